Background: an optimization exercise with open tools, aiming at small area and a short achievable clock period. Do not read the settings as production practice.
At most, simulation tests tie the RTL to the original design; equivalence was not proved.
Order is by start time. A run may have started before the one above it ended, and the first run may already hold edits.
Some runs may be left out. An edit can pass the tests and still lose a function that they never use.
No functional check of the RTL was part of runs 1 to 6.
Power and IR drop assume default switching activity.

==> flow/design.v <==
`default_nettype none
package denise_pkg;
  localparam int ADDR_W      = 9;
  localparam int DATA_W      = 16;
  localparam int RGB_W       = 12;
  localparam int COMP_W      = 4;
  localparam int NUM_PLANES  = 6;
  localparam int PLANE_SEL_W = 3;
  localparam int CLUT_DEPTH  = 32;
  localparam int CLUT_IDX_W  = 5;
  localparam int PIX_IDX_W   = 6;
  localparam int LINE_PIXELS = 16;
  localparam int PIX_CNT_W   = 4;
  localparam logic [ADDR_W-1:0] BPLCON0_ADDR = 9'h100;
  localparam logic [ADDR_W-1:0] BPLCON2_ADDR = 9'h104;
  localparam logic [ADDR_W-1:0] BPLDAT_BASE  = 9'h110;
  localparam logic [ADDR_W-1:0] COLOR_BASE   = 9'h180;
  localparam int BPU_W      = 3;
  localparam int BPU_LSB    = 12;
  localparam int DBLPF_BIT  = 10;
  localparam int PF2PRI_BIT = 6;
  typedef enum logic [2:0] {
    OP_NONE    = 3'd0,
    OP_BPLCON0 = 3'd1,
    OP_BPLCON2 = 3'd2,
    OP_BPLDAT  = 3'd3,
    OP_COLOR   = 3'd4,
    OP_BAD     = 3'd5
  } reg_op_e;
  typedef struct packed {
    logic [BPU_W-1:0] bpu;
    logic             dblpf;
    logic             pf2pri;
  } bplcon_t;
endpackage
`default_nettype wire
`timescale 1ns/10ps
`default_nettype none
module denise_top (
  input  wire         clk,
  input  wire         rst_n,
  input  wire  [8:0]  paddr,
  input  wire         psel,
  input  wire         penable,
  input  wire         pwrite,
  input  wire  [15:0] pwdata,
  output logic [15:0] prdata,
  output logic        pready,
  output logic        pslverr,
  output logic [11:0] rgb,
  output logic        pix_valid
);
  logic        is_con0, is_con2, is_bpl, is_col;
  logic [2:0]  bsel;
  logic [4:0]  csel;
  logic        wr;
  logic [31:0] cdec;
  assign is_con0 = paddr == 9'h100;
  assign is_con2 = paddr == 9'h104;
  assign bsel    = paddr[3:1];
  assign csel    = paddr[5:1];
  assign is_bpl  = paddr[8:4] == 5'h11 && !paddr[0] && bsel < 3'd6;
  assign is_col  = paddr[8:6] == 3'b110 && !paddr[0];
  assign wr      = psel && penable && pwrite;
  always_comb begin
    for (int i = 0; i < 32; i++) cdec[i] = csel == 5'(i);
  end
  logic [2:0] bpu_q;
  logic       dblpf_q;
  logic       pf2pri_q;
  always_ff @(posedge clk) begin
    if (!rst_n) begin
      bpu_q    <= '0;
      dblpf_q  <= 1'b0;
      pf2pri_q <= 1'b0;
    end else begin
      if (wr && is_con0) begin
        bpu_q   <= pwdata[14:12];
        dblpf_q <= pwdata[10];
      end
      if (wr && is_con2) pf2pri_q <= pwdata[6];
    end
  end
  logic [11:0] clut [32];
  always_ff @(posedge clk) begin
    for (int i = 0; i < 32; i++) begin
      if (wr && is_col && cdec[i]) clut[i] <= pwdata[11:0];
    end
  end
  logic [11:0] rd_col;
  logic [14:0] rd_word;
  logic [14:0] prdata_q;
  logic        pslverr_q;
  logic        pready_q;
  always_comb begin
    rd_col = '0;
    for (int i = 0; i < 32; i++) rd_col = rd_col | (clut[i] & {12{cdec[i]}});
    rd_word = '0;
    if (is_col) rd_word[11:0] = rd_col;
    if (is_con0) begin
      rd_word[14:12] = bpu_q;
      rd_word[10]    = dblpf_q;
    end
    if (is_con2) rd_word[6] = pf2pri_q;
  end
  always_ff @(posedge clk) begin
    pready_q  <= psel;
    pslverr_q <= !(is_con0 || is_con2 || is_col || (is_bpl && pwrite));
    prdata_q  <= rd_word;
  end
  assign pready  = pready_q;
  assign pslverr = pslverr_q;
  assign prdata  = {1'b0, prdata_q};
  logic [15:0] bpl_dat [1:5];
  logic [15:0] shift_q [6];
  logic [15:0] src     [6];
  logic        load;
  logic [3:0]  cnt_q;
  logic        active_q;
  assign load = wr && is_bpl && bsel == 3'd0;
  always_ff @(posedge clk) begin
    for (int p = 1; p < 6; p++) begin
      if (wr && is_bpl && bsel == 3'(p)) bpl_dat[p] <= pwdata;
    end
  end
  always_comb begin
    src[0] = pwdata;
    for (int p = 1; p < 6; p++) src[p] = bpl_dat[p];
  end
  always_ff @(posedge clk) begin
    for (int p = 0; p < 6; p++) begin
      if (load) shift_q[p] <= src[p] & {16{3'(p) < bpu_q}};
      else      shift_q[p] <= {shift_q[p][14:0], 1'b0};
    end
  end
  always_ff @(posedge clk) begin
    if (!rst_n) begin
      active_q <= 1'b0;
      cnt_q    <= '0;
    end else if (load) begin
      active_q <= 1'b1;
      cnt_q    <= '0;
    end else if (active_q) begin
      cnt_q <= cnt_q + 1'b1;
      if (cnt_q == 4'd15) active_q <= 1'b0;
    end
  end
  logic [5:0]  b;
  logic [2:0]  pf1, pf2;
  logic [4:0]  idx;
  logic        ehb;
  logic [11:0] look;
  logic [11:0] pix;
  logic [11:0] rgb_q;
  logic        pv_q;
  always_comb begin
    for (int p = 0; p < 6; p++) b[p] = shift_q[p][15];
    pf1 = {b[4], b[2], b[0]};
    pf2 = {b[5], b[3], b[1]};
    ehb = 1'b0;
    if (!dblpf_q) begin
      idx = b[4:0];
      ehb = b[5] && bpu_q == 3'd6;
    end else if (pf2 != 3'd0 && (pf1 == 3'd0 || pf2pri_q)) begin
      idx = {2'b01, pf2};
    end else begin
      idx = {2'b00, pf1};
    end
    look = '0;
    for (int i = 0; i < 32; i++) look = look | (clut[i] & {12{idx == 5'(i)}});
    if (ehb) pix = {1'b0, look[11:9], 1'b0, look[7:5], 1'b0, look[3:1]};
    else     pix = look;
  end
  always_ff @(posedge clk) begin
    if (!rst_n || !active_q) begin
      rgb_q <= '0;
    end else begin
      rgb_q <= pix;
    end
    pv_q <= rst_n && active_q;
  end
  assign rgb       = rgb_q;
  assign pix_valid = pv_q;
endmodule
`default_nettype wire
==> flow/run.sh <==
#!/bin/bash
# synth_recipe.tcl (not shown) runs the flow's synth.tcl, then flattens the netlist and writes it again
# the make line also repeats each setting of config.mk as NAME=value (left out here)
make -C /OpenROAD-flow-scripts/flow DESIGN_CONFIG=/design/flow/config.mk WORK_HOME=/design/flow/orfs CLKGATE_MAP_FILE= SYNTH_SCRIPT=/design/flow/synth_recipe.tcl finish
==> flow/config.mk <==
export PLATFORM = sky130hd
export DESIGN_NAME = denise_top
export DESIGN_NICKNAME = denise_top
export VERILOG_FILES = /design/flow/design.v
export SDC_FILE = /design/flow/constraint.sdc
export NUM_CORES = 4
export LEC_CHECK = 0
export CAP_MARGIN = 20
export CORE_MARGIN = 2
export CORE_UTILIZATION = 40
export SETUP_SLACK_MARGIN = 3.5
export SLEW_MARGIN = 20
==> flow/constraint.sdc <==
create_clock -name core_clock -period 7.0 [get_ports {clk}]
set_input_delay 1.4000 -clock core_clock [delete_from_list [all_inputs] [get_ports {clk}]]
set_output_delay 1.4000 -clock core_clock [all_outputs]
set_load 0.01 [all_outputs]
==> impl_metrics.ini, run 1 <==
[clock_network]
cts_tree = built
clkSinkCount = 600
clkTransAtPathRegs_ns = 0.06
holdBufCountCts = 0
cts-buffers-inserted = 66
clockBufferDepth = 3
worstSkewPairLatency_ns = 0.63
cts_root_buffer = clkbuf_16
cts_max_level = 3

[worst_hold_path]
holdPathEnd = shift_q[5][12]
whs_path_depth = 2
hp-class = reg -> reg
hp-start = shift_q[5][11]

[synthesis]
syn_inst = 1896
synth_edf_count = 464
synth_flop_cell = edfxtp_1
yosysWarningCount = 5
ys_types = 79
synth-seq-cells = 600
syn-num-nets = 1927
synth.avg_cell_area_sq_um = 12.86
synth_area_sq_um = 24380
async_flop_share_pct = 0
ys_seq_area_share_pct = 68.31

[sta]
rsz0062_at_grt = true
tightest_slew_ns = 1.064
slew_viol_final = 0
hold_violations = 0
relSlewSlack_pct = 28.83
fin_crit_sh_pct = 52.15
fin_skew_ns = 0.02521
max_freq_mhz = 274.0
tns_ns = 0
setup_ws_ns = 3.350
finalSetupViolations = 0
fin_crit_ns = 3.650

[cells_and_area]
drive_gt1_share_pct = 19.25
final_area_sq_um = 29650
mostFrequentLayoutCells = edfxtp_1 (464), nand2_1 (244), nand3_1 (146), buf_4 (146), dfxtp_1 (130)
fillCellCount = 5214
layout.nets = 2076
area_growth_pct = 21.60
final_common_cell = edfxtp_1

[worst_setup_path]
start_kind = input port
cp.required_ns = 7.30
cp_max_fo = 32
reg2reg_slack_ns = 3.50
critical_path_arrival_ns = 3.95
endpoint_kind = register
r2r-start = shift_q[0][15]
reg2reg_to = rgb_q[4]
reg2reg_depth = 10
worstSetupPathType = in -> reg

[floorplan]
ios = 61
die_w_microns = 250.9
num_rows = 90
start_util_pct = 40.40
core_area_sq_um = 60360
die_h_microns = 250.9
dieArea_sq_um = 62950

[routing]
wirelength_microns = 106700
wl_per_cell_microns = 37.03
drtAntennaViolNets = 0
vias = 19737
drc = 0
viasPerCell = 6.848
drtIter0Drc = 3612
drt_pre_antenna_iters = 7

[grt]
grt_pass1_wl_microns = 145600
grt_overflow = 0
antenna_found_initial = 4
grt_max_degree = 97
grt_pass1_vias = 18625
track_usage_pct = 33.33

[placed_design]
gp_congestion = 1.028
place_hpwl_microns = 68040
io_buffers = 59
pre_cts_ws_ns = 2.272
dpl-instance-area_sq_um = 26560

[job]
maxCapViolCount = 0

[power_and_ir_drop]
leakagePower_uw = 0.01017
p_per_area_nw_per_um2 = 257.6
ir_worst_vdd_uv = 153.7

[outcome]
outcome = finished clean
-- worst max-delay path, stage by stage --
cell	delay (ns)
clkdlybuf4s50_1	0.42
nand4bb_1	0.19
buf_4	0.26
inv_1	0.16
nand2_4	0.36
nor3_2	0.70
buf_4	0.41
-- area by class of cell --
cell class,count,area (sq um),share of cell area [%]
flip-flops and latches,600,16670,56.20
multi-input cells,1154,7843,26.45
repair buffers,217,1883,6.350
clock buffers,89,1821,6.140
well taps,782,978.4,3.300
clock inverters,33,436.7,1.473
inverters,6,22.52,0.07595
diodes,1,2.502,0.008439
-- per-layer routing --
metal	wire length, microns	global-route usage [%]	vias up
met5	69	0.6950	-
met4	7425	19.20	4
met3	15600	12.15	435
met2	44700	48.17	1765
met1	38920	43.10	9754
li1	-	-	7779
-- flip-flops by register name, summed over array words and instances (netlist names) --
signal	count
bpu_q	3
pready_q	1
cnt_q	4
rgb_q	12
active_q	1
prdata_q	15
shift_q	96
dblpf_q	1
clut	384
pslverr_q	1
pv_q	1
bpl_dat	80
pf2pri_q	1
-- logic make-up (layout without fill, tap and decap cells) --
family                     after synthesis  in the layout  synth area share (%)
and+or+nand+nor                        655            657                 12.67
DFF                                    600            600                 68.31
AOI/OAI and AO/OA                      454            454                 14.73
buffers and inverters                  144            345                 2.494
muxes                                   38             38                 1.627
xor gates and xnor gates                 3              3                0.1078
adders and majority gates                1              1               0.05130
other                                    1              2               0.01538
-- cells in the mapped netlist, types with 3 or more instances --
cell type / n / share of area (%)
a2111oi_0: 11 / 0.40
a211oi_1: 15 / 0.46
a21boi_0: 6 / 0.18
a21o_1: 5 / 0.15
a21oi_1: 37 / 0.76
a221oi_1: 82 / 2.9
a222oi_1: 8 / 0.33
a22o_1: 78 / 2.8
a22oi_1: 115 / 3.5
a31o_1: 3 / 0.11
a31oi_1: 9 / 0.23
a32o_1: 4 / 0.16
a32oi_1: 11 / 0.40
and2_1: 13 / 0.33
and3_1: 27 / 0.69
and4_1: 9 / 0.32
buf_1: 5 / 0.077
buf_2: 17 / 0.35
buf_4: 5 / 0.15
clkbuf_1: 107 / 1.6
dfxtp_1: 136 / 11
edfxtp_1: 464 / 57
inv_1: 6 / 0.092
mux2_2: 12 / 0.55
mux2i_1: 25 / 1.0
nand2_1: 247 / 3.8
nand2b_1: 5 / 0.13
nand3_1: 151 / 3.1
nand3b_1: 3 / 0.092
nand4_1: 31 / 0.80
nor2_1: 76 / 1.2
nor2b_1: 4 / 0.10
nor3_1: 58 / 1.2
nor4_1: 7 / 0.18
o21ai_0: 28 / 0.57
o22ai_1: 3 / 0.077
o2bb2ai_1: 14 / 0.50
or2_2: 4 / 0.10
or3_1: 3 / 0.077
or4_1: 3 / 0.092
-- stage by stage --
| stage | power (uW) | cells | hold slack, ns | util (%) |
|---|---|---|---|---|
| 2_1_floorplan | 3967 | 1896 | 0.3918 | - |
| 5_1_grt | 7819 | 2881 | 0.4251 | 49.12 |
| 3_5_place_dp | 4093 | 2712 | 0.3976 | 44.00 |
| 3_3_place_gp | 4092 | 2712 | 0.3947 | 43.97 |
| 4_1_cts | 7652 | 2860 | 0.4137 | 48.57 |
| 6_report | 7640 | 2882 | 0.4074 | 49.13 |
-- where the power goes --
group | leakage, uW | total (uW) | switching, uW | internal, uW
logic | 0.00380 | 208 | 149 | 59.7
clock network | 0.00110 | 3600 | 1540 | 2060
registers | 0.00527 | 3830 | 1.73 | 3830
total | 0.0102 | 7640 | 1690 | 5950
-- how the worst max path moves through the flow --
stage,startpoint,end,slack (ns),depth (start not counted)
after CTS,paddr[0],clut[31][2],3.43,7
after detailed placement,paddr[5],cnt_q[1],2.27,9
final,paddr[0],clut[30][4],3.35,7
after global routing,paddr[0],clut[30][5],3.35,7
after floorplan,paddr[7],bpl_dat[3][0],3.39,5
after global placement,paddr[0],clut[19][11],2.38,7
-- what timing repair did --
item,4_1_cts,5_1_grt
setup buffers,25,20
gates cloned,1,1
setup endpoints to repair,342,186
pin swaps,10,9
gates resized for setup,66,32
==> inputs of run 2 (changes only) <==
--- a/flow/design.v
+++ b/flow/design.v
@@ -55,3 +55,3 @@
   logic [4:0]  csel;
-  logic        wr;
+  logic        wsetup;
   logic [31:0] cdec;
@@ -63,5 +63,17 @@
   assign is_col  = paddr[8:6] == 3'b110 && !paddr[0];
-  assign wr      = psel && penable && pwrite;
+  assign wsetup  = psel && !penable && pwrite;
   always_comb begin
     for (int i = 0; i < 32; i++) cdec[i] = csel == 5'(i);
+  end
+  logic [7:0] wcol_hi_q;
+  logic [3:0] wcol_lo_q;
+  logic [5:0] wbpl_q;
+  logic       wcon0_q;
+  logic       wcon2_q;
+  always_ff @(posedge clk) begin
+    for (int j = 0; j < 8; j++) wcol_hi_q[j] <= wsetup && is_col && paddr[5:3] == 3'(j);
+    for (int k = 0; k < 4; k++) wcol_lo_q[k] <= paddr[2:1] == 2'(k);
+    for (int p = 0; p < 6; p++) wbpl_q[p] <= wsetup && is_bpl && bsel == 3'(p);
+    wcon0_q <= wsetup && is_con0;
+    wcon2_q <= wsetup && is_con2;
   end
@@ -76,3 +88,3 @@
     end else begin
-      if (wr && is_con0) begin
+      if (wcon0_q) begin
         bpu_q   <= pwdata[14:12];
@@ -80,10 +92,14 @@
       end
-      if (wr && is_con2) pf2pri_q <= pwdata[6];
-    end
-  end
-  logic [11:0] clut [32];
+      if (wcon2_q) pf2pri_q <= pwdata[6];
+    end
+  end
+  logic [11:0]  clut [32];
+  logic [383:0] clut_flat;
   always_ff @(posedge clk) begin
     for (int i = 0; i < 32; i++) begin
-      if (wr && is_col && cdec[i]) clut[i] <= pwdata[11:0];
-    end
+      if (wcol_hi_q[i/4] && wcol_lo_q[i%4]) clut[i] <= pwdata[11:0];
+    end
+  end
+  always_comb begin
+    for (int i = 0; i < 32; i++) clut_flat[i*12 +: 12] = clut[i];
   end
@@ -94,5 +110,4 @@
   logic        pready_q;
-  always_comb begin
-    rd_col = '0;
-    for (int i = 0; i < 32; i++) rd_col = rd_col | (clut[i] & {12{cdec[i]}});
+  denise_clut_rd rd_port (.tab(clut_flat), .sel(cdec), .q(rd_col));
+  always_comb begin
     rd_word = '0;
@@ -119,6 +134,6 @@
   logic        active_q;
-  assign load = wr && is_bpl && bsel == 3'd0;
+  assign load = wbpl_q[0];
   always_ff @(posedge clk) begin
     for (int p = 1; p < 6; p++) begin
-      if (wr && is_bpl && bsel == 3'(p)) bpl_dat[p] <= pwdata;
+      if (wbpl_q[p]) bpl_dat[p] <= pwdata;
     end
@@ -151,2 +166,3 @@
   logic        ehb;
+  logic [31:0] pdec;
   logic [11:0] look;
@@ -168,4 +184,6 @@
     end
-    look = '0;
-    for (int i = 0; i < 32; i++) look = look | (clut[i] & {12{idx == 5'(i)}});
+    for (int i = 0; i < 32; i++) pdec[i] = idx == 5'(i);
+  end
+  denise_clut_rd pix_port (.tab(clut_flat), .sel(pdec), .q(look));
+  always_comb begin
     if (ehb) pix = {1'b0, look[11:9], 1'b0, look[7:5], 1'b0, look[3:1]};
@@ -184,2 +202,12 @@
 endmodule
+module denise_clut_rd (
+  input  wire  [383:0] tab,
+  input  wire  [31:0]  sel,
+  output logic [11:0]  q
+);
+  always_comb begin
+    q = '0;
+    for (int i = 0; i < 32; i++) q = q | (tab[i*12 +: 12] & {12{sel[i]}});
+  end
+endmodule
 `default_nettype wire
--- a/flow/config.mk
+++ b/flow/config.mk
@@ -10,3 +10,4 @@
 export CORE_UTILIZATION = 40
-export SETUP_SLACK_MARGIN = 3.5
+export SETUP_SLACK_MARGIN = 4.3
 export SLEW_MARGIN = 20
+export SYNTH_HIERARCHICAL = 1
==> impl_metrics.ini, run 2 <==
[clock_network]
holdBufCountCts = 0
cts_tree = built
clkTransAtPathRegs_ns = 0.06
cts_max_level = 3
clkSinkCount = 620
worstSkewPairLatency_ns = 0.62
cts-buffers-inserted = 67
cts_root_buffer = clkbuf_16
clockBufferDepth = 3

[synthesis]
synth.most_common_cell = edfxtp_1
syn-num-nets = 1786
syn_inst = 1755
synth_largest_area_cell = edfxtp_1
ys_types = 53
yosysWarningCount = 12
synth_area_sq_um = 24000
synth_edf_count = 464
synth-seq-cells = 620
synth_flop_cell = edfxtp_1
synth.avg_cell_area_sq_um = 13.68
synth_top_area_share_pct = 58.05
synth_area_leaders = edfxtp_1 (58%), dfxtp_1 (13%), a22oi_1 (12%)
ys_seq_area_share_pct = 71.06
netlist_top_cells_count = edfxtp_1 (464), a22oi_1 (382), dfxtp_1 (156)
async_flop_share_pct = 0

[cells_and_area]
regMostFlops = clut
reg.largest.list = clut (384), shift_q (96), bpl_dat (80)
layout.nets = 1925
ff_latch_area_sq_um = 17100
fillCellCount = 4989
finalNonFillerCells = 2722
largest_reg_flops = 384
final_common_cell = edfxtp_1
mostFrequentLayoutCells = edfxtp_1 (464), a22oi_1 (295), dfxtp_1 (137), nand2_1 (98), nand4_1 (98)
multi_input_area_sq_um = 7043
drive_gt1_share_pct = 23.36
area_growth_pct = 22.64

[sta]
fin_crit_ns = 3.036
fin_skew_ns = 0.03164
tightest_slew_ns = 1.105
tns_ns = 0
rsz0062_at_grt = true
finalSetupViolations = 0
max_freq_mhz = 329.4
slew_viol_final = 0
fin_crit_sh_pct = 43.37
hold_violations = 0
relSlewSlack_pct = 26.31

[power_and_ir_drop]
intPower_uw = 6225
p_seq_share_pct = 50.1
power_frac_comb_pct = 2.7
ir_worst_vdd_uv = 216.7
leakagePower_uw = 0.009322
p_switching_uw = 1669
p_per_area_nw_per_um2 = 268.2
pwr-share-clk_pct = 47.2
switching_share_pct = 21.14

[placed_design]
gp_congestion = 0.9207
place_hpwl_microns = 48980
dp_cells = 2505
io_buffers = 59

[floorplan]
die_w_microns = 249.0
start_util_pct = 40.59
die_h_microns = 249.0
ios = 61
num_rows = 89
core_area_sq_um = 59130
dieArea_sq_um = 61980

[worst_setup_path]
cp.required_ns = 7.46
endpoint_kind = register
critical_path_arrival_ns = 3.50
worstSetupPathType = reg -> reg
cp_max_fo = 6
start_kind = register

[routing]
vias = 16645
drtAntennaViolNets = 0
viasPerCell = 6.115
drt_pre_antenna_iters = 7
drc = 0
wl_per_cell_microns = 29.03
wirelength_microns = 79020
drtIter0Drc = 2114

[grt]
grt_pass1_wl_microns = 111500
grt_max_degree = 55
antenna_found_initial = 4
track_usage_pct = 24.82
grt_overflow = 0
grt_pass1_vias = 15648

[worst_hold_path]
hp-class = reg -> reg

[outcome]
outcome = finished clean

[job]
maxCapViolCount = 0
run 2: cell types whose count changed in the layout (fill, tap and decap cells not counted), moves of 47 or more:
cell	change
a22oi_1	+180
nand2_1	-146
nand3_1	-143
inv_1	+91
a22oi_2	+89
a221oi_1	-80
a22o_1	-77
buf_4	-68
nand4_1	+67
o21ai_0	+60
clkdlybuf4s50_1	-47
run 2: modules after synthesis (local to each module, per instance):
module,flops+latches,area [sq um]
denise_top,620,19900
denise_clut_rd,0,2051
run 2: power by group through the flow:
stage	Combinational [uW]	Clock (uW)	Sequential, uW
global placement	166	0	4030
CTS	188	3780	3950
floorplan	57.3	0	4030
detailed placement	168	0	4030
global route	221	3930	3950
finish	214	3730	3950
run 2: layout make-up:
type | count | share of cell area, %
clock buffer | 85 | 6.231
antenna | 1 | 0.008501
inverter | 97 | 1.237
sequential | 620 | 58.10
multi-input combinational | 940 | 23.93
timing repair buffer | 168 | 5.509
tap | 773 | 3.286
clock inverter | 38 | 1.700
run 2: kinds of logic (layout without fill, tap and decap cells):
group | after synthesis | count (layout) | synth area share, %
xor+xnor | 3 | 3 | 0.1095
other cells | 1 | 2 | 0.01562
mux | 15 | 15 | 0.6255
simple gates | 418 | 421 | 9.154
compound gates | 499 | 499 | 14.89
flops | 620 | 620 | 71.06
buf+inv | 198 | 388 | 4.092
fa+ha+maj | 1 | 1 | 0.05212
run 2: worst paths after layout:
path	startpoint	end	slack (ns)	cells past startpoint
worst max register to register	shift_q[2][15]	rgb_q[8]	3.96	12
worst min register to register	shift_q[1][9]	shift_q[1][10]	0.43	2
worst max-delay path	shift_q[2][15]	rgb_q[8]	3.96	12
worst min-delay path	shift_q[1][9]	shift_q[1][10]	0.43	2
run 2: repair_timing:
item,in CTS,in global routing
setup endpoints to repair,71,37
gates cloned,4,5
endpoints found under the hold margin,0,0
pin swaps,58,60
gates resized for setup,239,99
setup buffers,47,37
run 2: metrics by stage:
step,setup slack (ns),hold slack (ns),power [uW],utilization (%),area [sq um]
after floorplan,3.952,0.4073,4087,-,24140
after global placement,2.467,0.4144,4199,42.46,25110
after detailed placement,2.460,0.4208,4201,42.50,25130
after CTS,4.048,0.4294,7922,48.44,28640
after global routing,3.899,0.4462,8103,49.78,29440
final,3.964,0.4284,7894,49.78,29440
run 2: metal layers:
metal,global-route usage (%),part of all wire [%],up-vias
met5,0,0.016,-
met4,10.13,4.5,2
met3,6.437,9.8,181
met2,35.91,43,977
met1,35.47,43,8365
li1,-,-,7120
run 2: critical path, cell delays in order (launching register included):
cell	delay [ns]
dfxtp_4	0.36
buf_4	0.14
o21bai_4	0.15
a21oi_4	0.10
buf_4	0.15
o22ai_4	0.28
nor3_2	0.10
buf_4	0.18
a22oi_1	0.27
nand4_1	0.32
or4_4	0.57
mux2i_1	0.16
nor2_1	0.09
==> inputs of run 3 (changes only) <==
--- a/flow/design.v
+++ b/flow/design.v
@@ -54,4 +54,5 @@
   logic [2:0]  bsel;
-  logic [4:0]  csel;
   logic        wsetup;
+  logic [7:0]  chi;
+  logic [3:0]  clo;
   logic [31:0] cdec;
@@ -60,3 +61,2 @@
   assign bsel    = paddr[3:1];
-  assign csel    = paddr[5:1];
   assign is_bpl  = paddr[8:4] == 5'h11 && !paddr[0] && bsel < 3'd6;
@@ -65,3 +65,5 @@
   always_comb begin
-    for (int i = 0; i < 32; i++) cdec[i] = csel == 5'(i);
+    for (int j = 0; j < 8; j++) chi[j] = is_col && paddr[5:3] == 3'(j);
+    for (int k = 0; k < 4; k++) clo[k] = paddr[2:1] == 2'(k);
+    for (int i = 0; i < 32; i++) cdec[i] = chi[i/4] && clo[i%4];
   end
@@ -73,4 +75,4 @@
   always_ff @(posedge clk) begin
-    for (int j = 0; j < 8; j++) wcol_hi_q[j] <= wsetup && is_col && paddr[5:3] == 3'(j);
-    for (int k = 0; k < 4; k++) wcol_lo_q[k] <= paddr[2:1] == 2'(k);
+    for (int j = 0; j < 8; j++) wcol_hi_q[j] <= wsetup && chi[j];
+    wcol_lo_q <= clo;
     for (int p = 0; p < 6; p++) wbpl_q[p] <= wsetup && is_bpl && bsel == 3'(p);
@@ -79,17 +81,24 @@
   end
-  logic [2:0] bpu_q;
-  logic       dblpf_q;
-  logic       pf2pri_q;
-  always_ff @(posedge clk) begin
+  logic [2:0] bpu_q,    bpu_d;
+  logic       dblpf_q,  dblpf_d;
+  logic       pf2pri_q, pf2pri_d;
+  always_comb begin
+    bpu_d    = bpu_q;
+    dblpf_d  = dblpf_q;
+    pf2pri_d = pf2pri_q;
+    if (wcon0_q) begin
+      bpu_d   = pwdata[14:12];
+      dblpf_d = pwdata[10];
+    end
+    if (wcon2_q) pf2pri_d = pwdata[6];
     if (!rst_n) begin
-      bpu_q    <= '0;
-      dblpf_q  <= 1'b0;
-      pf2pri_q <= 1'b0;
-    end else begin
-      if (wcon0_q) begin
-        bpu_q   <= pwdata[14:12];
-        dblpf_q <= pwdata[10];
-      end
-      if (wcon2_q) pf2pri_q <= pwdata[6];
-    end
+      bpu_d    = '0;
+      dblpf_d  = 1'b0;
+      pf2pri_d = 1'b0;
+    end
+  end
+  always_ff @(posedge clk) begin
+    bpu_q    <= bpu_d;
+    dblpf_q  <= dblpf_d;
+    pf2pri_q <= pf2pri_d;
   end
@@ -112,9 +121,8 @@
   always_comb begin
-    rd_word = '0;
-    if (is_col) rd_word[11:0] = rd_col;
+    rd_word = {3'b000, rd_col};
     if (is_con0) begin
       rd_word[14:12] = bpu_q;
-      rd_word[10]    = dblpf_q;
-    end
-    if (is_con2) rd_word[6] = pf2pri_q;
+      rd_word[10]    = rd_word[10] | dblpf_q;
+    end
+    if (is_con2) rd_word[6] = rd_word[6] | pf2pri_q;
   end
@@ -130,2 +138,3 @@
   logic [15:0] shift_q [6];
+  logic [15:0] shift_d [6];
   logic [15:0] src     [6];
@@ -143,8 +152,9 @@
     for (int p = 1; p < 6; p++) src[p] = bpl_dat[p];
-  end
-  always_ff @(posedge clk) begin
     for (int p = 0; p < 6; p++) begin
-      if (load) shift_q[p] <= src[p] & {16{3'(p) < bpu_q}};
-      else      shift_q[p] <= {shift_q[p][14:0], 1'b0};
-    end
+      if (load) shift_d[p] = src[p] & {16{3'(p) < bpu_q}};
+      else      shift_d[p] = {shift_q[p][14:0], 1'b0};
+    end
+  end
+  always_ff @(posedge clk) begin
+    for (int p = 0; p < 6; p++) shift_q[p] <= shift_d[p];
   end
@@ -164,4 +174,22 @@
   logic [2:0]  pf1, pf2;
-  logic [4:0]  idx;
-  logic        ehb;
+  logic [4:0]  idx_d, idx_q;
+  logic        ehb_d, ehb_q;
+  always_comb begin
+    for (int p = 0; p < 6; p++) b[p] = shift_d[p][15];
+    pf1 = {b[4], b[2], b[0]};
+    pf2 = {b[5], b[3], b[1]};
+    ehb_d = 1'b0;
+    if (!dblpf_d) begin
+      idx_d = b[4:0];
+      ehb_d = b[5] && bpu_d == 3'd6;
+    end else if (pf2 != 3'd0 && (pf1 == 3'd0 || pf2pri_d)) begin
+      idx_d = {2'b01, pf2};
+    end else begin
+      idx_d = {2'b00, pf1};
+    end
+  end
+  always_ff @(posedge clk) begin
+    idx_q <= idx_d;
+    ehb_q <= ehb_d;
+  end
   logic [31:0] pdec;
@@ -172,15 +200,3 @@
   always_comb begin
-    for (int p = 0; p < 6; p++) b[p] = shift_q[p][15];
-    pf1 = {b[4], b[2], b[0]};
-    pf2 = {b[5], b[3], b[1]};
-    ehb = 1'b0;
-    if (!dblpf_q) begin
-      idx = b[4:0];
-      ehb = b[5] && bpu_q == 3'd6;
-    end else if (pf2 != 3'd0 && (pf1 == 3'd0 || pf2pri_q)) begin
-      idx = {2'b01, pf2};
-    end else begin
-      idx = {2'b00, pf1};
-    end
-    for (int i = 0; i < 32; i++) pdec[i] = idx == 5'(i);
+    for (int i = 0; i < 32; i++) pdec[i] = idx_q == 5'(i);
   end
@@ -188,4 +204,4 @@
   always_comb begin
-    if (ehb) pix = {1'b0, look[11:9], 1'b0, look[7:5], 1'b0, look[3:1]};
-    else     pix = look;
+    if (ehb_q) pix = {1'b0, look[11:9], 1'b0, look[7:5], 1'b0, look[3:1]};
+    else       pix = look;
   end
@@ -207,6 +223,40 @@
 );
-  always_comb begin
-    q = '0;
-    for (int i = 0; i < 32; i++) q = q | (tab[i*12 +: 12] & {12{sel[i]}});
-  end
+  logic [11:0] g [4];
+  logic [11:0] n01, n23;
+  for (genvar k = 0; k < 4; k++) begin : grp
+    for (genvar c = 0; c < 12; c++) begin : bit_
+      denise_or8 u_or8 (
+        .d ({tab[(8*k+7)*12+c], tab[(8*k+6)*12+c], tab[(8*k+5)*12+c], tab[(8*k+4)*12+c],
+             tab[(8*k+3)*12+c], tab[(8*k+2)*12+c], tab[(8*k+1)*12+c], tab[(8*k+0)*12+c]}),
+        .s (sel[8*k +: 8]),
+        .y (g[k][c])
+      );
+    end
+  end
+  for (genvar c = 0; c < 12; c++) begin : join_
+    denise_nor2  u_n01 (.a(g[0][c]), .b(g[1][c]), .y(n01[c]));
+    denise_nor2  u_n23 (.a(g[2][c]), .b(g[3][c]), .y(n23[c]));
+    denise_nand2 u_q   (.a(n01[c]), .b(n23[c]), .y(q[c]));
+  end
+endmodule
+module denise_or8 (
+  input  wire  [7:0] d,
+  input  wire  [7:0] s,
+  output logic       y
+);
+  assign y = |(d & s);
+endmodule
+module denise_nor2 (
+  input  wire  a,
+  input  wire  b,
+  output logic y
+);
+  assign y = !(a || b);
+endmodule
+module denise_nand2 (
+  input  wire  a,
+  input  wire  b,
+  output logic y
+);
+  assign y = !(a && b);
 endmodule
==> impl_metrics.ini, run 3 <==
[worst_setup_path]
critPathMaxStageDelay_ns = 0.65
start_kind = register
crit_buf_inv = 0
cp_max_fo = 12
cp.required_ns = 7.57
path_cells = or3b_2, nor2_2, a22oi_1, nand4_1, nor2_1, nand2_1, mux2i_1, nor2_1
critical_path_arrival_ns = 3.34
cpMaxStageDelayCell = nor2_2
endpoint_kind = register
worst_path_most_repeated_cell = nor2_1
worstSetupPathType = reg -> reg
critPathTopFamily = simple AND/OR/NAND/NOR gates

[synthesis]
syn-num-nets = 1581
async_flop_share_pct = 0
syn_inst = 1550
synth_area_sq_um = 23150
netlist_top_cells_count = edfxtp_1 (464), a22oi_1 (384), dfxtp_1 (156)
synth_top_area_share_pct = 60.19
ys_seq_area_share_pct = 73.68
synth_edf_count = 464
synth.avg_cell_area_sq_um = 14.93
ys_types = 52
synth-seq-cells = 620
synth.most_common_cell = edfxtp_1
synth_area_leaders = edfxtp_1 (60%), dfxtp_1 (13%), a22oi_1 (12%)
yosysWarningCount = 14
synth_largest_area_cell = edfxtp_1
synth_flop_cell = edfxtp_1

[grt]
antenna_found_initial = 2
track_usage_pct = 23.26
grtUsageMet3_pct = 4.291
grtUsageMet2_pct = 36.25
grt_max_degree = 90
grt_pass1_wl_microns = 102300
grt_pass1_vias = 15284
met1_usage_pct = 32.58
top_usage_layer = met2
grt_overflow = 0

[routing]
viasPerCell = 6.220
drc = 0
wl_per_cell_microns = 27.80
wirelength_microns = 70530
vias = 15779
drtIter0Drc = 2033
drtAntennaViolNets = 0
drt_pre_antenna_iters = 6

[floorplan]
die_h_microns = 244.6
ios = 61
start_util_pct = 40.28
dieArea_sq_um = 59810
core_area_sq_um = 57480
die_w_microns = 244.6
num_rows = 88

[cells_and_area]
finalNonFillerCells = 2537
final_common_cell = edfxtp_1
layout.nets = 1750
largest_reg_flops = 384
mostFrequentLayoutCells = edfxtp_1 (464), a22oi_1 (372), dfxtp_1 (151), nand4_1 (97), a22o_1 (85)
regMostFlops = clut
reg.largest.list = clut (384), shift_q (90), bpl_dat (80)
finish.utilization_pct = 49.03
drive_gt1_share_pct = 17.84
fillCellCount = 4873
area_growth_pct = 21.73

[sta]
finalSetupViolations = 0
rsz0062_at_grt = true
tightest_slew_ns = 1.125
tns_ns = 0
slew_viol_final = 0
hold_violations = 0
fin_crit_sh_pct = 39.61
max_freq_mhz = 360.6
relSlewSlack_pct = 25.01
fin_crit_ns = 2.773
fin_skew_ns = 0.03259

[placed_design]
dp_cells = 2352
place_hpwl_microns = 44330
io_buffers = 59
gp_congestion = 0.9670

[clock_network]
cts-buffers-inserted = 61
worstSkewPairLatency_ns = 0.66
clkTransAtPathRegs_ns = 0.06
cts_root_buffer = clkbuf_16
cts_max_level = 2
clkSinkCount = 620
cts_tree = built
clockBufferDepth = 3

[power_and_ir_drop]
p_switching_uw = 1572
intPower_uw = 5948
pwr-share-clk_pct = 45.6
leakagePower_uw = 0.009164
p_per_area_nw_per_um2 = 266.9
ir_worst_vdd_uv = 222.6
switching_share_pct = 20.91
p_seq_share_pct = 52.6
power_frac_comb_pct = 1.8

[worst_hold_path]
hp-class = reg -> reg

[outcome]
outcome = finished clean

[job]
maxCapViolCount = 0
-- run 3: changes by cell type in the layout (fill, tap and decap cells not counted), sizes merged, moves of 7 or more --
| cell | change |
|---|---|
| buf | -31 |
| o21ai | -91 |
| or4 | -23 |
| nand2 | -58 |
| a22o | +84 |
| nor2 | +66 |
| nor3 | -19 |
| clkbuf | -8 |
| clkinvlp | +7 |
| and2 | -9 |
| inv | -92 |
-- run 3: final timing paths --
check	from	end	slack (ns)	cells after the start
min reg2reg	bpl_dat[2][0]	shift_q[2][0]	0.45	1
max	idx_q[3]	rgb_q[5]	4.23	8
max reg2reg	idx_q[3]	rgb_q[5]	4.23	8
min	bpl_dat[2][0]	shift_q[2][0]	0.45	1
-- run 3: area by class of cell --
type	count	area [sq um]	area share, %
well taps	765	957.2	3.397
clock buffers	81	1718	6.096
flip-flops and latches	620	17070	60.57
clock inverters	34	429.2	1.523
multi-input cells	892	6472	22.97
inverters	8	30.03	0.1066
diodes	1	2.502	0.008880
repair buffers	136	1503	5.333
-- run 3: per-module statistics from Yosys, one instance, submodules excluded, a selection --
module        cells  cell area (sq um)  times used  flops+latches
denise_top      998              19390           1            620
denise_nor2       1              3.754          48              0
denise_nand2      1              3.754          24              0
denise_or8        5              36.28          96              0
-- run 3: power by group through the flow --
stage               registers, uW  clock network, uW  logic (uW)
finish                       3950               3430         134
global route                 3950               3620         140
CTS                          3950               3470         131
detailed placement           4030                  0         122
global placement             4030                  0         121
floorplan                    4030                  0        22.7
-- run 3: through the flow --
stage | setup slack [ns] | power, uW | hold slack (ns) | instance area (sq um)
6_report | 4.227 | 7520 | 0.4473 | 28180
2_1_floorplan | 4.185 | 4053 | 0.4203 | 23470
5_1_grt | 4.238 | 7713 | 0.4702 | 28180
4_1_cts | 4.301 | 7557 | 0.4520 | 27920
3_5_place_dp | 2.954 | 4156 | 0.4352 | 24900
3_3_place_gp | 2.916 | 4155 | 0.4234 | 24900
-- run 3: cells by family (layout without fill, tap and decap cells) --
family                     after synthesis  in the layout  share of synthesized area [%]
other                                    1              2                        0.01620
adders and majority gates                1              1                        0.05404
xor gates and xnor gates                 3              3                         0.1135
and+or+nand+nor                        382            383                          8.356
buffers and inverters                   39            259                         0.7026
AOI/OAI and AO/OA                      489            489                          16.42
muxes                                   15             15                         0.6540
DFF                                    620            620                          73.68
-- run 3: per-layer routing --
metal / wire length [microns] / share of wire [%]
met5: 0 / 0
met4: 2678 / 3.8
met3: 6459 / 9.2
met2: 31770 / 45
met1: 29620 / 42
-- run 3: repair_timing --
action	in CTS	in global routing
cloned	1	0
pin swaps	46	40
hold buffers	0	0
setup endpoints to repair	53	33
setup buffers	60	6
gates resized for setup	111	59
==> inputs of run 4 (changes only) <==
--- a/flow/config.mk
+++ b/flow/config.mk
@@ -10,2 +10,4 @@
 export CORE_UTILIZATION = 40
+export CTS_BUF_LIST = sky130_fd_sc_hd__clkbuf_8
+export CTS_CLUSTER_SIZE = 16
 export SETUP_SLACK_MARGIN = 4.3
==> impl_metrics.ini, run 4 <==
[placed_design]
io_buffers = 59
place_hpwl_microns = 44330
dpl-instance-area_sq_um = 24900
gp_congestion = 0.9670

[clock_network]
cts-buffers-inserted = 100
cts_root_buffer = clkbuf_8
worstSkewPairLatency_ns = 0.72
clkTransAtPathRegs_ns = 0.06
cts_tree = built
cts_max_level = 3
clockBufferDepth = 3
clkSinkCount = 620

[worst_setup_path]
critPathTopFamily = simple AND/OR/NAND/NOR gates
critPathMaxStageDelay_ns = 0.36
reg2reg_slack_ns = 4.36
worstSetupPathType = in -> reg
cp_max_fo = 9
cpMaxStageDelayCell = clkdlybuf4s18_2
reg2reg_depth = 8
crit_buf_inv = 1
r2r-start = idx_q[1]
start_kind = input port
reg2reg_to = rgb_q[1]
cp.required_ns = 7.60
critical_path_arrival_ns = 3.35
path_cells = clkdlybuf4s18_2, nor2b_1, nand2_2, nor2_4, a22oi_1, nand4_1, nor2_2, nand2_1
endpoint_kind = register

[synthesis]
ys_types = 52
synth_comb_area_leader = compound AO/OA/AOI/OAI gates
synth_area_leaders = edfxtp_1 (60%), dfxtp_1 (13%), a22oi_1 (12%)
yosysWarningCount = 14
synth-compound-area-share_pct = 16.42
synth_xor_area_share_pct = 0.1135
synth.avg_cell_area_sq_um = 14.93
muxShareOfSynthArea_pct = 0.6540
synth_area_sq_um = 23150
synth-seq-cells = 620
synth_largest_area_cell = edfxtp_1
async_flop_share_pct = 0
synth.most_common_cell = edfxtp_1
syn_inst = 1550
synth_flop_cell = edfxtp_1
synth_top_area_share_pct = 60.19
synth-simple-area-share_pct = 8.356
ys_seq_area_share_pct = 73.68
synthAdderAreaFrac_pct = 0.05405
syn-num-nets = 1581
synth_edf_count = 464
netlist_top_cells_count = edfxtp_1 (464), a22oi_1 (384), dfxtp_1 (156)

[sta]
relSlewSlack_pct = 23.78
finalSetupViolations = 0
slew_viol_final = 0
rsz0062_at_grt = true
tns_ns = 0
fin_skew_ns = 0.03294
timing.hold.ws_ns = 0.4455
max_freq_mhz = 363.7
fin_crit_sh_pct = 39.27
fin_crit_ns = 2.749
hold_violations = 0
tightest_slew_ns = 1.143

[grt]
grt_overflow = 0
track_usage_pct = 23.68
grt_max_degree = 90
grt_pass1_vias = 15598
antenna_found_initial = 2
grt_pass1_wl_microns = 103800

[worst_hold_path]
holdPathEnd = shift_q[2][0]
hp-start = bpl_dat[2][0]
hp-class = reg -> reg
whs_path_depth = 1

[cells_and_area]
regMostFlops = clut
largest_reg_flops = 384
final_area_sq_um = 27670
reg.largest.list = clut (384), shift_q (90), bpl_dat (80)
drive_gt1_share_pct = 19.65
final_common_cell = edfxtp_1
fillCellCount = 4973
layout.nets = 1777
mostFrequentLayoutCells = edfxtp_1 (464), a22oi_1 (379), dfxtp_1 (147), clkbuf_8 (112), nand4_1 (97)
area_growth_pct = 19.54

[routing]
wirelength_microns = 71240
drt_pre_antenna_iters = 6
vias = 15888
wl_per_cell_microns = 27.41
drc = 0
drtAntennaViolNets = 0
drtIter0Drc = 1923
viasPerCell = 6.113

[floorplan]
dieArea_sq_um = 59810
start_util_pct = 40.28
num_rows = 88
ios = 61
core_area_sq_um = 57480
die_h_microns = 244.6
die_w_microns = 244.6

[power_and_ir_drop]
ir_worst_vdd_uv = 131.3
leakagePower_uw = 0.009159
p_per_area_nw_per_um2 = 257.0

[job]
maxCapViolCount = 0

[outcome]
outcome = finished clean
==> run 4: through the flow <==
stage	cells	setup WS [ns]	total power (uW)	util [%]
final	2599	4.251	7113	48.15
after global placement	2352	2.916	4155	43.32
after floorplan	1550	4.185	4053	-
after detailed placement	2352	2.954	4156	43.32
after CTS	2591	4.273	7169	47.93
after global routing	2598	4.279	7339	48.14
==> run 4: final cells by class <==
cell class              count  area, sq um  share of cell area [%]
multi-input cells         892         6455                   23.33
diodes                      2        5.005                 0.01809
flip-flops and latches    620        17070                   61.69
clock buffers             112         1541                   5.570
clock inverters            76        419.2                   1.515
repair buffers            124         1192                   4.309
well taps                 765        957.2                   3.459
inverters                   8        30.03                  0.1085
==> run 4: per-layer routing <==
metal / routed length (microns) / part of all wire [%] / track usage, %
met5: 0 / 0 / 0
met4: 2073 / 2.9 / 7.855
met3: 6634 / 9.3 / 5.476
met2: 32510 / 46 / 37.01
met1: 30020 / 42 / 32.63
==> run 4: modules after synthesis (local to each module, per instance), excerpt <==
module        area, sq um  times used  flip-flops and latches
denise_top          19390           1                     620
denise_or8          36.28          96                       0
denise_nand2        3.754          24                       0
denise_nor2         3.754          48                       0
==> run 4: worst register-to-register path: cells and delay by family (launching register included) <==
family / cells / cell delay (ns)
multiplexers: 1 / 0.12
AO/OA/AOI/OAI: 1 / 0.16
flip-flops: 1 / 0.40
AND/OR/NAND/NOR: 6 / 1.88
==> run 4: where the power goes <==
part	internal, uW	total (uW)	switching, uW
registers	3950	3960	6.62
clock network	1560	3030	1470
logic	28.0	129	101
total	5540	7110	1580
==> run 4: worst max path at each step <==
stage                     slack (ns)  depth (start not counted)            to  startpoint
after floorplan                 4.19                          9  prdata_q[10]    paddr[6]
after detailed placement        2.95                          8   prdata_q[8]    paddr[3]
final                           4.25                          8   prdata_q[2]    paddr[3]
after CTS                       4.27                          9   prdata_q[8]    paddr[1]
after global placement          2.92                          8   prdata_q[8]    paddr[3]
after global routing            4.28                          8      rgb_q[0]    idx_q[1]
==> run 4: what timing repair did <==
item,in CTS,in global routing
endpoints found under the setup margin,54,37
hold buffers,0,0
setup buffers,50,5
resized for setup,162,57
pin swaps,35,25
gates cloned,1,0
==> run 4: logic make-up after synthesis <==
kind of cell | Yosys count
AND/OR/NAND/NOR | 382
AO/OA/AOI/OAI | 489
other | 1
XOR/XNOR | 3
adder cells (fa/ha/maj) | 1
multiplexers | 15
flip-flops | 620
buffers and inverters | 39
==> inputs of run 5 (changes only) <==
--- a/flow/design.v
+++ b/flow/design.v
@@ -69,11 +69,13 @@
   end
-  logic [7:0] wcol_hi_q;
-  logic [3:0] wcol_lo_q;
-  logic [5:0] wbpl_q;
+  logic       wr;
+  logic [5:0] wbpl;
+  logic       load_q;
   logic       wcon0_q;
   logic       wcon2_q;
-  always_ff @(posedge clk) begin
-    for (int j = 0; j < 8; j++) wcol_hi_q[j] <= wsetup && chi[j];
-    wcol_lo_q <= clo;
-    for (int p = 0; p < 6; p++) wbpl_q[p] <= wsetup && is_bpl && bsel == 3'(p);
+  assign wr = psel && penable && pwrite;
+  always_comb begin
+    for (int p = 0; p < 6; p++) wbpl[p] = wr && is_bpl && bsel == 3'(p);
+  end
+  always_ff @(posedge clk) begin
+    load_q  <= wsetup && is_bpl && bsel == 3'd0;
     wcon0_q <= wsetup && is_con0;
@@ -108,3 +110,3 @@
     for (int i = 0; i < 32; i++) begin
-      if (wcol_hi_q[i/4] && wcol_lo_q[i%4]) clut[i] <= pwdata[11:0];
+      if (wr && cdec[i]) clut[i] <= pwdata[11:0];
     end
@@ -143,6 +145,6 @@
   logic        active_q;
-  assign load = wbpl_q[0];
+  assign load = load_q;
   always_ff @(posedge clk) begin
     for (int p = 1; p < 6; p++) begin
-      if (wbpl_q[p]) bpl_dat[p] <= pwdata;
+      if (wbpl[p]) bpl_dat[p] <= pwdata;
     end
--- a/flow/config.mk
+++ b/flow/config.mk
@@ -10,4 +10,5 @@
 export CORE_UTILIZATION = 40
-export CTS_BUF_LIST = sky130_fd_sc_hd__clkbuf_8
-export CTS_CLUSTER_SIZE = 16
+export CTS_BUF_LIST = sky130_fd_sc_hd__clkbuf_16
+export CTS_CLUSTER_DIAMETER = 100
+export CTS_CLUSTER_SIZE = 20
 export SETUP_SLACK_MARGIN = 4.3
==> impl_metrics.ini, run 5 <==
[outcome]
outcome = finished clean

[cells_and_area]
final_common_cell = edfxtp_1
regMostFlops = clut
layout.nets = 1775
reg.largest.list = clut (384), shift_q (90), bpl_dat (80)
fillCellCount = 4717
area_growth_pct = 23.34
final_area_sq_um = 27990
largest_reg_flops = 384
drive_gt1_share_pct = 20.72
mostFrequentLayoutCells = edfxtp_1 (464), a22oi_1 (367), dfxtp_1 (134), nand4_1 (99), nor2_4 (94)

[grt]
track_usage_pct = 23.59
grt_pass1_wl_microns = 102300
grt_max_degree = 91
grt_overflow = 0
grt_pass1_vias = 15273
antenna_found_initial = 2

[synthesis]
synth_edf_count = 464
ys_seq_area_share_pct = 73.65
syn_inst = 1533
synth_top_area_share_pct = 61.39
synth-seq-cells = 603
synth_flop_cell = edfxtp_1
async_flop_share_pct = 0
synth_area_sq_um = 22700
yosysWarningCount = 14
synth.most_common_cell = edfxtp_1
ys_types = 51
synth.avg_cell_area_sq_um = 14.81
synth_largest_area_cell = edfxtp_1
netlist_top_cells_count = edfxtp_1 (464), a22oi_1 (385), nor2_1 (177)
syn-num-nets = 1564
synth_area_leaders = edfxtp_1 (61%), a22oi_1 (13%), dfxtp_1 (12%)

[sta]
relSlewSlack_pct = 27.72
slew_viol_final = 0
finalSetupViolations = 0
fin_crit_sh_pct = 41.29
tightest_slew_ns = 1.084
fin_crit_ns = 2.890
hold_violations = 0
rsz0062_at_grt = true
max_freq_mhz = 346.0
tns_ns = 0
fin_skew_ns = 0.02318

[power_and_ir_drop]
p_per_area_nw_per_um2 = 219.5
ir_worst_vdd_uv = 165.1
finalPower_uw = 6146
leakagePower_uw = 0.008982

[worst_setup_path]
reg2reg_slack_ns = 4.20
reg2reg_to = rgb_q[10]
critical_path_arrival_ns = 3.34
reg2reg_depth = 8
r2r-start = idx_q[1]
cp_max_fo = 9
start_kind = input port
cp.required_ns = 7.44
crit_start = paddr[8]
endpoint_kind = register
worstSetupPathType = in -> reg

[placed_design]
gp_congestion = 0.9571
dpl-instance-area_sq_um = 24760
place_hpwl_microns = 43620
io_buffers = 59

[routing]
drc = 0
drtAntennaViolNets = 0
wirelength_microns = 70980
viasPerCell = 6.271
drt_pre_antenna_iters = 5
drtIter0Drc = 1903
wl_per_cell_microns = 28.08
vias = 15854

[worst_hold_path]
holdPathEnd = shift_q[2][0]
whs_path_depth = 1
hp-class = reg -> reg
hp-start = bpl_dat[2][0]

[clock_network]
clkTransAtPathRegs_ns = 0.08
cts_root_buffer = clkbuf_16
cts_max_level = 2
clkSinkCount = 603
cts_tree = built
cts-buffers-inserted = 36
holdBufCountCts = 0
worstSkewPairLatency_ns = 0.58
clockBufferDepth = 3

[floorplan]
core_area_sq_um = 56280
start_util_pct = 40.33
dieArea_sq_um = 58660
ios = 61
die_w_microns = 242.2
die_h_microns = 242.2
num_rows = 87

[job]
maxCapViolCount = 0
-- run 5: modules after synthesis (local to each module, per instance), excerpt --
module / flip-flops and latches / cells inside / copies in the design / area (sq um)
denise_nand2: 0 / 1 / 24 / 3.754
denise_top: 603 / 981 / 1 / 18940
denise_or8: 0 / 5 / 96 / 36.28
denise_nor2: 0 / 1 / 48 / 3.754
-- run 5: worst max-delay path: stages --
cell and delay (ns):
buf_2 0.09, nor3b_4 0.16, and3b_2 0.24, buf_12 0.16
nand2_8 0.16, nor2_4 0.08, buf_4 0.18, a22oi_1 0.22
nand4_1 0.31, nor2_2 0.22, nand2_1 0.09
-- run 5: layer usage --
metal | track usage [%] | share of wire [%]
met5 | 0 | 0.018
met4 | 8.224 | 3.7
met3 | 3.966 | 9.0
met2 | 36.83 | 46
met1 | 33.43 | 42
-- run 5: power by group --
group          switching [uW]  internal [uW]  total (uW)  leakage, uW
sequential               2.46           3840        3850      0.00529
clock                    1160            995        2160     0.000612
combinational             110           31.9         142      0.00308
-- run 5: cell type report --
type / count / area, sq um / area share (%)
Clock inverter: 27 / 123.9 / 0.4425
Clock buffer: 38 / 950.9 / 3.397
Sequential cell: 603 / 16720 / 59.75
Tap cell: 756 / 945.9 / 3.379
Timing Repair Buffer: 207 / 2366 / 8.452
Antenna cell: 1 / 2.502 / 0.008939
Multi-Input combinational cell: 890 / 6857 / 24.49
Inverter: 6 / 22.52 / 0.08045
-- run 5: worst max path at each step --
stage,to,cells past startpoint
after floorplan,clut[2][0],4
after global placement,clut[17][2],4
after detailed placement,clut[1][1],4
after CTS,prdata_q[7],11
after global routing,prdata_q[0],11
final,prdata_q[0],11
-- run 5: kinds of logic after synthesis --
family                   Yosys count  share of synthesized area (%)
flip-flops                       603                          73.65
AND/OR/NAND/NOR                  377                          8.021
buffers and inverters             42                         0.7883
XOR/XNOR                           3                         0.1158
multiplexers                      15                         0.6670
AO/OA/AOI/OAI                    491                          16.69
other                              1                        0.01652
adder cells (fa/ha/maj)            1                        0.05512
-- run 5: repair_timing --
item / 4_1_cts / 5_1_grt
pin swaps: 87 / 33
setup buffers: 102 / 24
gates resized for setup: 170 / 26
hold endpoints to repair: 0 / 0
cloned: 3 / 0
endpoints found under the setup margin: 537 / 320
-- run 5: stage by stage --
step / hold slack [ns] / utilization, % / std cells / setup slack, ns
6_report: 0.4462 / 49.74 / 2528 / 4.110
3_3_place_gp: 0.4217 / 43.99 / 2333 / 2.861
4_1_cts: 0.4504 / 48.99 / 2503 / 4.223
2_1_floorplan: 0.4203 / - / 1533 / 4.059
3_5_place_dp: 0.4311 / 43.99 / 2333 / 2.844
5_1_grt: 0.4718 / 49.74 / 2527 / 4.106
==> inputs of run 6 (changes only) <==
--- a/flow/config.mk
+++ b/flow/config.mk
@@ -12,3 +12,3 @@
 export CTS_CLUSTER_DIAMETER = 100
-export CTS_CLUSTER_SIZE = 20
+export CTS_CLUSTER_SIZE = 25
 export SETUP_SLACK_MARGIN = 4.3
==> impl_metrics.ini, run 6 <==
[sta]
rsz0062_at_grt = true
relSlewSlack_pct = 27.71
slew_viol_final = 0
tns_ns = 0
tightest_slew_ns = 1.084
fin_crit_ns = 2.835
fin_crit_sh_pct = 40.50
fin_skew_ns = 0.02116
finalSetupViolations = 0
max_freq_mhz = 352.7
hold_violations = 0

[floorplan]
die_w_microns = 242.2
dieArea_sq_um = 58660
core_area_sq_um = 56280
ios = 61
die_h_microns = 242.2
start_util_pct = 40.33
num_rows = 87

[synthesis]
synth_edf_count = 464
async_flop_share_pct = 0
synth_largest_area_cell = edfxtp_1
ys_types = 51
netlist_top_cells_count = edfxtp_1 (464), a22oi_1 (385), nor2_1 (177)
synth-seq-cells = 603
syn-num-nets = 1564
synth_area_leaders = edfxtp_1 (61%), a22oi_1 (13%), dfxtp_1 (12%)
synth.avg_cell_area_sq_um = 14.81
synth_flop_cell = edfxtp_1
synth_top_area_share_pct = 61.39
yosysWarningCount = 14
syn_inst = 1533
synth_area_sq_um = 22700
ys_seq_area_share_pct = 73.65
synth.most_common_cell = edfxtp_1

[power_and_ir_drop]
ir_worst_vdd_uv = 186.0
leakagePower_uw = 0.009016
p_per_area_nw_per_um2 = 209.8
finalPower_uw = 5923

[routing]
drc = 0
drt_pre_antenna_iters = 6
vias = 15883
wirelength_microns = 71450
drtAntennaViolNets = 0
wl_per_cell_microns = 28.19
drtIter0Drc = 2200
viasPerCell = 6.265

[worst_setup_path]
endpoint_kind = register
cp_max_fo = 12
worstSetupPathType = in -> reg
cpMaxStageDelayCell = a22oi_2
critical_path_arrival_ns = 3.35
path_cells = buf_6, nor3b_4, buf_4, and3_4, buf_12, nand2_8, nor2_4, buf_12, a22oi_2, nand4_1, nor2_1, nand2_1, a21o_1
start_kind = input port
cp.required_ns = 7.51
critPathMaxStageDelay_ns = 0.25
worst_path_most_repeated_cell = buf_12

[clock_network]
holdBufCountCts = 0
clkTransAtPathRegs_ns = 0.10
cts_max_level = 1
cts_tree = built
clockBufferDepth = 3
cts-buffers-inserted = 28
cts_root_buffer = clkbuf_16
worstSkewPairLatency_ns = 0.63
clkSinkCount = 603

[cells_and_area]
area_growth_pct = 24.40
finish.utilization_pct = 50.17
diodes = 0
mostFrequentLayoutCells = edfxtp_1 (464), a22oi_1 (344), dfxtp_1 (133), nand4_1 (99), nor2_4 (95)
final_common_cell = edfxtp_1
regMostFlops = clut
reg.largest.list = clut (384), shift_q (90), bpl_dat (80)
fillCellCount = 4723
drive_gt1_share_pct = 22.99
finalNonFillerCells = 2535
layout.nets = 1788
largest_reg_flops = 384

[outcome]
outcome = finished clean

[grt]
track_usage_pct = 23.54
grt_pass1_wl_microns = 102700
antenna_found_initial = 2
grt_max_degree = 91
grt_overflow = 0
grt_pass1_vias = 15267

[placed_design]
io_buffers = 59
gp_congestion = 0.9571
dp_cells = 2333
place_hpwl_microns = 43620

[job]
maxCapViolCount = 0

[worst_hold_path]
hp-class = reg -> reg
[run 6: final cells by class]
class / instances / area, sq um / share of cell area, %
clock inverters: 22 / 118.9 / 0.4210
well taps: 756 / 945.9 / 3.350
inverters: 6 / 22.52 / 0.07976
multi-input cells: 893 / 7005 / 24.81
flip-flops and latches: 603 / 16730 / 59.25
repair buffers: 225 / 2664 / 9.434
clock buffers: 30 / 750.7 / 2.659
[run 6: timing repair]
action	in CTS	in global routing
pin swaps	105	54
resized for setup	196	52
setup buffers	110	34
endpoints found under the hold margin	0	0
endpoints found under the setup margin	537	251
gates cloned	5	1
[run 6: kinds of logic after synthesis]
kind of cell | share of synthesized area [%]
AND/OR/NAND/NOR | 8.021
buffers and inverters | 0.7883
flip-flops | 73.65
other | 0.01652
XOR/XNOR | 0.1158
adder cells (fa/ha/maj) | 0.05512
AO/OA/AOI/OAI | 16.69
multiplexers | 0.6670
[run 6: worst paths after layout]
check	startpoint	end	slack, ns	cells past startpoint
max	paddr[8]	prdata_q[6]	4.16	13
min reg2reg	bpl_dat[2][0]	shift_q[2][0]	0.45	1
min	bpl_dat[2][0]	shift_q[2][0]	0.45	1
max reg2reg	idx_q[3]	rgb_q[10]	4.27	9
[run 6: modules after synthesis (local to each module, per instance), excerpt]
module / times used / flops+latches / area [sq um] / cells inside
denise_top: 1 / 603 / 18940 / 981
denise_nand2: 24 / 0 / 3.754 / 1
denise_or8: 96 / 0 / 36.28 / 5
denise_nor2: 48 / 0 / 3.754 / 1
[run 6: metrics by stage]
step	cell area [sq um]	hold slack [ns]	setup WS, ns
6_report	28240	0.4496	4.165
5_1_grt	28240	0.4753	4.151
4_1_cts	27600	0.4541	4.231
3_5_place_dp	24760	0.4311	2.844
3_3_place_gp	24760	0.4217	2.861
2_1_floorplan	23300	0.4203	4.059
[run 6: routing by layer]
layer / routed length, microns / global-route usage, %
met5: 13 / 0
met4: 2513 / 7.153
met3: 6398 / 3.966
met2: 32620 / 37.06
met1: 29910 / 33.51
[run 6: where the power goes]
group	internal (uW)	switching, uW
Sequential	3840	2.43
Combinational	35.1	111
Clock	820	1110
Total	4700	1220
[run 6: worst max-delay path: cells and delay by family]
family,cells,cell delay [ns]
and+or+nand+nor,7,1.04
AOI/OAI and AO/OA,2,0.40
buffers and inverters,4,0.50
==> inputs of run 7 (changes only) <==
--- a/flow/design.v
+++ b/flow/design.v
@@ -65,3 +65,3 @@
   always_comb begin
-    for (int j = 0; j < 8; j++) chi[j] = is_col && paddr[5:3] == 3'(j);
+    for (int j = 0; j < 8; j++) chi[j] = paddr[5:3] == 3'(j);
     for (int k = 0; k < 4; k++) clo[k] = paddr[2:1] == 2'(k);
@@ -69,13 +69,11 @@
   end
-  logic       wr;
-  logic [5:0] wbpl;
-  logic       load_q;
+  logic [7:0] wcol_hi_q;
+  logic [3:0] wcol_lo_q;
+  logic [5:0] wbpl_q;
   logic       wcon0_q;
   logic       wcon2_q;
-  assign wr = psel && penable && pwrite;
-  always_comb begin
-    for (int p = 0; p < 6; p++) wbpl[p] = wr && is_bpl && bsel == 3'(p);
-  end
-  always_ff @(posedge clk) begin
-    load_q  <= wsetup && is_bpl && bsel == 3'd0;
+  always_ff @(posedge clk) begin
+    for (int j = 0; j < 8; j++) wcol_hi_q[j] <= wsetup && is_col && chi[j];
+    wcol_lo_q <= clo;
+    for (int p = 0; p < 6; p++) wbpl_q[p] <= wsetup && is_bpl && bsel == 3'(p);
     wcon0_q <= wsetup && is_con0;
@@ -110,3 +108,3 @@
     for (int i = 0; i < 32; i++) begin
-      if (wr && cdec[i]) clut[i] <= pwdata[11:0];
+      if (wcol_hi_q[i/4] && wcol_lo_q[i%4]) clut[i] <= pwdata[11:0];
     end
@@ -123,3 +121,3 @@
   always_comb begin
-    rd_word = {3'b000, rd_col};
+    rd_word = {3'b000, rd_col & {12{is_col}}};
     if (is_con0) begin
@@ -145,6 +143,6 @@
   logic        active_q;
-  assign load = load_q;
+  assign load = wbpl_q[0];
   always_ff @(posedge clk) begin
     for (int p = 1; p < 6; p++) begin
-      if (wbpl[p]) bpl_dat[p] <= pwdata;
+      if (wbpl_q[p]) bpl_dat[p] <= pwdata;
     end
--- a/flow/config.mk
+++ b/flow/config.mk
@@ -12,4 +12,4 @@
 export CTS_CLUSTER_DIAMETER = 100
-export CTS_CLUSTER_SIZE = 25
-export SETUP_SLACK_MARGIN = 4.3
+export CTS_CLUSTER_SIZE = 20
+export SETUP_SLACK_MARGIN = 4.4
 export SLEW_MARGIN = 20
==> impl_metrics.ini, run 7 <==
[outcome]
outcome = finished clean

[synthesis]
synth_area_sq_um = 23210
synth_flop_cell = edfxtp_1
ys_seq_area_share_pct = 73.48
syn-num-nets = 1591
async_flop_share_pct = 0
syn_inst = 1560
netlist_top_cells_count = edfxtp_1 (464), a22oi_1 (384), dfxtp_1 (156)
synth_edf_count = 464
synth_top_area_share_pct = 60.03
synth_area_leaders = edfxtp_1 (60%), dfxtp_1 (13%), a22oi_1 (12%)
synth_largest_area_cell = edfxtp_1
synth-seq-cells = 620
yosysWarningCount = 14
synth.avg_cell_area_sq_um = 14.88
ys_types = 50
synth.most_common_cell = edfxtp_1

[floorplan]
dieArea_sq_um = 59970
num_rows = 88
start_util_pct = 40.31
ios = 61
die_h_microns = 244.9
die_w_microns = 244.9
core_area_sq_um = 57590

[sta]
relSlewSlack_pct = 34.23
tightest_slew_ns = 0.9865
fin_skew_ns = 0.03881
hold_violations = 0
setup_ws_ns = 4.325
finalSetupViolations = 0
max_freq_mhz = 373.9
tns_ns = 0
rsz0062_at_grt = true
fin_crit_ns = 2.675
slew_viol_final = 0
timing.hold.ws_ns = 0.4501
fin_crit_sh_pct = 38.21

[grt]
track_usage_pct = 22.56
antenna_found_initial = 1
grt_max_degree = 90
grt_pass1_vias = 15181
grt_overflow = 0
grt_pass1_wl_microns = 100100

[placed_design]
gp_congestion = 0.8865
pre_cts_ws_ns = 2.828
place_hpwl_microns = 42610
io_buffers = 59

[cells_and_area]
diodes = 0
area_growth_pct = 15.64
mostFrequentLayoutCells = edfxtp_1 (464), a22oi_1 (379), dfxtp_1 (148), nand4_1 (97), nor2_1 (92)
largest_reg_flops = 384
reg.largest.list = clut (384), shift_q (90), bpl_dat (80)
drive_gt1_share_pct = 13.41
regMostFlops = clut
layout.nets = 1726
final_common_cell = edfxtp_1
fillCellCount = 4981

[clock_network]
cts-buffers-inserted = 37
clkSinkCount = 620
clockBufferDepth = 3
cts_tree = built
cts_max_level = 2
cts_root_buffer = clkbuf_16
worstSkewPairLatency_ns = 0.59
clkTransAtPathRegs_ns = 0.08

[worst_setup_path]
cp_max_fo = 12
cp.required_ns = 7.41
critical_path_arrival_ns = 3.08
cpMaxStageDelayCell = or3_1
worstSetupPathType = reg -> reg
critPathMaxStageDelay_ns = 0.59
critPathTopFamily = simple AND/OR/NAND/NOR gates
path_cells = or3_1, nor2_4, a22oi_1, nand4_1, nor2_1, nand2_1, nor3b_1
start_kind = register
endpoint_kind = register
crit_buf_inv = 0

[routing]
wirelength_microns = 68740
drc = 0
viasPerCell = 6.228
drtIter0Drc = 1966
wl_per_cell_microns = 27.63
drt_pre_antenna_iters = 6
drtAntennaViolNets = 0
vias = 15495

[power_and_ir_drop]
ir_worst_vdd_uv = 259.6
p_per_area_nw_per_um2 = 235.6
leakagePower_uw = 0.008623

[worst_hold_path]
hp-class = reg -> reg

[job]
maxCapViolCount = 0
-- run 7: worst register-to-register path, delay by kind of cell, from the launching register on --
kind             cells  cell delay (ns)
AND/OR/NAND/NOR      6             1.95
flip-flops           1             0.41
AO/OA/AOI/OAI        1             0.15
-- run 7: cells by family (layout without fill, tap and decap cells) --
kind of cell,Yosys count,count (layout),share of synthesized area [%]
compound gates,488,488,16.29
flops,620,620,73.48
other cells,1,1,0.01616
mux,15,15,0.6522
buf+inv,40,200,0.7277
fa+ha+maj,1,1,0.05390
simple gates,392,395,8.663
xor+xnor,3,3,0.1132
-- run 7: what timing repair did --
action / 4_1_cts / 5_1_grt
hold buffers: 0 / 0
gates cloned: 2 / 1
setup buffers: 29 / 3
gates resized for setup: 156 / 31
pin swaps: 27 / 22
endpoints found under the setup margin: 73 / 30
-- run 7: final timing paths --
check	start	to	slack, ns	cells after the start
setup / recovery	idx_q[4]	rgb_q[3]	4.33	7
hold / removal	bpl_dat[2][0]	shift_q[2][0]	0.45	1
setup reg to reg	idx_q[4]	rgb_q[3]	4.33	7
hold reg to reg	bpl_dat[2][0]	shift_q[2][0]	0.45	1
-- run 7: modules after synthesis (local to each module, per instance), a selection --
module / cells / copies in the design / area, sq um / flops+latches
denise_top: 1008 / 1 / 19460 / 620
denise_nor2: 1 / 48 / 3.754 / 0
denise_or8: 5 / 96 / 36.28 / 0
denise_nand2: 1 / 24 / 3.754 / 0
-- run 7: where the power goes --
part           switching, uW  internal [uW]
registers               4.92           3940
clock network           1190            978
logic                    147           59.0
-- run 7: metal layers --
layer | GRT usage (%) | up-vias | wire (microns)
li1 | - | 6668 | -
met1 | 31.63 | 7782 | 28590
met2 | 35.30 | 916 | 31020
met3 | 4.658 | 127 | 7050
met4 | 7.030 | 2 | 2058
met5 | 0 | - | 14
-- run 7: layout make-up --
class / instances / area, sq um / area share, %
sequential: 620 / 17070 / 63.58
multi-input combinational: 903 / 6510 / 24.25
timing repair buffer: 127 / 1219 / 4.540
tap: 765 / 957.2 / 3.566
clock buffer: 37 / 925.9 / 3.450
clock inverter: 30 / 140.1 / 0.5221
inverter: 6 / 22.52 / 0.08391
-- run 7: stage by stage --
step	power, uW	util (%)	cells	area (sq um)
finish	6324	46.61	2488	26840
CTS	6354	46.39	2484	26720
global placement	4207	43.56	2385	25080
global route	6506	46.61	2488	26840
floorplan	4089	-	1560	23480
detailed placement	4209	43.58	2386	25090
==> inputs of run 8 (changes only) <==
--- a/flow/config.mk
+++ b/flow/config.mk
@@ -13,3 +13,3 @@
 export CTS_CLUSTER_SIZE = 20
-export SETUP_SLACK_MARGIN = 4.4
+export SETUP_SLACK_MARGIN = 4.5
 export SLEW_MARGIN = 20
==> impl_metrics.ini, run 8 <==
[power_and_ir_drop]
leakagePower_uw = 0.008765
power_frac_comb_pct = 3.5
finalPower_uw = 6331
p_switching_uw = 1358
p_seq_share_pct = 62.3
switching_share_pct = 21.45
intPower_uw = 4973
ir_worst_vdd_uv = 152.2
pwr-share-clk_pct = 34.2
p_per_area_nw_per_um2 = 231.3

[sta]
rsz0062_at_grt = true
fin_crit_sh_pct = 36.57
hold_violations = 0
relSlewSlack_pct = 27.63
fin_crit_ns = 2.560
finalSetupViolations = 0
timing.hold.ws_ns = 0.4450
slew_viol_final = 0
max_freq_mhz = 390.6
fin_skew_ns = 0.03560
tightest_slew_ns = 1.085
tns_ns = 0

[synthesis]
netlist_top_cells_count = edfxtp_1 (464), a22oi_1 (384), dfxtp_1 (156)
ys_seq_area_share_pct = 73.48
yosysWarningCount = 14
synth-seq-cells = 620
synth_top_area_share_pct = 60.03
synth.avg_cell_area_sq_um = 14.88
synth_largest_area_cell = edfxtp_1
syn-num-nets = 1591
synth.most_common_cell = edfxtp_1
synth_flop_cell = edfxtp_1
synth_edf_count = 464
synth_area_sq_um = 23210
ys_types = 50
syn_inst = 1560
async_flop_share_pct = 0
synth_area_leaders = edfxtp_1 (60%), dfxtp_1 (13%), a22oi_1 (12%)

[floorplan]
die_w_microns = 244.9
ios = 61
dieArea_sq_um = 59970
die_h_microns = 244.9
start_util_pct = 40.31
core_area_sq_um = 57590
num_rows = 88

[cells_and_area]
final_area_sq_um = 27370
finalNonFillerCells = 2497
fillCellCount = 4931
diodes = 0
largest_reg_flops = 384
final_common_cell = edfxtp_1
layout.nets = 1735
reg.largest.list = clut (384), shift_q (90), bpl_dat (80)
area_growth_pct = 17.93
regMostFlops = clut
mostFrequentLayoutCells = edfxtp_1 (464), a22oi_1 (351), dfxtp_1 (140), nand4_1 (97), a22o_1 (87)
drive_gt1_share_pct = 19.52

[clock_network]
clockBufferDepth = 3
clkTransAtPathRegs_ns = 0.09
worstSkewPairLatency_ns = 0.59
cts_root_buffer = clkbuf_16
cts_tree = built
cts_max_level = 2
cts-buffers-inserted = 36
clkSinkCount = 620

[worst_setup_path]
reg2reg_slack_ns = 4.47
cp_max_fo = 6
cp.required_ns = 7.49
r2r-start = idx_q[0]
critical_path_arrival_ns = 3.05
start_kind = input port
endpoint_kind = register
worstSetupPathType = in -> reg
reg2reg_to = rgb_q[2]
reg2reg_depth = 9

[worst_hold_path]
hp-start = bpl_dat[5][0]
holdPathEnd = shift_q[5][0]
hp-class = reg -> reg
whs_path_depth = 1

[outcome]
outcome = finished clean

[routing]
vias = 15780
wl_per_cell_microns = 28.94
drtAntennaViolNets = 0
drc = 0
wirelength_microns = 72260
drtIter0Drc = 2057
viasPerCell = 6.320
drt_pre_antenna_iters = 6

[grt]
grt_pass1_wl_microns = 103400
grt_max_degree = 61
antenna_found_initial = 0
grt_pass1_vias = 15166
track_usage_pct = 23.55
grt_overflow = 0

[placed_design]
place_hpwl_microns = 44760
gp_congestion = 0.9300
dp_cells = 2357
dpl-instance-area_sq_um = 24840
io_buffers = 59

[job]
maxCapViolCount = 0
[run 8: worst max-delay path by stage]
stage                     cells after the start  slack, ns     start            to
after CTS                                    11       4.46  paddr[1]   prdata_q[5]
after detailed placement                      8       2.76  paddr[5]   prdata_q[0]
after global routing                         12       4.42  paddr[1]  prdata_q[11]
final                                        11       4.44  paddr[1]   prdata_q[5]
after floorplan                               9       4.40  paddr[1]  prdata_q[10]
after global placement                        8       2.78  paddr[5]   prdata_q[0]
[run 8: power by group through the flow]
| stage | logic (uW) | clock network, uW | registers [uW] |
|---|---|---|---|
| floorplan | 59.8 | 0 | 4030 |
| global placement | 179 | 0 | 4030 |
| detailed placement | 181 | 0 | 4030 |
| CTS | 207 | 2200 | 3950 |
| global route | 229 | 2320 | 3950 |
| finish | 220 | 2160 | 3950 |
[run 8: logic make-up (layout without fill, tap and decap cells)]
logic type | after synthesis | after routing | share of synthesized area, %
compound gates | 488 | 488 | 16.29
xor+xnor | 3 | 3 | 0.1132
fa+ha+maj | 1 | 1 | 0.05390
buf+inv | 40 | 210 | 0.7277
flops | 620 | 620 | 73.48
mux | 15 | 15 | 0.6522
other cells | 1 | 1 | 0.01616
simple gates | 392 | 394 | 8.663
[run 8: Yosys stat by module, one instance, submodules excluded, a selection]
| module | flip-flops and latches | times used |
|---|---|---|
| denise_nor2 | 0 | 48 |
| denise_nand2 | 0 | 24 |
| denise_top | 620 | 1 |
| denise_or8 | 0 | 96 |
[run 8: layout make-up]
| class | instances | area [sq um] | share of cell area (%) |
|---|---|---|---|
| inverters | 6 | 22.52 | 0.08227 |
| well taps | 765 | 957.2 | 3.497 |
| flip-flops and latches | 620 | 17090 | 62.44 |
| clock inverters | 29 | 118.9 | 0.4342 |
| repair buffers | 138 | 1336 | 4.882 |
| clock buffers | 37 | 925.9 | 3.382 |
| multi-input cells | 902 | 6922 | 25.29 |
[run 8: stage by stage]
step           util [%]  setup WS, ns
2_1_floorplan         -         4.399
6_report          47.54         4.440
3_5_place_dp      43.13         2.762
5_1_grt           47.54         4.422
4_1_cts           46.53         4.460
3_3_place_gp      43.12         2.776
[run 8: per-layer routing]
layer	track usage [%]	vias to the layer above	wire, microns
met5	0	-	0
met4	9.792	0	3242
met3	4.920	180	7738
met2	36.56	989	32350
met1	32.22	7927	28930
li1	-	6684	-
[run 8: worst max-delay path, cell delays in order]
cell and delay, ns:
buf_12 0.10, nand2b_4 0.13, or2_4 0.17, buf_12 0.13, nor2_4 0.05, buf_12 0.15, a22oi_2 0.19, nand4_1 0.26
nor2_4 0.24, nand2_1 0.08, and2_1 0.14
[run 8: repair_timing]
| item | CTS | global route |
|---|---|---|
| setup buffers | 46 | 25 |
| cloned | 2 | 1 |
| gates resized for setup | 300 | 76 |
| pin swaps | 45 | 48 |
| hold buffers | 0 | 0 |
| setup endpoints to repair | 106 | 75 |
| hold endpoints to repair | 0 | 0 |
==> inputs of run 9 (changes only) <==
--- a/flow/design.v
+++ b/flow/design.v
@@ -69,11 +69,16 @@
   end
-  logic [7:0] wcol_hi_q;
-  logic [3:0] wcol_lo_q;
-  logic [5:0] wbpl_q;
-  logic       wcon0_q;
-  logic       wcon2_q;
-  always_ff @(posedge clk) begin
-    for (int j = 0; j < 8; j++) wcol_hi_q[j] <= wsetup && is_col && chi[j];
-    wcol_lo_q <= clo;
-    for (int p = 0; p < 6; p++) wbpl_q[p] <= wsetup && is_bpl && bsel == 3'(p);
+  logic        wbpl_q;
+  logic        load_q;
+  logic        wcon0_q;
+  logic        wcon2_q;
+  logic [31:0] wcol;
+  logic [5:1]  wbpl;
+  logic        wdec_bpl_nc, wdec_bpl_nc_n;
+  logic [7:0]  wchi_q;
+  logic [3:0]  wclo_q;
+  always_ff @(posedge clk) begin
+    for (int j = 0; j < 8; j++) wchi_q[j] <= wsetup && is_col && chi[j];
+    wclo_q  <= clo;
+    wbpl_q  <= wsetup && is_bpl && bsel != 3'd0;
+    load_q  <= wsetup && is_bpl && bsel == 3'd0;
     wcon0_q <= wsetup && is_con0;
@@ -81,2 +86,6 @@
   end
+  logic [31:0] wcol_n;
+  logic [5:1]  wbpl_n;
+  denise_wsel wsel_col (.hi(wchi_q), .lo(wclo_q), .y(wcol), .y_n(wcol_n));
+  denise_wdec #(.N(6),  .W(3)) wdec_bpl (.en(wbpl_q), .a(paddr[3:1]), .y({wbpl, wdec_bpl_nc}), .y_n({wbpl_n, wdec_bpl_nc_n}));
   logic [2:0] bpu_q,    bpu_d;
@@ -108,3 +117,3 @@
     for (int i = 0; i < 32; i++) begin
-      if (wcol_hi_q[i/4] && wcol_lo_q[i%4]) clut[i] <= pwdata[11:0];
+      clut[i] <= (pwdata[11:0] & {12{wcol[i]}}) | (clut[i] & {12{wcol_n[i]}});
     end
@@ -143,6 +152,6 @@
   logic        active_q;
-  assign load = wbpl_q[0];
+  assign load = load_q;
   always_ff @(posedge clk) begin
     for (int p = 1; p < 6; p++) begin
-      if (wbpl_q[p]) bpl_dat[p] <= pwdata;
+      bpl_dat[p] <= (pwdata & {16{wbpl[p]}}) | (bpl_dat[p] & {16{wbpl_n[p]}});
     end
@@ -174,3 +183,3 @@
   logic [2:0]  pf1, pf2;
-  logic [4:0]  idx_d, idx_q;
+  logic [4:0]  idx_d;
   logic        ehb_d, ehb_q;
@@ -190,4 +199,7 @@
   end
-  always_ff @(posedge clk) begin
-    idx_q <= idx_d;
+  logic [7:0] ihi_q;
+  logic [3:0] ilo_q;
+  always_ff @(posedge clk) begin
+    for (int j = 0; j < 8; j++) ihi_q[j] <= idx_d[4:2] == 3'(j);
+    for (int k = 0; k < 4; k++) ilo_q[k] <= idx_d[1:0] == 2'(k);
     ehb_q <= ehb_d;
@@ -200,3 +212,3 @@
   always_comb begin
-    for (int i = 0; i < 32; i++) pdec[i] = idx_q == 5'(i);
+    for (int i = 0; i < 32; i++) pdec[i] = ihi_q[i/4] && ilo_q[i%4];
   end
@@ -217,2 +229,31 @@
   assign pix_valid = pv_q;
+endmodule
+module denise_wsel (
+  input  wire  [7:0]  hi,
+  input  wire  [3:0]  lo,
+  output logic [31:0] y,
+  output logic [31:0] y_n
+);
+  always_comb begin
+    for (int i = 0; i < 32; i++) begin
+      y[i]   = hi[i/4] && lo[i%4];
+      y_n[i] = !(hi[i/4] && lo[i%4]);
+    end
+  end
+endmodule
+module denise_wdec #(
+  parameter int N = 32,
+  parameter int W = 5
+) (
+  input  wire          en,
+  input  wire  [W-1:0] a,
+  output logic [N-1:0] y,
+  output logic [N-1:0] y_n
+);
+  always_comb begin
+    for (int i = 0; i < N; i++) begin
+      y[i]   = en && a == W'(i);
+      y_n[i] = !en || a != W'(i);
+    end
+  end
 endmodule
==> impl_metrics.ini, run 9 <==
[cells_and_area]
regMostFlops = clut
drive_gt1_share_pct = 13.43
largest_reg_flops = 384
mostFrequentLayoutCells = dfxtp_1 (606), a22o_1 (551), a22oi_1 (351), nand4_1 (98), and2_1 (71)
ff_latch_area_sq_um = 12520
area_growth_pct = 12.53
fillCellCount = 5341
layout.nets = 2209
reg.largest.list = clut (384), shift_q (90), bpl_dat (80)
final_area_sq_um = 26520
final_common_cell = dfxtp_1
multi_input_area_sq_um = 10970
finish.utilization_pct = 45.70

[sta]
fin_skew_ns = 0.02951
tightest_slew_ns = 0.9182
relSlewSlack_pct = 38.70
slew_viol_final = 0
finalSetupViolations = 0
tns_ns = 0
hold_violations = 0
setup_ws_ns = 4.447
fin_crit_ns = 2.553
fin_crit_sh_pct = 36.47
timing.hold.ws_ns = 0.4554
rsz0062_at_grt = true
max_freq_mhz = 391.7

[synthesis]
syn_inst = 2199
synth.avg_cell_area_sq_um = 10.72
yosysWarningCount = 16
synth_area_sq_um = 23570
syn-num-nets = 2230

[worst_setup_path]
worst_path_most_repeated_cell = buf_12
worstSetupEndpoint = prdata_q[6]
reg2reg_depth = 6
start_kind = input port
crit_start = paddr[5]
cp.required_ns = 7.47
reg2reg_slack_ns = 4.51
cpMaxStageDelayCell = or3b_4
worstSetupPathType = in -> reg
cp_max_fo = 7
critPathMaxStageDelay_ns = 0.33
r2r-start = ilo_q[2]
reg2reg_to = rgb_q[3]
critical_path_arrival_ns = 3.02
path_cells = buf_12, or3b_4, nor2_4, buf_12, a22oi_2, nand4_1, nor2_2, nand2_1, a22o_1
endpoint_kind = register

[grt]
grt_pass1_wl_microns = 128900
track_usage_pct = 28.69
grt_max_degree = 64
antenna_found_initial = 0
grt_pass1_vias = 18428
grt_overflow = 0

[routing]
wirelength_microns = 90090
drtAntennaViolNets = 0
drc = 0
drtIter0Drc = 2529
wl_per_cell_microns = 30.57
viasPerCell = 6.758
vias = 19917
drt_pre_antenna_iters = 7

[job]
maxCapViolCount = 0

[clock_network]
cts_max_level = 2
cts-buffers-inserted = 37
cts_tree = built
clockBufferDepth = 3
cts_root_buffer = clkbuf_16
clkSinkCount = 623
holdBufCountCts = 0
worstSkewPairLatency_ns = 0.59
clkTransAtPathRegs_ns = 0.09

[placed_design]
dpl-instance-area_sq_um = 24650
gp_congestion = 1.006
place_hpwl_microns = 58910
pre_cts_ws_ns = 2.473
io_buffers = 59

[power_and_ir_drop]
leakagePower_uw = 0.009655
ir_worst_vdd_uv = 183.0
p_per_area_nw_per_um2 = 226.5

[floorplan]
dieArea_sq_um = 60870
start_util_pct = 40.61
num_rows = 88
core_area_sq_um = 58030
die_w_microns = 246.7
ios = 61
die_h_microns = 246.7

[worst_hold_path]
hp-class = reg -> reg

[outcome]
outcome = finished clean
==> run 9: timing repair <==
action / 4_1_cts / 5_1_grt
resized for setup: 267 / 48
cloned: 1 / 2
pin swaps: 32 / 29
setup buffers: 23 / 12
endpoints found under the setup margin: 178 / 42
==> run 9: layer usage <==
metal  global-route usage [%]  wire length [microns]  vias to the layer above
met5                        0                      0                        -
met3                    5.101                   8143                      179
met4                    9.745                   3131                        0
li1                         -                      -                     8647
met2                    42.51                  38510                     1150
met1                    41.83                  40310                     9941
==> run 9: worst min-delay path by stage <==
stage	startpoint	to	slack, ns	cells past startpoint
floorplan	shift_q[0][13]	shift_q[0][14]	0.43	1
detailed placement	shift_q[3][1]	shift_q[3][2]	0.44	1
global route	shift_q[2][11]	shift_q[2][12]	0.46	1
CTS	shift_q[3][1]	shift_q[3][2]	0.46	1
global placement	shift_q[4][1]	shift_q[4][2]	0.43	1
finish	shift_q[0][1]	shift_q[0][2]	0.46	1
==> run 9: cell type report <==
class | count | area share (%)
Inverter | 8 | 0.1227
Timing Repair Buffer | 108 | 3.883
Tap cell | 765 | 3.610
Clock inverter | 3 | 0.1085
Antenna cell | 1 | 0.009437
Sequential cell | 623 | 47.20
Multi-Input combinational cell | 1400 | 41.39
Clock buffer | 39 | 3.680
==> run 9: worst max-delay path, delay by kind of cell <==
family	cells	cell delay, ns
buf+inv	2	0.26
compound gates	2	0.45
simple gates	5	0.90
==> run 9: power breakdown <==
part / total (uW) / internal, uW / switching (uW)
combinational: 213 / 62.8 / 150
sequential: 3590 / 3560 / 30.4
clock: 2200 / 1000 / 1200
==> run 9: per-stage QoR <==
stage / std cells / power [uW]
after floorplan: 2199 / 3753
after global placement: 2866 / 3852
after detailed placement: 2866 / 3853
after CTS: 2932 / 6035
after global routing: 2946 / 6184
final: 2947 / 6007
==> inputs of run 10 (changes only) <==
--- a/flow/config.mk
+++ b/flow/config.mk
@@ -13,2 +13,3 @@
 export CTS_CLUSTER_SIZE = 20
+export PLACE_DENSITY = 0.8
 export SETUP_SLACK_MARGIN = 4.5
==> impl_metrics.ini, run 10 <==
[worst_setup_path]
critPathTopFamily = simple AND/OR/NAND/NOR gates
endpoint_kind = register
crit_buf_inv = 2
critPathMaxStageDelay_ns = 0.62
start_kind = input port
critical_path_arrival_ns = 3.01
cpMaxStageDelayCell = nor4_1
cp_max_fo = 11
cp.required_ns = 7.42
path_cells = buf_2, mux2_1, nand2_2, inv_2, nor4_1
worstSetupPathType = in -> reg

[placed_design]
place_hpwl_microns = 56300
io_buffers = 59
pre_cts_ws_ns = 2.574
gp_congestion = 1.073

[sta]
hold_violations = 0
tightest_slew_ns = 1.083
relSlewSlack_pct = 27.69
finalSetupViolations = 0
tns_ns = 0
fin_crit_ns = 2.592
setup_ws_ns = 4.408
fin_skew_ns = 0.03450
rsz0062_at_grt = true
max_freq_mhz = 385.8
slew_viol_final = 0
timing.hold.ws_ns = 0.4506
fin_crit_sh_pct = 37.02

[cells_and_area]
layout.nets = 2196
mostFrequentLayoutCells = dfxtp_1 (610), a22o_1 (551), a22oi_1 (353), nand4_1 (98), and2_1 (85)
largest_reg_flops = 384
final_common_cell = dfxtp_1
reg.largest.list = clut (384), shift_q (90), bpl_dat (80)
fillCellCount = 5295
diodes = 0
regMostFlops = clut
drive_gt1_share_pct = 11.58
area_growth_pct = 11.31

[grt]
grt_overflow = 0
grt_max_degree = 94
track_usage_pct = 26.85
grt_pass1_vias = 18768
antenna_found_initial = 1
grt_pass1_wl_microns = 123400

[clock_network]
cts_root_buffer = clkbuf_16
clkTransAtPathRegs_ns = 0.08
cts_tree = built
cts_max_level = 2
cts-buffers-inserted = 37
clkSinkCount = 623
clockBufferDepth = 3
worstSkewPairLatency_ns = 0.60

[floorplan]
dieArea_sq_um = 60870
die_h_microns = 246.7
start_util_pct = 40.61
die_w_microns = 246.7
core_area_sq_um = 58030
ios = 61
num_rows = 88

[routing]
wl_per_cell_microns = 28.91
vias = 20029
drc = 0
drtAntennaViolNets = 0
drt_pre_antenna_iters = 7
viasPerCell = 6.829
drtIter0Drc = 2909
wirelength_microns = 84810

[synthesis]
yosysWarningCount = 16
syn-num-nets = 2230
synth.avg_cell_area_sq_um = 10.72
syn_inst = 2199
synth_area_sq_um = 23570

[outcome]
outcome = finished clean

[power_and_ir_drop]
ir_worst_vdd_uv = 260.3
leakagePower_uw = 0.009518
p_per_area_nw_per_um2 = 226.5

[job]
maxCapViolCount = 0

[worst_hold_path]
hp-class = reg -> reg
==> run 10: cell count changes in the layout (fill, tap and decap cells not counted), sizes merged <==
cell / before / now
dlygate4sd2: 0 / 1
or2: 1 / 2
diode: 1 / 0
buf: 94 / 80
clkbuf: 43 / 37
clkdlybuf4s15: 0 / 1
clkinv: 0 / 2
nand2b: 4 / 5
nor2: 118 / 119
==> run 10: worst paths after layout <==
path | startpoint | to | slack (ns) | depth (start not counted)
setup / recovery | pwdata[10] | ihi_q[7] | 4.41 | 5
hold / removal | shift_q[2][4] | shift_q[2][5] | 0.45 | 1
setup reg to reg | ilo_q[0] | rgb_q[4] | 4.56 | 7
hold reg to reg | shift_q[2][4] | shift_q[2][5] | 0.45 | 1
==> run 10: layer usage <==
metal / part of all wire, % / up-vias / routed length [microns] / global-route usage [%]
li1: - / 8612 / - / -
met1: 42 / 9864 / 35790 / 37.27
met2: 42 / 1308 / 35820 / 39.66
met3: 11 / 243 / 8948 / 6.089
met4: 5.0 / 2 / 4226 / 12.00
met5: 0.015 / - / 13 / 0
==> run 10: per-stage QoR <==
stage               utilization [%]  instances  area (sq um)  power, uW
finish                        45.21       2933         26230       5941
global route                  45.21       2933         26230       6100
CTS                           44.71       2924         25950       5945
detailed placement            42.48       2866         24650       3845
global placement              42.48       2866         24650       3841
floorplan                         -       2199         23790       3753
==> run 10: what timing repair did <==
action | CTS | global route
gates resized for setup | 243 | 45
pin swaps | 20 | 25
setup endpoints to repair | 147 | 37
hold buffers | 0 | 0
gates cloned | 0 | 5
setup buffers | 16 | 4
==> run 10: final cells by class <==
class / instances / area (sq um) / share of cell area [%]
clock buffers: 37 / 925.9 / 3.530
clock inverters: 5 / 61.31 / 0.2337
inverters: 8 / 30.03 / 0.1145
multi-input cells: 1403 / 10970 / 41.83
flip-flops and latches: 623 / 12510 / 47.69
well taps: 765 / 957.2 / 3.649
repair buffers: 92 / 773.2 / 2.948
==> run 10: power by group <==
part | switching, uW | internal (uW) | total [uW]
clock network | 1180 | 963 | 2150
logic | 145 | 58.1 | 203
registers | 31.3 | 3560 | 3590
total | 1360 | 4580 | 5940
==> inputs of run 11 (changes only) <==
--- a/flow/design.v
+++ b/flow/design.v
@@ -123,3 +123,3 @@
   end
-  logic [11:0] rd_col;
+  logic [11:0] rd_nh, rd_nl;
   logic [14:0] rd_word;
@@ -128,11 +128,18 @@
   logic        pready_q;
-  denise_clut_rd rd_port (.tab(clut_flat), .sel(cdec), .q(rd_col));
-  always_comb begin
-    rd_word = {3'b000, rd_col & {12{is_col}}};
-    if (is_con0) begin
-      rd_word[14:12] = bpu_q;
-      rd_word[10]    = rd_word[10] | dblpf_q;
+  logic        rd_ncol;
+  logic        rd_c10, rd_c6;
+  denise_clut_rd rd_port (.tab(clut_flat), .sel(cdec), .nh(rd_nh), .nl(rd_nl));
+  assign rd_ncol = !is_col;
+  assign rd_c10  = is_con0 && dblpf_q;
+  assign rd_c6   = is_con2 && pf2pri_q;
+  for (genvar c = 0; c < 12; c++) begin : rdq
+    if (c == 10) begin : b10
+      denise_aoi31 u (.a1(rd_nh[c]), .a2(rd_nl[c]), .a3(!rd_c10), .b1(rd_ncol && !rd_c10), .y(rd_word[c]));
+    end else if (c == 6) begin : b6
+      denise_aoi31 u (.a1(rd_nh[c]), .a2(rd_nl[c]), .a3(!rd_c6), .b1(rd_ncol && !rd_c6), .y(rd_word[c]));
+    end else begin : bx
+      denise_aoi21 u (.a1(rd_nh[c]), .a2(rd_nl[c]), .b1(rd_ncol), .y(rd_word[c]));
     end
-    if (is_con2) rd_word[6] = rd_word[6] | pf2pri_q;
   end
+  assign rd_word[14:12] = bpu_q & {3{is_con0}};
   always_ff @(posedge clk) begin
@@ -207,3 +214,3 @@
   logic [31:0] pdec;
-  logic [11:0] look;
+  logic [11:0] pix_nh, pix_nl;
   logic [11:0] pix;
@@ -211,2 +218,3 @@
   logic        pv_q;
+  logic        show, sa, sb;
   always_comb begin
@@ -214,14 +222,17 @@
   end
-  denise_clut_rd pix_port (.tab(clut_flat), .sel(pdec), .q(look));
-  always_comb begin
-    if (ehb_q) pix = {1'b0, look[11:9], 1'b0, look[7:5], 1'b0, look[3:1]};
-    else       pix = look;
+  denise_clut_rd pix_port (.tab(clut_flat), .sel(pdec), .nh(pix_nh), .nl(pix_nl));
+  assign show = rst_n && active_q;
+  assign sa   = show && !ehb_q;
+  assign sb   = show && ehb_q;
+  for (genvar c = 0; c < 12; c++) begin : pixq
+    if (c % 4 == 3) begin : top
+      denise_aoi21 u (.a1(pix_nh[c]), .a2(pix_nl[c]), .b1(!sa), .y(pix[c]));
+    end else begin : low
+      denise_pixbit u (.ah(pix_nh[c]), .al(pix_nl[c]), .bh(pix_nh[c+1]), .bl(pix_nl[c+1]),
+                       .sa(sa), .sb(sb), .y(pix[c]));
+    end
   end
   always_ff @(posedge clk) begin
-    if (!rst_n || !active_q) begin
-      rgb_q <= '0;
-    end else begin
-      rgb_q <= pix;
-    end
-    pv_q <= rst_n && active_q;
+    rgb_q <= pix;
+    pv_q  <= show;
   end
@@ -262,6 +273,6 @@
   input  wire  [31:0]  sel,
-  output logic [11:0]  q
+  output logic [11:0]  nh,
+  output logic [11:0]  nl
 );
   logic [11:0] g [4];
-  logic [11:0] n01, n23;
   for (genvar k = 0; k < 4; k++) begin : grp
@@ -277,7 +288,34 @@
   for (genvar c = 0; c < 12; c++) begin : join_
-    denise_nor2  u_n01 (.a(g[0][c]), .b(g[1][c]), .y(n01[c]));
-    denise_nor2  u_n23 (.a(g[2][c]), .b(g[3][c]), .y(n23[c]));
-    denise_nand2 u_q   (.a(n01[c]), .b(n23[c]), .y(q[c]));
+    denise_nor2 u_n01 (.a(g[0][c]), .b(g[1][c]), .y(nh[c]));
+    denise_nor2 u_n23 (.a(g[2][c]), .b(g[3][c]), .y(nl[c]));
   end
 endmodule
+module denise_aoi31 (
+  input  wire  a1,
+  input  wire  a2,
+  input  wire  a3,
+  input  wire  b1,
+  output logic y
+);
+  assign y = !((a1 && a2 && a3) || b1);
+endmodule
+module denise_aoi21 (
+  input  wire  a1,
+  input  wire  a2,
+  input  wire  b1,
+  output logic y
+);
+  assign y = !((a1 && a2) || b1);
+endmodule
+module denise_pixbit (
+  input  wire  ah,
+  input  wire  al,
+  input  wire  bh,
+  input  wire  bl,
+  input  wire  sa,
+  input  wire  sb,
+  output logic y
+);
+  assign y = (sa && !(ah && al)) || (sb && !(bh && bl));
+endmodule
 module denise_or8 (
@@ -296,9 +334,2 @@
 endmodule
-module denise_nand2 (
-  input  wire  a,
-  input  wire  b,
-  output logic y
-);
-  assign y = !(a && b);
-endmodule
 `default_nettype wire
==> impl_metrics.ini, run 11 <==
[outcome]
outcome = finished clean

[grt]
grt_overflow = 0
grtUsageMet3_pct = 6.046
antenna_found_initial = 3
track_usage_pct = 26.79
met1_usage_pct = 37.08
grt_pass1_wl_microns = 124200
grt_pass1_vias = 19125
grt_max_degree = 94
grtUsageMet2_pct = 40.00
top_usage_layer = met2

[routing]
wl_per_cell_microns = 28.40
vias = 20328
drc = 0
drtAntennaViolNets = 0
viasPerCell = 6.903
wirelength_microns = 83650
drtIter0Drc = 2735
drt_pre_antenna_iters = 8

[cells_and_area]
ff_latch_area_sq_um = 12490
final_common_cell = dfxtp_1
largest_reg_flops = 384
reg.largest.list = clut (384), shift_q (90), bpl_dat (80)
layout.nets = 2210
drive_gt1_share_pct = 13.85
final_area_sq_um = 26580
diodes = 0
multi_input_area_sq_um = 10970
area_growth_pct = 13.10
mostFrequentLayoutCells = dfxtp_1 (612), a22o_1 (558), a22oi_1 (348), nand4_1 (97), and2_1 (74)
fillCellCount = 5287
regMostFlops = clut

[sta]
fin_skew_ns = 0.01812
tns_ns = 0
timing.hold.ws_ns = 0.4490
fin_crit_ns = 2.606
relSlewSlack_pct = 34.41
max_freq_mhz = 383.7
hold_violations = 0
setup_ws_ns = 4.394
tightest_slew_ns = 0.9826
fin_crit_sh_pct = 37.23
rsz0062_at_grt = true
finalSetupViolations = 0
slew_viol_final = 0

[clock_network]
cts_root_buffer = clkbuf_16
worstSkewPairLatency_ns = 0.59
holdBufCountCts = 0
clockBufferDepth = 3
clkSinkCount = 623
cts-buffers-inserted = 37
cts_max_level = 2
clkTransAtPathRegs_ns = 0.08
cts_tree = built

[placed_design]
pre_cts_ws_ns = 2.594
place_hpwl_microns = 54080
dpl-instance-area_sq_um = 24590
io_buffers = 59
gp_congestion = 0.9631

[worst_setup_path]
critical_path_arrival_ns = 3.05
endpoint_kind = register
reg2reg_slack_ns = 4.55
start_kind = input port
cp.required_ns = 7.44
cp_max_fo = 6
worstSetupPathType = in -> reg

[floorplan]
core_area_sq_um = 57920
die_h_microns = 246.4
ios = 61
start_util_pct = 40.58
die_w_microns = 246.4
dieArea_sq_um = 60720
num_rows = 88

[synthesis]
yosysWarningCount = 16
syn-num-nets = 2220
synth_area_sq_um = 23500
syn_inst = 2189
synth.avg_cell_area_sq_um = 10.74

[power_and_ir_drop]
finalPower_uw = 5956
leakagePower_uw = 0.009612
ir_worst_vdd_uv = 202.6
p_per_area_nw_per_um2 = 224.1

[job]
maxCapViolCount = 0

[worst_hold_path]
hp-class = reg -> reg
==> run 11: final timing paths <==
path	from	endpoint	cells after the start
max	paddr[3]	prdata_q[8]	9
min	shift_q[5][1]	shift_q[5][2]	1
max reg2reg	ilo_q[0]	rgb_q[2]	6
min reg2reg	shift_q[5][1]	shift_q[5][2]	1
==> run 11: final cells by class <==
cell class | instances | area share (%)
inverter | 8 | 0.1177
clock buffer | 37 | 3.483
tap | 765 | 3.601
clock inverter | 3 | 0.1412
sequential | 623 | 46.97
multi-input combinational | 1393 | 41.28
timing repair buffer | 116 | 4.410
==> run 11: metrics by stage <==
stage,cells,util [%]
2_1_floorplan,2189,-
3_3_place_gp,2858,42.43
3_5_place_dp,2859,42.47
4_1_cts,2942,45.46
5_1_grt,2945,45.90
6_report,2945,45.90
==> run 11: repair_timing <==
item | in CTS | in global routing
setup buffers | 40 | 2
pin swaps | 44 | 39
setup endpoints to repair | 150 | 77
gates cloned | 3 | 1
resized for setup | 244 | 51
==> run 11: critical path, cell delays in order <==
cell and delay (ns):
buf_8 0.10, buf_8 0.13, or3b_4 0.33, nor2_4 0.08
buf_6 0.12, a22oi_2 0.18, nand4_1 0.35, nor2_4 0.26
a21oi_2 0.07
==> run 11: metal layers <==
| layer | vias up | part of all wire (%) |
|---|---|---|
| met2 | 1416 | 43 |
| met3 | 248 | 11 |
| met5 | - | 0.032 |
| li1 | 8638 | - |
| met1 | 10022 | 41 |
| met4 | 4 | 4.4 |
==> run 11: where the power goes <==
part / total (uW) / internal (uW) / switching [uW]
clock network: 2150 / 960 / 1190
logic: 209 / 66.9 / 143
registers: 3590 / 3560 / 28.9
total: 5960 / 4590 / 1370
==> inputs of run 12 (changes only) <==
--- a/flow/design.v
+++ b/flow/design.v
@@ -67,4 +67,4 @@
     for (int k = 0; k < 4; k++) clo[k] = paddr[2:1] == 2'(k);
-    for (int i = 0; i < 32; i++) cdec[i] = chi[i/4] && clo[i%4];
   end
+  denise_rdec rdec (.a(paddr[5:1]), .y(cdec));
   logic        wbpl_q;
@@ -206,7 +206,7 @@
   end
-  logic [7:0] ihi_q;
-  logic [3:0] ilo_q;
+  logic [7:0] ihi_n_q;
+  logic [3:0] ilo_n_q;
   always_ff @(posedge clk) begin
-    for (int j = 0; j < 8; j++) ihi_q[j] <= idx_d[4:2] == 3'(j);
-    for (int k = 0; k < 4; k++) ilo_q[k] <= idx_d[1:0] == 2'(k);
+    for (int j = 0; j < 8; j++) ihi_n_q[j] <= idx_d[4:2] != 3'(j);
+    for (int k = 0; k < 4; k++) ilo_n_q[k] <= idx_d[1:0] != 2'(k);
     ehb_q <= ehb_d;
@@ -220,3 +220,3 @@
   always_comb begin
-    for (int i = 0; i < 32; i++) pdec[i] = ihi_q[i/4] && ilo_q[i%4];
+    for (int i = 0; i < 32; i++) pdec[i] = !(ihi_n_q[i/4] || ilo_n_q[i%4]);
   end
@@ -241,2 +241,43 @@
 endmodule
+module denise_rdec (
+  input  wire  [4:0]  a,
+  output logic [31:0] y
+);
+  logic [4:0] an;
+  logic [7:0] hn;
+  logic [3:0] ln;
+  for (genvar b = 0; b < 5; b++) begin : inv_
+    denise_inv u (.a(a[b]), .y(an[b]));
+  end
+  for (genvar j = 0; j < 8; j++) begin : hi_
+    denise_nand3 u (.a(j & 4 ? a[4] : an[4]), .b(j & 2 ? a[3] : an[3]), .c(j & 1 ? a[2] : an[2]), .y(hn[j]));
+  end
+  for (genvar k = 0; k < 4; k++) begin : lo_
+    denise_nand2 u (.a(k & 2 ? a[1] : an[1]), .b(k & 1 ? a[0] : an[0]), .y(ln[k]));
+  end
+  for (genvar i = 0; i < 32; i++) begin : out_
+    denise_nor2 u (.a(hn[i/4]), .b(ln[i%4]), .y(y[i]));
+  end
+endmodule
+module denise_inv (
+  input  wire  a,
+  output logic y
+);
+  assign y = !a;
+endmodule
+module denise_nand2 (
+  input  wire  a,
+  input  wire  b,
+  output logic y
+);
+  assign y = !(a && b);
+endmodule
+module denise_nand3 (
+  input  wire  a,
+  input  wire  b,
+  input  wire  c,
+  output logic y
+);
+  assign y = !(a && b && c);
+endmodule
 module denise_wsel (
--- a/flow/config.mk
+++ b/flow/config.mk
@@ -13,3 +13,2 @@
 export CTS_CLUSTER_SIZE = 20
-export PLACE_DENSITY = 0.8
 export SETUP_SLACK_MARGIN = 4.5
==> impl_metrics.ini, run 12 <==
[worst_setup_path]
reg2reg_slack_ns = 4.60
cp_num_cells = 11
r2r-start = ilo_n_q[0]
cp.required_ns = 7.50
endpoint_kind = register
worst_path_most_repeated_cell = buf_12
cpMaxStageDelayCell = nand4_1
reg2reg_to = rgb_q[1]
path_cells = buf_8, buf_12, clkinvlp_4, nand2_8, buf_12, nor2_4, buf_12, a22oi_2, nand4_1, nor2_2, a31oi_1
start_kind = input port
worstSetupPathType = in -> reg
critPathTopFamily = simple AND/OR/NAND/NOR gates
cp_max_fo = 12
crit_buf_inv = 5
reg2reg_depth = 6
critPathMaxStageDelay_ns = 0.30
critical_path_arrival_ns = 3.08

[sta]
relSlewSlack_pct = 26.39
tns_ns = 0
tightest_slew_ns = 1.100
fin_skew_ns = 0.02264
slew_viol_final = 0
fin_crit_sh_pct = 36.87
finalSetupViolations = 0
rsz0062_at_grt = true
max_freq_mhz = 387.5
fin_crit_ns = 2.581
timing.hold.ws_ns = 0.4567
hold_violations = 0

[routing]
drc = 0
vias = 20193
wirelength_microns = 90630
viasPerCell = 6.769
wl_per_cell_microns = 30.38
drtAntennaViolNets = 0
drt_pre_antenna_iters = 8
drtIter0Drc = 2382

[floorplan]
dieArea_sq_um = 60890
core_area_sq_um = 58030
start_util_pct = 40.63
die_w_microns = 246.8
ios = 61
num_rows = 88
die_h_microns = 246.8

[placed_design]
gp_congestion = 0.9990
io_buffers = 59
dpl-instance-area_sq_um = 24810
place_hpwl_microns = 58020
dp_cells = 2885

[clock_network]
cts_tree = built
holdBufCountCts = 0
clockBufferDepth = 3
clkTransAtPathRegs_ns = 0.09
worstSkewPairLatency_ns = 0.61
cts-buffers-inserted = 38
clkSinkCount = 623
cts_root_buffer = clkbuf_16
cts_max_level = 2

[power_and_ir_drop]
ir_worst_vdd_uv = 222.5
leakagePower_uw = 0.009677
p_per_area_nw_per_um2 = 226.1

[grt]
antenna_found_initial = 3
grt_pass1_vias = 19063
grt_overflow = 0
grt_max_degree = 92
track_usage_pct = 28.72
grt_pass1_wl_microns = 129900

[cells_and_area]
largest_reg_flops = 384
mostFrequentLayoutCells = dfxtp_1 (608), a22o_1 (557), a22oi_1 (355), nand4_1 (99), nor2_1 (86)
reg.largest.list = clut (384), shift_q (90), bpl_dat (80)
layout.nets = 2242
diodes = 0
final_common_cell = dfxtp_1
area_growth_pct = 14.11
final_area_sq_um = 26900
finalNonFillerCells = 2983
regMostFlops = clut
fillCellCount = 5388
drive_gt1_share_pct = 14.43

[outcome]
outcome = finished clean

[worst_hold_path]
hp-start = shift_q[5][11]
whs_path_depth = 1
hp-class = reg -> reg
holdPathEnd = shift_q[5][12]

[synthesis]
syn_inst = 2212
synth_area_sq_um = 23570
synth.avg_cell_area_sq_um = 10.66
yosysWarningCount = 16
syn-num-nets = 2243

[job]
maxCapViolCount = 0
-- run 12: changes by cell type in the layout (fill, tap and decap cells not counted), moves of 5 or more --
| cell | change |
|---|---|
| buf_6 | +6 |
| a22oi_2 | -8 |
| buf_4 | +5 |
| and2_1 | -30 |
| nand2_1 | +5 |
| clkinvlp_4 | +6 |
| nand3_4 | +5 |
| a22oi_1 | +7 |
| dfxtp_4 | +5 |
| nor2_1 | +31 |
-- run 12: worst max path at each step --
stage,start,end,slack (ns)
2_1_floorplan,paddr[0],wchi_q[0],4.46
3_3_place_gp,paddr[4],prdata_q[1],2.88
3_5_place_dp,paddr[4],prdata_q[1],2.89
4_1_cts,prdata_q[6],prdata[6],4.48
5_1_grt,paddr[1],prdata_q[10],4.42
6_report,paddr[1],prdata_q[10],4.42
-- run 12: final cells by class --
type	instances	area (sq um)	area share, %
inverter	10	70.07	0.2605
multi-input combinational	1415	11060	41.13
timing repair inverter	1	5.005	0.01861
clock buffer	39	975.9	3.628
timing repair buffer	122	1239	4.605
sequential	623	12500	46.48
tap	765	957.2	3.558
clock inverter	8	85.08	0.3163
-- run 12: through the flow --
stage               power, uW  worst slack, ns  utilization (%)
global placement         3858            2.881            42.76
global route             6258            4.421            46.36
detailed placement       3859            2.894            42.76
floorplan                3757            4.461                -
CTS                      6090            4.480            45.61
finish                   6081            4.419            46.36
-- run 12: repair_timing --
| action | CTS | global route |
|---|---|---|
| setup buffers | 25 | 17 |
| gates resized for setup | 247 | 47 |
| pin swaps | 28 | 33 |
| setup endpoints to repair | 168 | 118 |
| cloned | 5 | 4 |
-- run 12: power by group --
part	switching, uW	leakage (uW)	internal, uW	total, uW
clock	1230	0.000525	1020	2250
sequential	31.8	0.00503	3560	3590
combinational	163	0.00413	79.2	242
total	1420	0.00968	4660	6080
-- run 12: routing by layer --
metal | routed length (microns) | global-route usage (%)
met3 | 7116 | 5.351
met4 | 2945 | 8.700
met1 | 40300 | 40.69
met2 | 40260 | 44.23
met5 | 11 | 0

## what the ideal ports hide
In the flow no input, the clock included, has a driving cell. The finished layouts below were timed again as built, in two steps. Step 1: set_driving_cell puts a clkbuf_16 on clk and a buf_2 on each other input, an assumption about the parent block. Step 2 also shifts input and output timing later by t, the mid clock arrival at the registers, as if the neighbouring blocks saw the same clock. Three values: ideal, step 1, step 2; two values: the first two.
run	shift t [ns]	setup WS [ns]	latest minus earliest clock arrival (ns)	slew at the worst register clock pin (ns)
run 1	0.682	3.350 / 3.390 / 2.708	0.028 / 0.029	0.07 / 0.07
run 2	0.669	3.964 / 3.964 / 3.436	0.032 / 0.032	0.07 / 0.07
run 3	0.698	4.227 / 4.227 / 3.568	0.035 / 0.035	0.07 / 0.07
run 4	0.755	4.251 / 4.274 / 3.519	0.035 / 0.034	0.07 / 0.07
run 5	0.627	4.110 / 4.141 / 3.513	0.024 / 0.025	0.09 / 0.09
run 6	0.675	4.165 / 4.190 / 3.515	0.023 / 0.023	0.11 / 0.11
run 7	0.619	4.325 / 4.325 / 3.778	0.042 / 0.042	0.10 / 0.10
run 8	0.633	4.440 / 4.428 / 3.801	0.039 / 0.040	0.09 / 0.09
run 9	0.643	4.447 / 4.443 / 3.812	0.033 / 0.032	0.10 / 0.10
run 10	0.635	4.408 / 4.396 / 3.808	0.047 / 0.047	0.09 / 0.09
run 11	0.631	4.394 / 4.415 / 3.784	0.030 / 0.030	0.09 / 0.09
run 12	0.665	4.419 / 4.419 / 3.767	0.023 / 0.023	0.09 / 0.09
After both steps setup and hold are still met in every run listed. The setup slack of run 4, which loses most, moves by +0.023 ns with the drivers and by -0.732 ns with both steps.
